This design comes from an exercise in tuning for small area on the open sky130 flow, not from production work. Where RTL was checked, it was by simulation tests only, not by an equivalence proof against the original. Runs are listed by start time; runs that overlapped did not see each other's results, and the first one shown may already differ from the original design. Some runs may be left out. An edit can pass the tests and still lose a function that they never use. Function not checked in runs 2 to 4: the RTL went through the layout flow alone. No driver is modelled on the clock port, so clocking that relies on it looks cheaper here than on a real chip. Power is estimated from default activity; no workload was simulated.

==> flow/design.v <==
package quad_pkg;
   localparam int W_IN_DEF   = 16;
   localparam int W_DISC_DEF = 2*W_IN_DEF + 2;
   localparam int W_ROOT_DEF = W_IN_DEF + 1;
   localparam logic [1:0] ST_NONE   = 2'd0;
   localparam logic [1:0] ST_DOUBLE = 2'd1;
   localparam logic [1:0] ST_TWO    = 2'd2;
   localparam logic [1:0] ST_DEGEN  = 2'd3;
   typedef enum logic [1:0] {
      S_IDLE,
      S_LOAD,
      S_ROOT,
      S_DONE
   } state_t;
endpackage
module quad_isqrt #(
   parameter int W_ROOT = quad_pkg::W_ROOT_DEF
) (
   input  logic                  clk_i,
   input  logic                  rst_i,
   input  logic                  start_i,
   input  logic [2*W_ROOT-1:0]   radicand_i,
   output logic                  busy_o,
   output logic                  done_o,
   output logic [W_ROOT-1:0]     root_o,
   output logic [W_ROOT+3:0]     rem_o
);
   localparam int RW = W_ROOT + 2;
   localparam int CW = $clog2(W_ROOT);
   localparam logic [CW-1:0] LAST = CW'(W_ROOT - 1);
   logic [2*W_ROOT-1:0] rad_q;
   logic [W_ROOT-1:0]   root_q;
   logic [RW-1:0]       rem_q;
   logic [CW-1:0]       cnt_q;
   logic                busy_q;
   logic [RW+1:0]       rem_t;
   logic [RW+1:0]       trial;
   logic [RW+1:0]       rem_n;
   logic [W_ROOT-1:0]   root_n;
   always_comb begin
      rem_t  = {rem_q, rad_q[2*W_ROOT-1 -: 2]};
      trial  = {2'b00, root_q, 2'b01};
      rem_n  = rem_t;
      root_n = {root_q[W_ROOT-2:0], 1'b0};
      if (rem_t >= trial) begin
         rem_n  = rem_t - trial;
         root_n = {root_q[W_ROOT-2:0], 1'b1};
      end
   end
   assign busy_o = busy_q;
   assign done_o = busy_q && (cnt_q == LAST);
   assign root_o = root_n;
   assign rem_o  = rem_n;
   always_ff @(posedge clk_i) begin
      if (rst_i) begin
         rad_q  <= '0;
         root_q <= '0;
         rem_q  <= '0;
         cnt_q  <= '0;
         busy_q <= 1'b0;
      end else if (start_i) begin
         rad_q  <= radicand_i;
         root_q <= '0;
         rem_q  <= '0;
         cnt_q  <= '0;
         busy_q <= 1'b1;
      end else if (busy_q) begin
         rad_q  <= {rad_q[2*W_ROOT-3:0], 2'b00};
         root_q <= root_n;
         rem_q  <= rem_n[RW-1:0];
         cnt_q  <= cnt_q + 1'b1;
         if (done_o) busy_q <= 1'b0;
      end
   end
endmodule
module quad_disc_root #(
   parameter int W_IN   = quad_pkg::W_IN_DEF,
   parameter int W_DISC = 2*W_IN + 2,
   parameter int W_ROOT = W_IN + 1
) (
   input  logic                     CLK,
   input  logic                     RST,
   input  logic                     START,
   input  logic signed [W_IN-1:0]   A,
   input  logic signed [W_IN-1:0]   B,
   input  logic signed [W_IN-1:0]   C,
   output logic                     BUSY,
   output logic                     DONE,
   output logic signed [W_DISC-1:0] DISC,
   output logic        [W_ROOT-1:0] SQRT,
   output logic                     EXACT,
   output logic        [1:0]        ST
);
   quad_pkg::state_t                   state_q, state_d;
   logic signed [W_IN-1:0]   a_q, a_d, b_q, b_d, c_q, c_d;
   logic signed [W_DISC-1:0] dwork_q, dwork_d;
   logic signed [W_DISC-1:0] disc_q, disc_d;
   logic        [W_ROOT-1:0] sqrt_q, sqrt_d;
   logic                     exact_q, exact_d;
   logic        [1:0]        st_q, st_d;
   logic signed [W_DISC-1:0] aa, bb, cc, disc_full;
   logic                     root_start, root_busy, root_done;
   logic        [W_ROOT-1:0] root_val;
   logic        [W_ROOT+3:0] root_rem;
   assign aa        = {{(W_DISC-W_IN){a_q[W_IN-1]}}, a_q};
   assign bb        = {{(W_DISC-W_IN){b_q[W_IN-1]}}, b_q};
   assign cc        = {{(W_DISC-W_IN){c_q[W_IN-1]}}, c_q};
   assign disc_full = bb*bb - ((aa*cc) <<< 2);
   quad_isqrt #(.W_ROOT(W_ROOT)) u_isqrt (
      .clk_i      (CLK),
      .rst_i      (RST),
      .start_i    (root_start),
      .radicand_i (disc_full),
      .busy_o     (root_busy),
      .done_o     (root_done),
      .root_o     (root_val),
      .rem_o      (root_rem)
   );
   always_comb begin
      state_d    = state_q;
      a_d        = a_q;
      b_d        = b_q;
      c_d        = c_q;
      dwork_d    = dwork_q;
      disc_d     = disc_q;
      sqrt_d     = sqrt_q;
      exact_d    = exact_q;
      st_d       = st_q;
      root_start = 1'b0;
      case (state_q)
         quad_pkg::S_IDLE: if (START) begin
            a_d     = A;
            b_d     = B;
            c_d     = C;
            state_d = quad_pkg::S_LOAD;
         end
         quad_pkg::S_LOAD: begin
            dwork_d = disc_full;
            if (a_q == '0) begin
               {disc_d, sqrt_d, exact_d, st_d} = {disc_full, {W_ROOT{1'b0}}, 1'b0, quad_pkg::ST_DEGEN};
               state_d = quad_pkg::S_DONE;
            end else if (disc_full[W_DISC-1]) begin
               {disc_d, sqrt_d, exact_d, st_d} = {disc_full, {W_ROOT{1'b0}}, 1'b0, quad_pkg::ST_NONE};
               state_d = quad_pkg::S_DONE;
            end else if (disc_full == '0) begin
               {disc_d, sqrt_d, exact_d, st_d} = {disc_full, {W_ROOT{1'b0}}, 1'b1, quad_pkg::ST_DOUBLE};
               state_d = quad_pkg::S_DONE;
            end else begin
               root_start = 1'b1;
               state_d    = quad_pkg::S_ROOT;
            end
         end
         quad_pkg::S_ROOT: if (root_done) begin
            disc_d  = dwork_q;
            sqrt_d  = root_val;
            exact_d = (root_rem == '0);
            st_d    = quad_pkg::ST_TWO;
            state_d = quad_pkg::S_DONE;
         end
         quad_pkg::S_DONE:  state_d = quad_pkg::S_IDLE;
         default: state_d = quad_pkg::S_IDLE;
      endcase
   end
   always_ff @(posedge CLK) begin
      if (RST) begin
         state_q <= quad_pkg::S_IDLE;
         a_q     <= '0;
         b_q     <= '0;
         c_q     <= '0;
         dwork_q <= '0;
         disc_q  <= '0;
         sqrt_q  <= '0;
         exact_q <= 1'b0;
         st_q    <= quad_pkg::ST_NONE;
      end else begin
         state_q <= state_d;
         a_q     <= a_d;
         b_q     <= b_d;
         c_q     <= c_d;
         dwork_q <= dwork_d;
         disc_q  <= disc_d;
         sqrt_q  <= sqrt_d;
         exact_q <= exact_d;
         st_q    <= st_d;
      end
   end
   assign BUSY  = (state_q != quad_pkg::S_IDLE) || root_busy;
   assign DONE  = (state_q == quad_pkg::S_DONE);
   assign DISC  = disc_q;
   assign SQRT  = sqrt_q;
   assign EXACT = exact_q;
   assign ST    = st_q;
endmodule
==> flow/run.sh <==
#!/bin/bash
# synth_recipe.tcl (not shown) runs the flow's synth.tcl, then flattens the netlist and writes it again
# the make line also repeats each setting of config.mk as NAME=value (left out here)
make -C /OpenROAD-flow-scripts/flow DESIGN_CONFIG=/design/flow/config.mk WORK_HOME=/design/flow/orfs CLKGATE_MAP_FILE= SYNTH_SCRIPT=/design/flow/synth_recipe.tcl finish
==> flow/config.mk <==
export PLATFORM = sky130hd
export DESIGN_NAME = quad_disc_root
export DESIGN_NICKNAME = quad_disc_root
export VERILOG_FILES = /design/flow/design.v
export SDC_FILE = /design/flow/constraint.sdc
export NUM_CORES = 4
export LEC_CHECK = 0
export CAP_MARGIN = 20
export CORE_MARGIN = 2
export CORE_UTILIZATION = 30
export SLEW_MARGIN = 20
==> flow/constraint.sdc <==
create_clock -name core_clock -period 13.5 [get_ports {CLK}]
set_input_delay 2.7000 -clock core_clock [delete_from_list [all_inputs] [get_ports {CLK}]]
set_output_delay 2.7000 -clock core_clock [all_outputs]
set_load 0.01 [all_outputs]
==> key figures, run 1 <==
Run status
  • Status: complete, no violations

Critical path
  • Crit path max-delay cell type: dfxtp_1
  • Most frequent CP cell: fa_1
  • CP max stage delay: 590 ps
  • CP arrival: 13280 ps
  • CP Max Fanout: 10
  • Worst Path Class, Setup: reg -> reg
  • Worst setup SP type: register
  • Req. time, crit path: 13970 ps
  • Crit. End Element: register

STA
  • Final Cycle Share: 94.9%
  • RSZ-0062 raised after global routing: no
  • Max frequency: 0.0781 GHz
  • Clk_skew: 42.9 ps
  • Setup TNS: 0 ps
  • Setup violators final: 0
  • Worst-Margin Slew: 926 ps
  • Final Slew Violations: 0
  • Max-Slew Margin vs Limit: 38.2%
  • Final Hold Fails: 0
  • Final Critical Period: 12810 ps

Clocking
  • Sink Count: 211
  • CTS tree: built
  • CTS clk-pin slew, worst paths: 70 ps
  • Clock Path Buffers: 3
  • # H-tree levels: 1
  • CTS buffer count: 28
  • Clock root buffer: clkbuf_16
  • Clock latency (worst-skew pair): 610 ps
  • Hold-fix buffers, CTS: 0

Final layout
  • Antenna Cells: 0
  • Commonest non-fill, non-tap cell in the layout: inv_1
  • Commonest cells after routing, fill and taps aside: 650 x inv_1, 539 x fa_1, 363 x nand2_1
  • Share of cells above drive strength 1: 4.79%
  • Final net count: 4081
  • Synthesis-to-finish area growth: 11.4%

Routing
  • Vias: 21.1k
  • # DRC: 0
  • Final WL: 72100 microns
  • Routed vias/inst: 4.60
  • Antenna viol nets, final: 0
  • Total iterations of the first detailed-routing run: 5
  • WL per Instance: 15.7 microns
  • 1st-iter DRT viols: 1294

Synthesis
  • Cells after synthesis: 3286
  • Register area share after synthesis: 14.3%
  • Synth warnings: 2
  • Syn nets: 4066
  • Asr flop ratio synth: 0%
  • Avg Cell Area, Syn: 8.97 sq um
  • Synth cell types: 77
  • Post-Syn Area: 29500 sq um
  • Top FF cell, synth: dfxtp_1
  • Post-synth EDFFs: 0
  • Seq cells post-synth: 211

Placed design
  • Placer Congestion: 0.852
  • PortBufs: 105
  • HPWL Detailed: 57600 microns

GRT
  • GR Util All Layers: 14.8%
  • Largest net degree at the start of global routing: 97
  • Vias in the first global route: 22.2k
  • Overflow after GRT: 0
  • Global-route wire length before repair: 122000 microns
  • Initial antenna violation count: 0

Die
  • Die area: 101000 sq um
  • Die Y: 317 microns
  • I/O pin cnt: 107
  • Site Rows: 114
  • Core area: 97000 sq um
  • Chip width: 317 microns
  • Initial core utilization: 30.4%

Min path
  • Worst hold path class: reg -> reg

Job
  • Max-Cap Viols: 0
-- metrics by stage --
stage / utilization (%) / hold slack [ps] / worst slack (ps) / instance area [sq um] / std cells
2_1_floorplan: - / 446 / 1540 / 29500 / 3286
3_3_place_gp: 32.8 / 443 / 441 / 31800 / 4547
3_5_place_dp: 32.8 / 447 / 290 / 31800 / 4547
4_1_cts: 33.8 / 455 / 220 / 32800 / 4598
5_1_grt: 33.8 / 471 / 80.2 / 32800 / 4598
6_report: 33.8 / 452 / 692 / 32800 / 4598
-- cell usage after synthesis, types with 7 or more instances --
library cell / number / share of area (%)
nand2b_1: 33 / 0.70
buf_4: 10 / 0.25
nor2b_1: 12 / 0.25
nor3_1: 21 / 0.36
and2_1: 188 / 4.0
clkbuf_1: 131 / 1.7
nand3_1: 31 / 0.53
a211oi_1: 60 / 1.5
ha_1: 190 / 8.1
xor2_1: 32 / 0.95
buf_1: 7 / 0.089
a311oi_1: 9 / 0.27
xnor2_1: 62 / 1.8
o21bai_1: 7 / 0.18
nor4_1: 11 / 0.23
buf_2: 7 / 0.12
nand4_1: 10 / 0.21
o21ai_0: 51 / 0.87
fa_1: 539 / 37
mux2_2: 8 / 0.31
a31oi_1: 7 / 0.15
o21a_1: 17 / 0.43
or3_1: 12 / 0.25
mux2i_1: 98 / 3.3
and3_1: 7 / 0.15
a211oi_2: 17 / 0.72
a21oi_1: 148 / 2.5
nor2_1: 219 / 2.8
nand2_1: 364 / 4.6
a21o_1: 24 / 0.61
dfxtp_1: 211 / 14
o211ai_1: 7 / 0.18
inv_1: 650 / 8.3
-- critical path, delay by kind of cell (launching register included) --
kind,cells,cell delay [ps]
fa+ha+maj,14,6170
compound gates,9,2490
simple gates,10,2490
flops,1,590
buf+inv,9,950
-- layout make-up --
type | count | area [sq um]
fill | 10000 | 64200
multi-input combinational | 2264 | 22100
sequential | 211 | 4250
inverter | 651 | 2440
tap | 1276 | 1600
timing repair buffer | 145 | 1390
clock buffer | 36 | 801
clock inverter | 15 | 205
-- routing by layer --
metal	up-vias	GRT usage (%)	part of all wire, %
met5	-	0	0
met4	0	2.98	2.1
met3	76	2.18	4.9
met2	420	23.5	45
met1	10500	21.3	48
li1	10200	-	-
-- kinds of logic after synthesis --
group / synth area share (%)
AOI/OAI and AO/OA: 9.03
xor gates and xnor gates: 2.79
adders and majority gates: 44.7
buffers and inverters: 10.6
DFF: 14.3
muxes: 3.63
other: 0.0127
and+or+nand+nor: 14.9
-- sequential cells by signal (all words and copies together) (netlist names) --
| name | cells |
|---|---|
| u_isqrt.rad_q | 33 |
| disc_q | 33 |
| u_isqrt.cnt_q | 5 |
| u_isqrt.root_q | 17 |
| st_q | 2 |
| b_q | 16 |
| u_isqrt.rem_q | 19 |
| c_q | 16 |
| sqrt_q | 17 |
| exact_q | 1 |
| state_q | 2 |
| a_q | 16 |
| u_isqrt.busy_q | 1 |
| dwork_q | 33 |
-- path summary, 6_finish.rpt --
path	from	to	slack, ps	depth (start not counted)
max	a_q[6]$_SDFFE_PP0P_	disc_q[11]$_SDFFE_PP0P_	690	42
min	sqrt_q[2]$_SDFFE_PP0P_	sqrt_q[2]$_SDFFE_PP0P_	450	2
max reg2reg	a_q[6]$_SDFFE_PP0P_	disc_q[11]$_SDFFE_PP0P_	690	42
min reg2reg	sqrt_q[2]$_SDFFE_PP0P_	sqrt_q[2]$_SDFFE_PP0P_	450	2
-- timing repair --
action	in CTS	in global routing
resized for setup	0	20
setup endpoints to repair	0	71
setup buffers	0	0
Power of run 1 is not shown: default switching activity piles up to over one toggle a cycle in this logic, so the estimate is an artifact.
==> run 2, diff against run 1 <==
==> flow/design.v (replaced) <==
package quad_pkg;
   localparam int W_IN_DEF   = 16;
   localparam int W_DISC_DEF = 2*W_IN_DEF + 2;
   localparam int W_ROOT_DEF = W_IN_DEF + 1;
   localparam logic [1:0] ST_NONE   = 2'd0;
   localparam logic [1:0] ST_DOUBLE = 2'd1;
   localparam logic [1:0] ST_TWO    = 2'd2;
   localparam logic [1:0] ST_DEGEN  = 2'd3;
endpackage
module quad_isqrt #(
   parameter int W_ROOT = quad_pkg::W_ROOT_DEF
) (
   input  logic [W_ROOT:0]   rem_i,
   input  logic [1:0]        pair_i,
   input  logic [W_ROOT-1:0] root_i,
   output logic [W_ROOT:0]   rem_o,
   output logic              bit_o
);
   logic [W_ROOT+2:0] rem_t, trial, diff;
   logic              c;
   always_comb begin
      rem_t = {rem_i, pair_i};
      trial = {1'b0, root_i, 2'b01};
      c     = 1'b1;
      for (int k = 0; k <= W_ROOT+2; k++) begin
         diff[k] = rem_t[k] ^ ~trial[k] ^ c;
         c       = (rem_t[k] & ~trial[k]) | (c & (rem_t[k] ^ ~trial[k]));
      end
      bit_o = c;
      rem_o = bit_o ? diff[W_ROOT:0] : rem_t[W_ROOT:0];
   end
endmodule
module quad_disc_root #(
   parameter int W_IN   = quad_pkg::W_IN_DEF,
   parameter int W_DISC = 2*W_IN + 2,
   parameter int W_ROOT = W_IN + 1
) (
   input  logic                     CLK,
   input  logic                     RST,
   input  logic                     START,
   input  logic signed [W_IN-1:0]   A,
   input  logic signed [W_IN-1:0]   B,
   input  logic signed [W_IN-1:0]   C,
   output logic                     BUSY,
   output logic                     DONE,
   output logic signed [W_DISC-1:0] DISC,
   output logic        [W_ROOT-1:0] SQRT,
   output logic                     EXACT,
   output logic        [1:0]        ST
);
   localparam int WH = W_DISC - W_IN + 1;    
   logic              run_q, done_q, az_q;
   logic [5:0]        cnt_q;
   logic [W_ROOT:0]   ar_q;     
   logic [W_ROOT-1:0] br_q;     
   logic [WH-1:0]     hi_q;     
   logic [W_IN-1:0]   lo_q;     
   logic [W_DISC-1:0] disc_q;
   logic [W_ROOT-1:0] sqrt_q;
   logic              exact_q;
   logic [1:0]        st_q;
   logic              accept, mul, sq, fin, half, last, pbit, sub;
   logic [WH:0]       opnd, addend, sum;
   function automatic logic [WH:0] add_rc(input logic [WH:0] x, input logic [WH:0] y,
                                          input logic ci);
      logic c;
      c = ci;
      for (int k = 0; k <= WH; k++) begin
         add_rc[k] = x[k] ^ y[k] ^ c;
         c         = (x[k] & y[k]) | (c & (x[k] ^ y[k]));
      end
   endfunction
   function automatic logic [5:0] inc6(input logic [5:0] x);
      logic c;
      c = 1'b1;
      for (int k = 0; k < 6; k++) begin
         inc6[k] = x[k] ^ c;
         c       = x[k] & c;
      end
   endfunction
   logic [W_ROOT:0]   rem_n;
   logic              root_bit;
   logic [W_DISC-1:0] dcur;
   assign accept = START & ~run_q;
   assign mul    = run_q & ~cnt_q[5];
   assign sq     = run_q & cnt_q[5] & (cnt_q[4:0] <= 5'd16);
   assign fin    = run_q & (cnt_q == 6'd49);
   assign half   = cnt_q[0];
   assign last   = (cnt_q[4:1] == 4'd15);
   assign pbit   = half ? lo_q[0] : br_q[cnt_q[4:1]];
   assign sub    = half ^ last;
   assign opnd   = half ? {{(WH-W_IN-1){ar_q[W_IN-1]}}, ar_q[W_IN-1:0], 2'b00}
                        : {{(WH-W_IN+1){br_q[W_IN-1]}}, br_q[W_IN-1:0]};
   assign addend = pbit ? (sub ? ~opnd : opnd) : '0;
   assign sum    = add_rc({hi_q[WH-1], hi_q}, addend, pbit & sub);
   assign dcur   = {hi_q[W_DISC-W_IN-1:0], lo_q};
   quad_isqrt #(.W_ROOT(W_ROOT)) u_isqrt (
      .rem_i  (ar_q),
      .pair_i (hi_q[W_DISC-W_IN-1 -: 2]),
      .root_i (br_q),
      .rem_o  (rem_n),
      .bit_o  (root_bit)
   );
   always_ff @(posedge CLK) begin
      if (accept) begin
         ar_q <= {{(W_ROOT+1-W_IN){1'b0}}, A};
         br_q <= {{(W_ROOT-W_IN){1'b0}}, B};
         hi_q <= '0;
         lo_q <= C;
         az_q <= (A == '0);
      end else if (mul) begin
         if (half) begin
            hi_q <= sum[WH:1];
            lo_q <= {sum[0], lo_q[W_IN-1:1]};
         end else begin
            hi_q <= sum[WH-1:0];
         end
         if (cnt_q[4:0] == 5'd31) begin
            ar_q <= '0;
            br_q <= '0;
         end
      end else if (sq) begin
         {hi_q[W_DISC-W_IN-1:0], lo_q} <= {dcur[W_DISC-3:0], dcur[W_DISC-1 -: 2]};
         ar_q <= rem_n;
         br_q <= {br_q[W_ROOT-2:0], root_bit};
      end
   end
   always_ff @(posedge CLK) begin
      if (RST) begin
         run_q <= 1'b0;
         cnt_q <= '0;
      end else if (accept) begin
         run_q <= 1'b1;
         cnt_q <= '0;
      end else if (run_q) begin
         cnt_q <= inc6(cnt_q);
         if (fin) run_q <= 1'b0;
      end
   end
   always_ff @(posedge CLK) begin
      if (RST) begin
         done_q  <= 1'b0;
         disc_q  <= '0;
         sqrt_q  <= '0;
         exact_q <= 1'b0;
         st_q    <= quad_pkg::ST_NONE;
      end else begin
         done_q <= fin;
         if (fin) begin
            disc_q  <= dcur;
            sqrt_q  <= (az_q | dcur[W_DISC-1]) ? '0 : br_q;
            exact_q <= ~az_q & ~dcur[W_DISC-1] & (ar_q == '0);
            if (az_q)                 st_q <= quad_pkg::ST_DEGEN;
            else if (dcur[W_DISC-1])  st_q <= quad_pkg::ST_NONE;
            else if (br_q == '0)      st_q <= quad_pkg::ST_DOUBLE;
            else                      st_q <= quad_pkg::ST_TWO;
         end
      end
   end
   assign BUSY  = run_q;
   assign DONE  = done_q;
   assign DISC  = disc_q;
   assign SQRT  = sqrt_q;
   assign EXACT = exact_q;
   assign ST    = st_q;
endmodule
--- a/flow/config.mk
+++ b/flow/config.mk
@@ -6,6 +6,7 @@
 export NUM_CORES = 4
 export LEC_CHECK = 0
+export ABC_AREA = 1
 export CAP_MARGIN = 20
 export CORE_MARGIN = 2
-export CORE_UTILIZATION = 30
+export CORE_UTILIZATION = 60
 export SLEW_MARGIN = 20
==> run 2 against run 1 <==
- sequential share of layout area up 23 points
- worst setup slack improved by 3200 ps
- critical path type unchanged
- still clean on timing, DRC and antenna
- wire length fell by 74%
- non-clock buffer count is 34 lower
- global-route usage rose by 16 points
- register-to-register slack improved by 3200 ps
- via count fell by 71%
==> key figures, run 2 <==
Critical path
  • CP max stage delay: 530 ps
  • Origin of the worst setup path: cnt_q[0]$_SDFFE_PP0P_
  • Bufs and invs on worst path: 5
  • Req. time, crit path: 13840 ps
  • CP arrival: 9910 ps
  • Worst Path Class, Setup: reg -> reg
  • CP Max Fanout: 51
  • Crit path max-delay family: adder cells
  • RR Startpoint: cnt_q[0]$_SDFFE_PP0P_
  • Worst setup SP type: register
  • Crit. End Element: register
  • Most frequent CP cell: fa_1
  • Crit path max-delay cell type: fa_1

Synthesis
  • Most frequent cells after synthesis: 158 x nand2_1, 110 x o21ai_0, 91 x inv_1, 84 x dfxtp_1, 66 x nor2_1
  • Top FF cell, synth: dfxtp_1
  • Cells after synthesis: 835
  • Synth top area share: 23.3%
  • Synth cell types: 40
  • Top cells by area, synth: dfxtp_1 23%, edfxtp_1 20%, fa_1 10%, nand2_1 8.2%, o21ai_0 7.6%
  • Avg Cell Area, Syn: 8.64 sq um
  • Syn nets: 930
  • Seq cells post-synth: 133
  • Yosys top cell by area: dfxtp_1
  • Synth warnings: 2
  • Most frequent cell after synthesis: nand2_1
  • Post-Syn Area: 7210 sq um
  • Asr flop ratio synth: 0%
  • Register area share after synthesis: 43.7%
  • Post-synth EDFFs: 49

Die
  • I/O pin cnt: 107
  • Die area: 12900 sq um
  • Core area: 11900 sq um
  • Initial core utilization: 60.8%
  • Site Rows: 40
  • Chip width: 114 microns
  • Die Y: 114 microns

Final layout
  • Cell Count, Final, Fillers Out: 1082
  • Layout fillers: 883
  • Fin util: 74.3%
  • Seq. cell area: 3150 sq um
  • Share of cells above drive strength 1: 5.67%
  • Biggest regs: disc_q: 34 flops, hi_q: 19 flops, ar_q: 18 flops
  • Commonest non-fill, non-tap cell in the layout: nand2_1
  • Commonest cells after routing, fill and taps aside: 158 x nand2_1, 110 x o21ai_0, 106 x clkdlybuf4s50_1
  • Largest register FFs: 34
  • Synthesis-to-finish area growth: 22.2%
  • Multi-input gate area: 3430 sq um
  • Biggest register: disc_q
  • Antenna Cells: 0
  • Final net count: 1017

Placed design
  • DP Worst Slack: 4030 ps
  • Placer Congestion: 0.930
  • Dpl cells: 1050
  • HPWL Detailed: 13600 microns
  • PortBufs: 106

Clocking
  • Clock Path Buffers: 2
  • Post-CTS Setup Bufs: 0
  • Clock latency (worst-skew pair): 420 ps
  • Clock root buffer: clkbuf_16
  • PostCTS Resize Cnt: 0
  • CTS tree: built
  • # H-tree levels: 4
  • Sink Count: 133
  • Hold-fix buffers, CTS: 0
  • CTS clk-pin slew, worst paths: 60 ps
  • CTS buffer count: 17

GRT
  • Largest net degree at the start of global routing: 52
  • Overflow after GRT: 0
  • Vias in the first global route: 5998
  • GR Util All Layers: 30.8%
  • Initial antenna violation count: 0
  • Global-route wire length before repair: 30400 microns

STA
  • Final Cycle Share: 70.9%
  • Hold_ws: 455 ps
  • Max frequency: 0.104 GHz
  • Max-Slew Margin vs Limit: 42.6%
  • RSZ-0062 raised after global routing: no
  • Worst-Margin Slew: 861 ps
  • Final Slew Violations: 0
  • Setup TNS: 0 ps
  • Setup violators final: 0
  • Final worst-path setup slack: 3930 ps
  • Final Hold Fails: 0
  • Final Critical Period: 9570 ps
  • Clk_skew: 10.4 ps

Routing
  • Antenna viol nets, final: 0
  • Vias: 6220
  • WL per Instance: 17.5 microns
  • Total iterations of the first detailed-routing run: 5
  • # DRC: 0
  • 1st-iter DRT viols: 585
  • Routed vias/inst: 5.75
  • Final WL: 18900 microns

Min path
  • Hold Startpoint: exact_q$_SDFFE_PP0P_
  • Worst hold path class: reg -> reg

Power and ir drop
  • Power Dens Cells: 127 nW/um^2
  • Leak Pwr: 3.54 nW
  • IR drop worst, VDD: 0.000105 V

Run status
  • Status: complete, no violations

Job
  • Max-Cap Viols: 0
[run 2: path summary, 6_finish.rpt]
path | slack (ps) | end | cells past startpoint
setup / recovery | 3930 | hi_q[17]$_SDFFE_PP0P_ | 31
hold / removal | 450 | exact_q$_SDFFE_PP0P_ | 2
setup reg to reg | 3930 | hi_q[17]$_SDFFE_PP0P_ | 31
hold reg to reg | 450 | exact_q$_SDFFE_PP0P_ | 2
[run 2: final cells by class]
type	instances	share of cell area, %
Tap cell	147	2.09
Sequential cell	133	35.8
Multi-Input combinational cell	560	38.9
Timing Repair Buffer	111	12.5
Clock inverter	13	1.49
Inverter	99	4.22
Clock buffer	19	5.03
[run 2: cells by family after synthesis]
kind of cell	share of synthesized area, %
AOI/OAI and AO/OA	19.0
adders and majority gates	11.4
and+or+nand+nor	14.9
DFF	43.7
xor gates and xnor gates	2.31
buffers and inverters	8.71
[run 2: power breakdown]
group,internal [W],total (W),switching (W)
clock,0.000275,0.000449,0.000174
sequential,0.000448,0.000476,0.0000284
combinational,0.0000742,0.000196,0.000122
[run 2: routing by layer]
layer  global-route usage, %  up-vias  wire length [microns]
met2                    51.2      258                   9310
met5                       0        -                      0
li1                        -     2973                      -
met4                    12.7        0                    622
met3                    6.70       44                   1190
met1                    39.3     2945                   7800
[run 2: worst register-to-register path, delay by kind of cell, from the launching register on]
kind | cells | cell delay, ps
AO/OA/AOI/OAI | 3 | 420
AND/OR/NAND/NOR | 4 | 830
buffers and inverters | 5 | 1050
adder cells (fa/ha/maj) | 19 | 6910
flip-flops | 1 | 300
[run 2: metrics by stage]
step | area, sq um | total power (W)
after floorplan | 7210 | 0.000612
after detailed placement | 8240 | 0.000677
after global placement | 8240 | 0.000668
after global routing | 8810 | 0.00117
final | 8810 | 0.00112
after CTS | 8810 | 0.00112
==> run 3, diff against run 2 <==
==> flow/design.v (replaced) <==
package quad_pkg;
   localparam int W_IN_DEF   = 16;
   localparam int W_DISC_DEF = 2*W_IN_DEF + 2;
   localparam int W_ROOT_DEF = W_IN_DEF + 1;
   localparam logic [1:0] ST_NONE   = 2'd0;
   localparam logic [1:0] ST_DOUBLE = 2'd1;
   localparam logic [1:0] ST_TWO    = 2'd2;
   localparam logic [1:0] ST_DEGEN  = 2'd3;
endpackage
module quad_isqrt #(
   parameter int W_ROOT = quad_pkg::W_ROOT_DEF,
   parameter int WA     = W_ROOT + 2
) (
   input  logic              mul_i,      
   input  logic              pbit_i,     
   input  logic              sub_i,      
   input  logic [W_ROOT-1:0] y_i,        
   input  logic              neg_i,      
   input  logic [1:0]        pair_i,     
   output logic [WA-1:0]     addend_o,
   output logic              cin_o
);
   logic [WA-1:0] y;
   logic          pbit, sub;
   always_comb begin
      y    = {{(WA-W_ROOT){mul_i & y_i[W_ROOT-1]}}, y_i};
      pbit = ~mul_i | pbit_i;
      sub  = mul_i ? sub_i : ~neg_i;
      addend_o = pbit ? (sub ? ~y : y) : '0;
      cin_o    = mul_i ? (pbit_i & sub_i) : (pair_i != 2'b00);
   end
endmodule
module quad_disc_root #(
   parameter int W_IN   = quad_pkg::W_IN_DEF,
   parameter int W_DISC = 2*W_IN + 2,
   parameter int W_ROOT = W_IN + 1
) (
   input  logic                     CLK,
   input  logic                     RST,
   input  logic                     START,
   input  logic signed [W_IN-1:0]   A,
   input  logic signed [W_IN-1:0]   B,
   input  logic signed [W_IN-1:0]   C,
   output logic                     BUSY,
   output logic                     DONE,
   output logic signed [W_DISC-1:0] DISC,
   output logic        [W_ROOT-1:0] SQRT,
   output logic                     EXACT,
   output logic        [1:0]        ST
);
   localparam int WA = W_ROOT + 2;           
   localparam int WL = W_IN + 2;             
   logic              run_q, done_q, az_q;
   logic [5:0]        cnt_q;
   logic [W_ROOT-1:0] ar_q;     
   logic [W_IN-1:0]   br_q;     
   logic [WA-1:0]     acc_q;    
   logic [WL-1:0]     lo_q;     
   logic [W_DISC-1:0] disc_q;
   logic [W_ROOT-1:0] sqrt_q;
   logic              exact_q;
   logic [1:0]        st_q;
   logic              accept, mul, sq, fin, half, mul_end, ar_zero, dneg;
   logic              pbit, sub, cin;
   logic [4:0]        k;
   logic [WA-1:0]     addend, sum;
   logic [1:0]        pair;
   logic [W_DISC-1:0] dcur;
   function automatic logic [WA-1:0] add_rc(input logic [WA-1:0] x, input logic [WA-1:0] y,
                                            input logic ci);
      logic c;
      c = ci;
      for (int i = 0; i < WA; i++) begin
         add_rc[i] = x[i] ^ y[i] ^ c;
         c         = (x[i] & y[i]) | (c & (x[i] ^ y[i]));
      end
   endfunction
   function automatic logic [5:0] inc6(input logic [5:0] x);
      logic c;
      c = 1'b1;
      for (int i = 0; i < 6; i++) begin
         inc6[i] = x[i] ^ c;
         c       = x[i] & c;
      end
   endfunction
   assign accept  = START & ~run_q;
   assign k       = cnt_q[5:1];
   assign half    = cnt_q[0];
   assign mul     = (cnt_q < 6'd36);
   assign sq      = ~mul & (cnt_q < 6'd53);
   assign fin     = run_q & (cnt_q == 6'd53);
   assign mul_end = (cnt_q == 6'd35);
   assign dcur    = {br_q, lo_q};
   assign dneg    = br_q[W_IN-1];
   assign ar_zero = (ar_q == '0);
   assign pair    = br_q[W_IN-1 -: 2];
   assign pbit = half ? lo_q[0] : (~k[4] & ar_q[k[3:0]]);
   assign sub  = half ? (k != 5'd17) : (k == 5'd15);
   quad_isqrt #(.W_ROOT(W_ROOT), .WA(WA)) u_sel (
      .mul_i    (mul),
      .pbit_i   (pbit),
      .sub_i    (sub),
      .y_i      (ar_q),
      .neg_i    (acc_q[WA-1]),
      .pair_i   (pair),
      .addend_o (addend),
      .cin_o    (cin)
   );
   assign sum = add_rc(acc_q, addend, cin);
   always_ff @(posedge CLK) begin
      if (accept) begin
         ar_q  <= {B[W_IN-1], B};
         br_q  <= A;
         acc_q <= '0;
         lo_q  <= {C, 2'b00};
      end else if (mul) begin
         ar_q <= {br_q[W_IN-1], br_q};
         br_q <= ar_q[W_IN-1:0];
         if (half) begin
            acc_q <= {sum[WA-1], sum[WA-1:1]};
            lo_q  <= {sum[0], lo_q[WL-1:1]};
         end else begin
            acc_q <= sum;
         end
         if (mul_end) begin
            br_q  <= sum[W_IN:1];
            acc_q <= '0;
            ar_q  <= '0;
            az_q  <= ar_zero;
         end
      end else if (sq) begin
         acc_q        <= {sum[WA-3:0], pair[1] ^ ~pair[0], ~pair[0]};
         ar_q         <= {ar_q[W_ROOT-2:0], ~sum[WA-1]};
         {br_q, lo_q} <= {dcur[W_DISC-3:0], pair};
      end
   end
   always_ff @(posedge CLK) begin
      if (RST) begin
         run_q <= 1'b0;
         cnt_q <= '0;
      end else if (accept) begin
         run_q <= 1'b1;
         cnt_q <= '0;
      end else if (run_q) begin
         cnt_q <= inc6(cnt_q);
         if (fin) run_q <= 1'b0;
      end
   end
   always_ff @(posedge CLK) begin
      if (RST) begin
         done_q  <= 1'b0;
         disc_q  <= '0;
         sqrt_q  <= '0;
         exact_q <= 1'b0;
         st_q    <= quad_pkg::ST_NONE;
      end else begin
         done_q <= fin;
         if (fin) begin
            disc_q  <= dcur;
            sqrt_q  <= (az_q | dneg) ? '0 : ar_q;
            exact_q <= ~az_q & ~dneg & ((acc_q == '0) | (acc_q == ~{1'b0, ar_q, 1'b0}));
            if (az_q)         st_q <= quad_pkg::ST_DEGEN;
            else if (dneg)    st_q <= quad_pkg::ST_NONE;
            else if (ar_zero) st_q <= quad_pkg::ST_DOUBLE;
            else              st_q <= quad_pkg::ST_TWO;
         end
      end
   end
   assign BUSY  = run_q;
   assign DONE  = done_q;
   assign DISC  = disc_q;
   assign SQRT  = sqrt_q;
   assign EXACT = exact_q;
   assign ST    = st_q;
endmodule
==> flow/flow/run.sh (new file) <==
#!/bin/bash
# The standard layout (standard.sh), with smaller port buffers and a lighter clock tree.
set -euo pipefail
export BUFFER_PORTS_ARGS="-buffer_cell sky130_fd_sc_hd__buf_1"
export CTS_ARGS="-sink_clustering_enable -repair_clock_nets -buf_list sky130_fd_sc_hd__clkbuf_4 -dont_use_dummy_load"
bash standard.sh > standard.log 2>&1
==> flow/standard.sh (new file) <==
#!/bin/bash
# synth_recipe.tcl (not shown) runs the flow's synth.tcl, then flattens the netlist and writes it again
# the make line also repeats each setting of config.mk as NAME=value (left out here)
make -C /OpenROAD-flow-scripts/flow DESIGN_CONFIG=/design/flow/config.mk WORK_HOME=/design/flow/orfs CLKGATE_MAP_FILE= SYNTH_SCRIPT=/design/flow/synth_recipe.tcl "${@:-finish}"
removed: flow/run.sh
==> run 3 against run 2 <==
- non-clock buffer count increased by 2
- clock power decreased by 59%
- cell count decreased by 2.1%
- via count increased by 5.9%
- sequential power increased by 12%
- cell area decreased by 15%
- register-to-register slack got worse by 1200 ps
- still clean
- area after synthesis decreased by 3.6%
- clock skew increased by 32 ps
==> key figures, run 3 <==
GRT
  • Global-route wire length before repair: 32700 microns
  • Gr busiest metal: met2
  • Overflow after GRT: 0
  • GR Util All Layers: 33.9%
  • Initial antenna violation count: 0
  • Vias in the first global route: 6052
  • Met2 Use GR: 50.5%
  • Grt met3 use: 7.29%
  • Largest net degree at the start of global routing: 55
  • GR Util met1: 48.9%

Clocking
  • # H-tree levels: 4
  • CTS buffer count: 17
  • PostCTS Resize Cnt: 0
  • Clock root buffer: clkbuf_4
  • CTS clk-pin slew, worst paths: 110 ps
  • Sink Count: 133
  • Clock latency (worst-skew pair): 550 ps
  • Hold-fix buffers, CTS: 0
  • CTS tree: built
  • Post-CTS Setup Bufs: 0
  • Clock Path Buffers: 2

Final layout
  • Largest register FFs: 34
  • Biggest regs: disc_q: 34 flops, acc_q: 19 flops, lo_q: 18 flops
  • Share of cells above drive strength 1: 7.21%
  • Biggest register: disc_q
  • Commonest non-fill, non-tap cell in the layout: nand2_1
  • Synthesis-to-finish area growth: 8.39%
  • Final net count: 994
  • Antenna Cells: 0
  • Commonest cells after routing, fill and taps aside: 192 x nand2_1, 106 x buf_1, 90 x inv_1

Placed design
  • HPWL Detailed: 15300 microns
  • Placer Congestion: 0.953
  • PortBufs: 106

Synthesis
  • Seq cells post-synth: 133
  • Top cells by area, synth: dfxtp_1 24%, edfxtp_1 22%, nand2_1 10%, o21ai_0 5.8%, fa_1 5.2%
  • Synth top area share: 23.9%
  • Post-synth EDFFs: 50
  • Post-Syn Area: 6950 sq um
  • Synth warnings: 2
  • Cells after synthesis: 831
  • Most frequent cell after synthesis: nand2_1
  • Register area share after synthesis: 45.5%
  • Asr flop ratio synth: 0%
  • Yosys top cell by area: dfxtp_1
  • Most frequent cells after synthesis: 192 x nand2_1, 90 x inv_1, 83 x dfxtp_1, 81 x o21ai_0, 50 x edfxtp_1
  • Top FF cell, synth: dfxtp_1
  • Synth cell types: 46
  • Syn nets: 907
  • Avg Cell Area, Syn: 8.37 sq um

STA
  • Final Slew Violations: 0
  • Clk_skew: 42.5 ps
  • Worst-Margin Slew: 993 ps
  • RSZ-0062 raised after global routing: no
  • Setup violators final: 0
  • Final Hold Fails: 0
  • Max frequency: 0.0931 GHz
  • Final Critical Period: 10740 ps
  • Setup TNS: 0 ps
  • Max-Slew Margin vs Limit: 33.7%
  • Final Cycle Share: 79.6%

Critical path
  • Origin of the worst setup path: cnt_q[0]$_SDFFE_PP0P_
  • Reg2Reg Setup Slack: 2760 ps
  • Crit path max-delay cell type: dfxtp_1
  • CP arrival: 11000 ps
  • Worst reg2reg path endpoint: ar_q[0]$_DFFE_PP_
  • RR Startpoint: cnt_q[0]$_SDFFE_PP0P_
  • CP max stage delay: 880 ps
  • CP Max Fanout: 24
  • Crit. End Element: register
  • Most frequent CP cell: fa_1
  • Worst Path Class, Setup: reg -> reg
  • Worst setup SP type: register
  • Worst reg2reg path depth: 33
  • Req. time, crit path: 13750 ps

Run status
  • Status: complete, no violations

Die
  • Core area: 11400 sq um
  • Site Rows: 39
  • Initial core utilization: 61.1%
  • Die area: 12500 sq um
  • Die Y: 112 microns
  • Chip width: 112 microns
  • I/O pin cnt: 107

Routing
  • Total iterations of the first detailed-routing run: 6
  • 1st-iter DRT viols: 913
  • Vias: 6589
  • Antenna viol nets, final: 0
  • Routed vias/inst: 6.22
  • WL per Instance: 19.8 microns
  • Final WL: 21000 microns
  • # DRC: 0

Min path
  • Worst hold path class: reg -> reg
  • Hold Startpoint: sqrt_q[14]$_SDFFE_PP0P_
  • Min-Delay Path Depth: 2
  • Hold Path Sink: sqrt_q[14]$_SDFFE_PP0P_

Power and ir drop
  • IR drop worst, VDD: 0.000112 V
  • Total Power: 0.00105 W
  • Power Dens Cells: 139 nW/um^2
  • Leak Pwr: 3.04 nW

Job
  • Max-Cap Viols: 0
-- run 3: changes by cell type after synthesis, moves of 17 or more --
cell     delta
nand3_1    +40
nor2_1     -31
o21ai_1    -21
o21ai_0    -29
a21oi_1    -36
nand2_1    +34
a32o_1     -17
a31oi_1    +18
fa_1       -18
-- run 3: critical path, delay by kind of cell (launching register included) --
family	cells	cell delay [ps]
compound gates	1	70
xor+xnor	1	170
fa+ha+maj	18	7410
buf+inv	6	1010
flops	1	880
simple gates	7	910
-- run 3: how the worst max path moves through the flow --
stage,endpoint,slack [ps],cells after the start
after CTS,ar_q[0]$_DFFE_PP_,2780,33
after floorplan,ar_q[0]$_DFFE_PP_,3900,36
after detailed placement,ar_q[0]$_DFFE_PP_,2890,33
final,ar_q[0]$_DFFE_PP_,2760,33
after global routing,ar_q[0]$_DFFE_PP_,2310,33
after global placement,ar_q[0]$_DFFE_PP_,3120,33
-- run 3: per-layer routing --
| metal | share of wire [%] | wire [microns] |
|---|---|---|
| met4 | 3.1 | 646 |
| met3 | 10 | 2120 |
| met5 | 0 | 0 |
| met2 | 45 | 9430 |
| met1 | 42 | 8750 |
-- run 3: layout make-up --
class / instances / area (sq um)
well taps: 143 / 179
clock buffers: 17 / 128
flip-flops and latches: 133 / 3160
inverters: 98 / 368
fillers: 1006 / 3830
multi-input cells: 555 / 3230
repair buffers: 113 / 470
-- run 3: power by group --
group / switching [W] / leakage, nW / internal [W] / total (W)
logic: 0.000202 / 1.75 / 0.000126 / 0.000328
clock network: 0.000128 / 0.0782 / 0.0000575 / 0.000186
registers: 0.0000656 / 1.21 / 0.000470 / 0.000535
-- run 3: logic make-up (layout without fill, tap and decap cells) --
kind of cell	after synthesis	after routing	synth area share [%]
compound gates	200	200	18.5
simple gates	323	323	20.4
xor+xnor	7	7	0.882
buf+inv	143	228	8.30
fa+ha+maj	25	25	6.44
flops	133	133	45.5
-- run 3: per-stage QoR --
| step | area, sq um | setup slack (ps) | util, % | hold WS [ps] | cells |
|---|---|---|---|---|---|
| 3_5_place_dp | 7380 | 2890 | 64.9 | 444 | 1041 |
| 6_report | 7530 | 2760 | 66.3 | 469 | 1059 |
| 5_1_grt | 7530 | 2310 | 66.3 | 488 | 1059 |
| 2_1_floorplan | 6950 | 3900 | - | 475 | 831 |
| 4_1_cts | 7510 | 2780 | 66.0 | 469 | 1058 |
| 3_3_place_gp | 7380 | 3120 | 64.9 | 435 | 1041 |
==> run 4, diff against run 3 <==
==> flow/flow/run.sh (replaced) <==
#!/bin/bash
# The standard layout (standard.sh), with smaller port buffers and a lighter clock tree.
set -euo pipefail
export BUFFER_PORTS_ARGS="-buffer_cell sky130_fd_sc_hd__buf_1"
export CTS_ARGS="-sink_clustering_enable -repair_clock_nets -buf_list sky130_fd_sc_hd__clkbuf_8 -dont_use_dummy_load"
bash standard.sh > standard.log 2>&1
==> run 4 against run 3 <==
- sequential cell count unchanged
- die area did not move
- largest power group unchanged
- highest routed layer unchanged
- combinational power barely moved
- non-clock buffer count did not move
- via count decreased by 0.14%
- area after synthesis stayed put
==> key figures, run 4 <==
Routing
  • Vias: 6580
  • Antenna viol nets, final: 0
  • Total iterations of the first detailed-routing run: 7
  • Met2 WL post-DR: 9650 microns
  • Final WL: 21100 microns
  • Routed vias/inst: 6.21
  • DRT met1 WL: 8820 microns
  • WL per Instance: 20.0 microns
  • Detail Route met3 WL: 2190 microns
  • # DRC: 0
  • 1st-iter DRT viols: 887
  • Top routing layer used: met4

STA
  • Max frequency: 0.0932 GHz
  • Final worst-path setup slack: 2770 ps
  • Clk_skew: 25.4 ps
  • Setup TNS: 0 ps
  • Final Cycle Share: 79.5%
  • Final Slew Violations: 0
  • Worst-Margin Slew: 986 ps
  • Max-Slew Margin vs Limit: 34.2%
  • Setup violators final: 0
  • Final Hold Fails: 0
  • RSZ-0062 raised after global routing: no
  • Final Critical Period: 10730 ps

GRT
  • Largest net degree at the start of global routing: 55
  • Vias in the first global route: 6043
  • Initial antenna violation count: 0
  • Global-route wire length before repair: 32800 microns
  • Overflow after GRT: 0
  • GR Util All Layers: 34.0%

Placed design
  • Placed Instance Area: 7380 sq um
  • HPWL Detailed: 15300 microns
  • PortBufs: 106
  • DP Worst Slack: 2890 ps
  • Placer Congestion: 0.953

Synthesis
  • Cells after synthesis: 831
  • Yosys top cell by area: dfxtp_1
  • Post-Syn Area: 6950 sq um
  • Synth cell types: 46
  • Asr flop ratio synth: 0%
  • Top FF cell, synth: dfxtp_1
  • Seq cells post-synth: 133
  • Syn nets: 907
  • Most frequent cell after synthesis: nand2_1
  • Synth top area share: 23.9%
  • Avg Cell Area, Syn: 8.37 sq um
  • Post-synth EDFFs: 50
  • Top cells by area, synth: dfxtp_1 24%, edfxtp_1 22%, nand2_1 10%, o21ai_0 5.8%, fa_1 5.2%
  • Most frequent cells after synthesis: 192 x nand2_1, 90 x inv_1, 83 x dfxtp_1, 81 x o21ai_0, 50 x edfxtp_1
  • Synth warnings: 2
  • Register area share after synthesis: 45.5%

Clocking
  • CTS clk-pin slew, worst paths: 70 ps
  • CTS tree: built
  • # H-tree levels: 4
  • Clock root buffer: clkbuf_8
  • Clock latency (worst-skew pair): 450 ps
  • Post-CTS Setup Bufs: 0
  • PostCTS Resize Cnt: 0
  • Clock Path Buffers: 2
  • Sink Count: 133
  • Hold-fix buffers, CTS: 0
  • CTS buffer count: 17

Critical path
  • Crit path max-delay cell type: dfxtp_1
  • Worst Path Class, Setup: reg -> reg
  • Bufs and invs on worst path: 6
  • CP Max Fanout: 24
  • Reg2Reg Setup Slack: 2770 ps
  • Most frequent CP cell: fa_1
  • Crit. path cell count: 33
  • Worst reg2reg path depth: 33
  • CP arrival: 10900 ps
  • Req. time, crit path: 13660 ps
  • Worst setup SP type: register
  • RR Startpoint: cnt_q[0]$_SDFFE_PP0P_
  • Crit path max-delay family: adder cells
  • Critical Path Sink: ar_q[0]$_DFFE_PP_
  • Crit. End Element: register
  • Worst reg2reg path endpoint: ar_q[0]$_DFFE_PP_
  • CP max stage delay: 870 ps
  • Origin of the worst setup path: cnt_q[0]$_SDFFE_PP0P_

Final layout
  • Seq. cell area: 3160 sq um
  • Final net count: 994
  • Antenna Cells: 0
  • Biggest regs: disc_q: 34 flops, acc_q: 19 flops, lo_q: 18 flops
  • Commonest non-fill, non-tap cell in the layout: nand2_1
  • Final Cell Area: 7640 sq um
  • Synthesis-to-finish area growth: 9.92%
  • Largest register FFs: 34
  • Multi-input gate area: 3230 sq um
  • Layout fillers: 995
  • Share of cells above drive strength 1: 7.21%
  • Biggest register: disc_q
  • Commonest cells after routing, fill and taps aside: 192 x nand2_1, 106 x buf_1, 90 x inv_1

Job
  • Max-Cap Viols: 0

Power and ir drop
  • Power Dens Cells: 146 nW/um^2
  • IR drop worst, VDD: 0.000110 V
  • Leak Pwr: 3.08 nW

Min path
  • Worst hold path class: reg -> reg

Die
  • Chip width: 112 microns
  • Site Rows: 39
  • Die Y: 112 microns
  • Initial core utilization: 61.1%
  • I/O pin cnt: 107
  • Die area: 12500 sq um
  • Core area: 11400 sq um

Run status
  • Status: complete, no violations
-- run 4: changes by cell type in the layout (fill, tap and decap cells not counted) --
cell,before,now
clkbuf_8,0,17
clkbuf_4,17,0
-- run 4: worst min path at each step --
| stage | slack, ps | to | start | cells after the start |
|---|---|---|---|---|
| final | 460 | disc_q[8]$_SDFFE_PP0P_ | disc_q[8]$_SDFFE_PP0P_ | 2 |
| after global routing | 480 | sqrt_q[13]$_SDFFE_PP0P_ | sqrt_q[13]$_SDFFE_PP0P_ | 2 |
| after CTS | 460 | disc_q[8]$_SDFFE_PP0P_ | disc_q[8]$_SDFFE_PP0P_ | 2 |
| after global placement | 440 | disc_q[11]$_SDFFE_PP0P_ | disc_q[11]$_SDFFE_PP0P_ | 2 |
| after detailed placement | 440 | disc_q[6]$_SDFFE_PP0P_ | disc_q[6]$_SDFFE_PP0P_ | 2 |
| after floorplan | 480 | disc_q[1]$_SDFFE_PP0P_ | lo_q[1]$_SDFFE_PP0P_ | 2 |
-- run 4: area by class of cell --
class                      instances  share of cell area (%)
tap                              143                    2.34
sequential                       133                    41.4
multi-input combinational        555                    42.2
clock buffer                      17                    3.06
inverter                          98                    4.81
timing repair buffer             113                    6.16
-- run 4: per-layer routing --
layer  global-route usage [%]  vias to the layer above
met5                        0                        -
met4                     12.3                        0
met3                     7.24                       43
met2                     50.6                      359
met1                     49.3                     3158
li1                         -                     3020
-- run 4: cells by family after synthesis --
group | Yosys count | share of synthesized area, %
AOI/OAI and AO/OA | 200 | 18.5
xor gates and xnor gates | 7 | 0.882
adders and majority gates | 25 | 6.44
buffers and inverters | 143 | 8.30
DFF | 133 | 45.5
and+or+nand+nor | 323 | 20.4
-- run 4: tightest hold or removal path, stage by stage, from the launching register on --
cell     delay, ps
dfxtp_1        330
nand2_1         50
o21ai_0         50
-- run 4: stage by stage --
stage | utilization [%] | hold slack [ps] | instances | total power [W]
2_1_floorplan | - | 475 | 831 | 0.000735
3_3_place_gp | 64.9 | 435 | 1041 | 0.000851
3_5_place_dp | 64.9 | 444 | 1041 | 0.000860
4_1_cts | 67.0 | 462 | 1058 | 0.00110
5_1_grt | 67.2 | 483 | 1059 | 0.00116
6_report | 67.2 | 458 | 1059 | 0.00111
-- run 4: power breakdown --
group	switching, W	total [W]	internal [W]	leakage [nW]
registers	0.0000659	0.000536	0.000470	1.21
logic	0.000203	0.000329	0.000126	1.75
clock network	0.000136	0.000247	0.000111	0.122
==> run 5, diff against run 4 <==
--- a/flow/design.v
+++ b/flow/design.v
@@ -61,5 +61,5 @@
    logic              exact_q;
    logic [1:0]        st_q;
-   logic              accept, mul, sq, fin, half, mul_end, ar_zero, dneg;
+   logic              accept, mul, fin, half, mul_end, ar_zero, dneg;
    logic              pbit, sub, cin;
    logic [4:0]        k;
@@ -88,5 +88,4 @@
    assign half    = cnt_q[0];
    assign mul     = (cnt_q < 6'd36);
-   assign sq      = ~mul & (cnt_q < 6'd53);
    assign fin     = run_q & (cnt_q == 6'd53);
    assign mul_end = (cnt_q == 6'd35);
@@ -129,5 +128,5 @@
             az_q  <= ar_zero;
          end
-      end else if (sq) begin
+      end else begin
          acc_q        <= {sum[WA-3:0], pair[1] ^ ~pair[0], ~pair[0]};
          ar_q         <= {ar_q[W_ROOT-2:0], ~sum[WA-1]};
==> flow/flow/run.sh (replaced) <==
#!/bin/bash
# The standard layout (standard.sh), with smaller port buffers and a lighter clock tree.
set -euo pipefail
export BUFFER_PORTS_ARGS="-buffer_cell sky130_fd_sc_hd__buf_1"
export CTS_ARGS='-sink_clustering_enable -repair_clock_nets -buf_list {sky130_fd_sc_hd__clkbuf_4 sky130_fd_sc_hd__clkbuf_8} -dont_use_dummy_load'
bash standard.sh > standard.log 2>&1
==> run 5 against run 4 <==
- sequential power fell by 2%
- clock skew fell by 3.9 ps
- worst hold slack improved by 12 ps
- power up 4.9%
- critical endpoint is now acc_q[17]$_SDFF_PP0_
- area after synthesis is 3.0% lower
- highest routed layer unchanged
- critical path type unchanged
==> key figures, run 5 <==
Run status
  • Status: complete, no violations

Critical path
  • CP Max Fanout: 27
  • Crit path max-delay cell type: dfxtp_1
  • Bufs and invs on worst path: 3
  • CP arrival: 11110 ps
  • Most frequent CP cell: fa_1
  • RR Startpoint: cnt_q[0]$_SDFFE_PP0P_
  • Crit. End Element: register
  • CP max stage delay: 910 ps
  • Worst reg2reg path endpoint: acc_q[17]$_SDFF_PP0_
  • Reg2Reg Setup Slack: 2770 ps
  • Worst Path Class, Setup: reg -> reg
  • Worst setup SP type: register
  • Worst reg2reg path depth: 31
  • Crit path max-delay family: adder cells
  • Req. time, crit path: 13880 ps

Synthesis
  • Most frequent cells after synthesis: 226 x nand2_1, 116 x dfxtp_1, 101 x nand3_1, 77 x nor2_1, 56 x inv_1
  • Post-synth EDFFs: 17
  • Seq cells post-synth: 133
  • Avg Cell Area, Syn: 7.51 sq um
  • Yosys top cell by area: dfxtp_1
  • Top cells by area, synth: dfxtp_1 34%, nand2_1 13%, edfxtp_1 7.6%, nand3_1 7.5%, fa_1 5.3%
  • Synth cell types: 43
  • Synth warnings: 2
  • Asr flop ratio synth: 0%
  • Most frequent cell after synthesis: nand2_1
  • Top FF cell, synth: dfxtp_1
  • Register area share after synthesis: 42.0%
  • Syn nets: 973
  • Synth top area share: 34.4%
  • Cells after synthesis: 898
  • Post-Syn Area: 6750 sq um

GRT
  • Largest net degree at the start of global routing: 98
  • Overflow after GRT: 0
  • Initial antenna violation count: 0
  • Global-route wire length before repair: 31200 microns
  • GR Util All Layers: 34.5%
  • Vias in the first global route: 5911

Final layout
  • Final Cell Area: 7380 sq um
  • Final net count: 1050
  • Share of cells above drive strength 1: 6.27%
  • Synthesis-to-finish area growth: 9.42%
  • Largest register FFs: 34
  • Layout fillers: 940
  • Commonest non-fill, non-tap cell in the layout: nand2_1
  • Commonest cells after routing, fill and taps aside: 225 x nand2_1, 116 x dfxtp_1, 106 x buf_1
  • Antenna Cells: 0
  • Seq. cell area: 2830 sq um
  • Biggest regs: disc_q: 34 flops, acc_q: 19 flops, lo_q: 18 flops
  • Multi-input gate area: 3460 sq um
  • Biggest register: disc_q

Placed design
  • HPWL Detailed: 14600 microns
  • PortBufs: 106
  • Placed Instance Area: 7140 sq um
  • Placer Congestion: 1.00

Min path
  • Hold Path Sink: disc_q[9]$_SDFFE_PP0P_
  • Hold Startpoint: disc_q[9]$_SDFFE_PP0P_
  • Min-Delay Path Depth: 2
  • Worst hold path class: reg -> reg

Die
  • Core area: 10900 sq um
  • Site Rows: 38
  • Die area: 12100 sq um
  • I/O pin cnt: 107
  • Chip width: 110 microns
  • Die Y: 110 microns
  • Initial core utilization: 62.0%

Clocking
  • Clock root buffer: clkbuf_8
  • CTS buffer count: 17
  • # H-tree levels: 4
  • Clock Path Buffers: 2
  • CTS tree: built
  • PostCTS Resize Cnt: 0
  • Clock latency (worst-skew pair): 450 ps
  • Post-CTS Setup Bufs: 0
  • Sink Count: 133
  • CTS clk-pin slew, worst paths: 70 ps
  • Hold-fix buffers, CTS: 0

Routing
  • Final WL: 20400 microns
  • # DRC: 0
  • 1st-iter DRT viols: 835
  • Total iterations of the first detailed-routing run: 6
  • Vias: 6745
  • Routed vias/inst: 6.06
  • Antenna viol nets, final: 0
  • WL per Instance: 18.3 microns

Power and ir drop
  • Leak Pwr: 3.15 nW
  • Power Dens Cells: 158 nW/um^2
  • IR drop worst, VDD: 0.000106 V

STA
  • Worst-Margin Slew: 905 ps
  • Final Critical Period: 10730 ps
  • Hold_ws: 470 ps
  • Clk_skew: 21.5 ps
  • Final Cycle Share: 79.5%
  • Max-Slew Margin vs Limit: 39.6%
  • Setup TNS: 0 ps
  • Final Hold Fails: 0
  • RSZ-0062 raised after global routing: no
  • Max frequency: 0.0932 GHz
  • Final Slew Violations: 0
  • Setup violators final: 0

Job
  • Max-Cap Viols: 0
==> run 5: how the worst max path moves through the flow <==
stage,from,endpoint,slack (ps),cells past startpoint
after CTS,cnt_q[0]$_SDFFE_PP0P_,acc_q[17]$_SDFF_PP0_,2810,31
after global routing,cnt_q[0]$_SDFFE_PP0P_,acc_q[17]$_SDFF_PP0_,2220,31
after detailed placement,cnt_q[0]$_SDFFE_PP0P_,acc_q[17]$_SDFF_PP0_,2870,31
final,cnt_q[0]$_SDFFE_PP0P_,acc_q[17]$_SDFF_PP0_,2770,31
after floorplan,cnt_q[3]$_SDFFE_PP0P_,acc_q[17]$_SDFF_PP0_,4240,29
after global placement,cnt_q[0]$_SDFFE_PP0P_,acc_q[17]$_SDFF_PP0_,3110,32
==> run 5: power by group <==
| group | total [W] | leakage (nW) | switching [W] | internal, W |
|---|---|---|---|---|
| Clock | 0.000245 | 0.122 | 0.000134 | 0.000111 |
| Combinational | 0.000397 | 1.92 | 0.000224 | 0.000174 |
| Sequential | 0.000525 | 1.11 | 0.0000729 | 0.000453 |
| Total | 0.00117 | 3.15 | 0.000431 | 0.000737 |
==> run 5: cell type report <==
cell class	count	share of cell area (%)
Inverter	61	3.10
Sequential cell	133	38.4
Clock buffer	17	3.17
Tap cell	140	2.37
Timing Repair Buffer	113	6.10
Multi-Input combinational cell	649	46.9
==> run 5: logic make-up after synthesis <==
kind of cell	after synthesis	synth area share, %
simple gates	450	29.0
compound gates	168	14.7
flops	133	42.0
buf+inv	116	6.86
fa+ha+maj	24	6.46
xor+xnor	7	0.909
==> run 5: metal layers <==
layer | part of all wire (%) | GRT usage (%)
met1 | 41 | 47.7
met2 | 46 | 52.5
met3 | 9.4 | 6.35
met4 | 3.6 | 15.9
met5 | 0 | 0
==> run 5: worst register-to-register path: cells and delay by family, from the launching register on <==
family / cells / cell delay [ps]
adder cells (fa/ha/maj): 18 / 7460
AND/OR/NAND/NOR: 7 / 1000
flip-flops: 1 / 910
buffers and inverters: 3 / 760
XOR/XNOR: 1 / 190
AO/OA/AOI/OAI: 2 / 360
==> run 5: stage by stage <==
| stage | power [W] | cells | utilization [%] | setup WS (ps) |
|---|---|---|---|---|
| final | 0.00117 | 1113 | 67.8 | 2770 |
| after CTS | 0.00116 | 1113 | 67.7 | 2810 |
| after detailed placement | 0.000916 | 1096 | 65.6 | 2870 |
| after global routing | 0.00123 | 1113 | 67.8 | 2220 |
| after floorplan | 0.000794 | 898 | - | 4240 |
| after global placement | 0.000914 | 1096 | 65.6 | 3110 |
==> run 6, diff against run 5 <==
==> flow/flow/run.sh (replaced) <==
#!/bin/bash
# The standard layout (standard.sh), with smaller port buffers and a lighter clock tree.
set -euo pipefail
export BUFFER_PORTS_ARGS="-buffer_cell sky130_fd_sc_hd__buf_1"
export CTS_ARGS="-sink_clustering_enable -repair_clock_nets -buf_list sky130_fd_sc_hd__clkbuf_4 -sink_clustering_size 10 -dont_use_dummy_load"
bash standard.sh > standard.log 2>&1
==> run 6 against run 5 <==
- wire length shrank 0.29%
- synthesized cell count did not move
- global-route usage down 0.30 points
- largest power group unchanged
- largest cell class unchanged
==> key figures, run 6 <==
Run status
  • Status: complete, no violations

Critical path
  • Reg2Reg Setup Slack: 2780 ps
  • Crit path max-delay cell type: dfxtp_1
  • Most frequent CP cell: fa_1
  • Worst reg2reg path endpoint: acc_q[17]$_SDFF_PP0_
  • RR Startpoint: cnt_q[0]$_SDFFE_PP0P_
  • Worst setup SP type: register
  • Req. time, crit path: 13980 ps
  • CP max stage delay: 920 ps
  • CP arrival: 11210 ps
  • Worst reg2reg path depth: 31
  • Crit. End Element: register
  • Worst Path Class, Setup: reg -> reg
  • CP Max Fanout: 27

Synthesis
  • Asr flop ratio synth: 0%
  • Synth top area share: 34.4%
  • Largest family of logic cells by synthesized area: simple AND/OR/NAND/NOR gates
  • Post-Syn Area: 6750 sq um
  • Avg Cell Area, Syn: 7.51 sq um
  • XOR/XNOR Fraction of Synth Area: 0.909%
  • Top FF cell, synth: dfxtp_1
  • Register area share after synthesis: 42.0%
  • Post-synthesis mux area share: 0%
  • Synth cell types: 43
  • Syn nets: 973
  • Seq cells post-synth: 133
  • Most frequent cells after synthesis: 226 x nand2_1, 116 x dfxtp_1, 101 x nand3_1, 77 x nor2_1, 56 x inv_1
  • Simple-Gate Fraction of Synth Area: 29.0%
  • Yosys top cell by area: dfxtp_1
  • Adder-cell area share of the yosys netlist: 6.46%
  • Synth warnings: 2
  • Top cells by area, synth: dfxtp_1 34%, nand2_1 13%, edfxtp_1 7.6%, nand3_1 7.5%, fa_1 5.3%
  • Most frequent cell after synthesis: nand2_1
  • Cells after synthesis: 898
  • Post-synth EDFFs: 17
  • Compound-Gate Fraction of Synth Area: 14.7%

Clocking
  • Hold-fix buffers, CTS: 0
  • Sink Count: 133
  • Post-CTS Setup Bufs: 0
  • CTS tree: built
  • Clock Path Buffers: 2
  • # H-tree levels: 4
  • Clock root buffer: clkbuf_4
  • PostCTS Resize Cnt: 0
  • CTS clk-pin slew, worst paths: 90 ps
  • Clock latency (worst-skew pair): 560 ps
  • CTS buffer count: 17

GRT
  • Largest net degree at the start of global routing: 98
  • Overflow after GRT: 0
  • Vias in the first global route: 5867
  • Global-route wire length before repair: 31000 microns
  • Initial antenna violation count: 0
  • GR Util All Layers: 34.2%

Power and ir drop
  • Power Dens Cells: 152 nW/um^2
  • Clk pwr share: 16.6%
  • Net Switching: 0.000421 W
  • Sw frac: 38.2%
  • Power share of the combinational group: 35.8%
  • P_int: 0.000683 W
  • Leak Pwr: 3.11 nW
  • IR drop worst, VDD: 0.000107 V
  • Flop pwr share: 47.6%

STA
  • Max-Slew Margin vs Limit: 39.4%
  • Clk_skew: 37.1 ps
  • Worst-Margin Slew: 908 ps
  • Final Cycle Share: 79.4%
  • Final Hold Fails: 0
  • Hold_ws: 477 ps
  • Final Slew Violations: 0
  • Max frequency: 0.0932 GHz
  • Setup TNS: 0 ps
  • Setup violators final: 0
  • RSZ-0062 raised after global routing: no
  • Final Critical Period: 10720 ps
  • Final worst-path setup slack: 2780 ps

Final layout
  • Synthesis-to-finish area growth: 7.85%
  • Biggest register: disc_q
  • Final Cell Area: 7270 sq um
  • Final net count: 1050
  • Layout fillers: 965
  • Share of cells above drive strength 1: 6.27%
  • Commonest non-fill, non-tap cell in the layout: nand2_1
  • Antenna Cells: 0
  • Commonest cells after routing, fill and taps aside: 225 x nand2_1, 116 x dfxtp_1, 106 x buf_1
  • Largest register FFs: 34
  • Cell Count, Final, Fillers Out: 1113
  • Biggest regs: disc_q: 34 flops, acc_q: 19 flops, lo_q: 18 flops

Placed design
  • Placer Congestion: 1.00
  • HPWL Detailed: 14600 microns
  • Placed Instance Area: 7140 sq um
  • PortBufs: 106
  • DP Worst Slack: 2870 ps
  • Dpl cells: 1096

Die
  • Core area: 10900 sq um
  • Die Y: 110 microns
  • Die area: 12100 sq um
  • Site Rows: 38
  • Initial core utilization: 62.0%
  • I/O pin cnt: 107
  • Chip width: 110 microns

Routing
  • Vias: 6740
  • Total iterations of the first detailed-routing run: 5
  • 1st-iter DRT viols: 889
  • WL per Instance: 18.3 microns
  • # DRC: 0
  • Antenna viol nets, final: 0
  • Final WL: 20300 microns
  • Routed vias/inst: 6.06

Min path
  • Hold Path Sink: disc_q[16]$_SDFFE_PP0P_
  • Worst hold path class: reg -> reg
  • Min-Delay Path Depth: 2
  • Hold Startpoint: disc_q[16]$_SDFFE_PP0P_

Job
  • Max-Cap Viols: 0
==> run 6: cell families (layout without fill, tap and decap cells) <==
logic type               after synthesis  in the layout
buffers and inverters                116            191
adder cells (fa/ha/maj)               24             24
AO/OA/AOI/OAI                        168            168
XOR/XNOR                               7              7
AND/OR/NAND/NOR                      450            450
flip-flops                           133            133
==> run 6: area by class of cell <==
cell class / instances / area [sq um] / area share, %
clock buffer: 17 / 128 / 1.75
multi-input combinational: 649 / 3460 / 47.6
inverter: 61 / 229 / 3.15
timing repair buffer: 113 / 450 / 6.19
sequential: 133 / 2830 / 38.9
tap: 140 / 175 / 2.41
==> run 6: routing by layer <==
| layer | global-route usage [%] | vias to the layer above | part of all wire [%] |
|---|---|---|---|
| met2 | 52.1 | 375 | 46 |
| met3 | 6.06 | 56 | 9.0 |
| met1 | 47.7 | 3136 | 42 |
| met5 | 0 | - | 0 |
| li1 | - | 3173 | - |
| met4 | 15.0 | 0 | 3.4 |
==> run 6: how the worst max path moves through the flow <==
stage,startpoint,end,slack (ps),depth (start not counted)
5_1_grt,cnt_q[0]$_SDFFE_PP0P_,acc_q[17]$_SDFF_PP0_,2230,31
3_5_place_dp,cnt_q[0]$_SDFFE_PP0P_,acc_q[17]$_SDFF_PP0_,2870,31
2_1_floorplan,cnt_q[3]$_SDFFE_PP0P_,acc_q[17]$_SDFF_PP0_,4240,29
3_3_place_gp,cnt_q[0]$_SDFFE_PP0P_,acc_q[17]$_SDFF_PP0_,3110,32
6_report,cnt_q[0]$_SDFFE_PP0P_,acc_q[17]$_SDFF_PP0_,2780,31
4_1_cts,cnt_q[0]$_SDFFE_PP0P_,acc_q[17]$_SDFF_PP0_,2800,31
==> run 6: power groups by stage <==
stage	clock, W	combinational (W)	sequential (W)
6_report	0.000183	0.000395	0.000525
5_1_grt	0.000198	0.000440	0.000531
4_1_cts	0.000183	0.000389	0.000523
3_5_place_dp	0	0.000384	0.000531
3_3_place_gp	0	0.000380	0.000534
2_1_floorplan	0	0.000291	0.000503
==> run 6: metrics by stage <==
stage               utilization [%]  power (W)
floorplan                         -   0.000794
global placement               65.6   0.000914
detailed placement             65.6   0.000916
CTS                            66.8    0.00109
global route                   66.8    0.00117
finish                         66.8    0.00110
==> run 6: worst max-delay path: cells and delay by family, from the launching register on <==
kind,cells,cell delay [ps]
flip-flops,1,920
XOR/XNOR,1,180
AND/OR/NAND/NOR,7,990
AO/OA/AOI/OAI,2,360
buffers and inverters,3,750
adder cells (fa/ha/maj),18,7410
==> run 7, diff against run 6 <==
--- a/flow/design.v
+++ b/flow/design.v
@@ -27,5 +27,5 @@
       pbit = ~mul_i | pbit_i;
       sub  = mul_i ? sub_i : ~neg_i;
-      addend_o = pbit ? (sub ? ~y : y) : '0;
+      addend_o = {WA{pbit}} & (y ^ {WA{sub}});
       cin_o    = mul_i ? (pbit_i & sub_i) : (pair_i != 2'b00);
    end
@@ -50,6 +50,7 @@
 );
    localparam int WA = W_ROOT + 2;           
-   localparam int WL = W_IN + 2;             
-   logic              run_q, done_q, az_q;
+   localparam int WL = W_IN + 3;             
+   localparam int WH = W_DISC - W_IN;        
+   logic              run_q, done_q, skip_q;
    logic [5:0]        cnt_q;
    logic [W_ROOT-1:0] ar_q;     
@@ -90,8 +91,11 @@
    assign fin     = run_q & (cnt_q == 6'd53);
    assign mul_end = (cnt_q == 6'd35);
-   assign dcur    = {br_q, lo_q};
-   assign dneg    = br_q[W_IN-1];
+   always_comb begin
+      for (int i = 0; i < W_IN; i++) dcur[WH+i] = br_q[(i + 2) % W_IN];
+      for (int m = 0; m < WH; m++)   dcur[m]    = lo_q[(2*m + 3 + 4*17) % WL];
+   end
+   assign dneg    = dcur[W_DISC-1];
    assign ar_zero = (ar_q == '0);
-   assign pair    = br_q[W_IN-1 -: 2];
+   assign pair    = (cnt_q < 6'd44 ? br_q[W_IN-1 -: 2] : {lo_q[12], lo_q[10]}) & {2{~skip_q}};
    assign pbit = half ? lo_q[0] : (~k[4] & ar_q[k[3:0]]);
    assign sub  = half ? (k != 5'd17) : (k == 5'd15);
@@ -107,62 +111,50 @@
    );
    assign sum = add_rc(acc_q, addend, cin);
+   logic [WL-1:0] c_slots;
+   always_comb begin
+      c_slots = '0;
+      for (int j = 2; j <= 8; j++) c_slots[2*j+1] = C[j-2];
+      for (int i = 0; i <= 8; i++) c_slots[2*i]   = C[7+i];
+   end
+   logic s_ld, s_b, s_c, s_end, s_r;
+   assign s_ld  = accept;
+   assign s_b   = ~accept & mul & ~half;
+   assign s_c   = ~accept & mul & half & ~mul_end;
+   assign s_end = ~accept & mul_end;
+   assign s_r   = ~accept & ~mul;
    always_ff @(posedge CLK) begin
-      if (accept) begin
-         ar_q  <= {B[W_IN-1], B};
-         br_q  <= A;
-         acc_q <= '0;
-         lo_q  <= {C, 2'b00};
-      end else if (mul) begin
-         ar_q <= {br_q[W_IN-1], br_q};
-         br_q <= ar_q[W_IN-1:0];
-         if (half) begin
-            acc_q <= {sum[WA-1], sum[WA-1:1]};
-            lo_q  <= {sum[0], lo_q[WL-1:1]};
-         end else begin
-            acc_q <= sum;
-         end
-         if (mul_end) begin
-            br_q  <= sum[W_IN:1];
-            acc_q <= '0;
-            ar_q  <= '0;
-            az_q  <= ar_zero;
-         end
-      end else begin
-         acc_q        <= {sum[WA-3:0], pair[1] ^ ~pair[0], ~pair[0]};
-         ar_q         <= {ar_q[W_ROOT-2:0], ~sum[WA-1]};
-         {br_q, lo_q} <= {dcur[W_DISC-3:0], pair};
-      end
+      ar_q  <= ({W_ROOT{s_ld}} & {B[W_IN-1], B})
+             | ({W_ROOT{s_b | s_c}} & {br_q[W_IN-1], br_q})
+             | ({W_ROOT{s_r}} & {ar_q[W_ROOT-2:0], ~sum[WA-1]});
+      br_q  <= ({W_IN{s_ld}} & A)
+             | ({W_IN{s_b | s_c}} & ar_q[W_IN-1:0])
+             | ({W_IN{s_end}} & sum[W_IN:1])
+             | ({W_IN{s_r}} & {br_q[W_IN-3:0], br_q[W_IN-1 -: 2]});
+      acc_q <= ({WA{s_b}} & sum)
+             | ({WA{s_c}} & {sum[WA-1], sum[WA-1:1]})
+             | ({WA{s_r}} & {sum[WA-3:0], pair[1] ^ ~pair[0], ~pair[0]});
+      lo_q  <= ({WL{s_ld}} & c_slots)
+             | ({WL{~s_ld & mul}} & {half ? sum[0] : lo_q[0], lo_q[WL-1:1]})
+             | ({WL{s_r}} & {lo_q[WL-5:0], lo_q[WL-1 -: 4]});
+      if (s_end) skip_q <= ar_zero | sum[W_IN];
    end
    always_ff @(posedge CLK) begin
-      if (RST) begin
-         run_q <= 1'b0;
-         cnt_q <= '0;
-      end else if (accept) begin
-         run_q <= 1'b1;
-         cnt_q <= '0;
-      end else if (run_q) begin
-         cnt_q <= inc6(cnt_q);
-         if (fin) run_q <= 1'b0;
-      end
+      cnt_q <= accept ? '0 : inc6(cnt_q);
+      run_q <= ~RST & (accept | (run_q & ~fin));
    end
+   logic o_ld, o_hold;
+   logic [1:0] st_n;
+   logic       exact_n;
+   assign o_ld   = fin & ~RST;
+   assign o_hold = ~fin & ~RST;
+   assign st_n    = dneg ? quad_pkg::ST_NONE : skip_q ? quad_pkg::ST_DEGEN :
+                    ar_zero ? quad_pkg::ST_DOUBLE : quad_pkg::ST_TWO;
+   assign exact_n = ~skip_q & ((acc_q == '0) | (acc_q == ~{1'b0, ar_q, 1'b0}));
    always_ff @(posedge CLK) begin
-      if (RST) begin
-         done_q  <= 1'b0;
-         disc_q  <= '0;
-         sqrt_q  <= '0;
-         exact_q <= 1'b0;
-         st_q    <= quad_pkg::ST_NONE;
-      end else begin
-         done_q <= fin;
-         if (fin) begin
-            disc_q  <= dcur;
-            sqrt_q  <= (az_q | dneg) ? '0 : ar_q;
-            exact_q <= ~az_q & ~dneg & ((acc_q == '0) | (acc_q == ~{1'b0, ar_q, 1'b0}));
-            if (az_q)         st_q <= quad_pkg::ST_DEGEN;
-            else if (dneg)    st_q <= quad_pkg::ST_NONE;
-            else if (ar_zero) st_q <= quad_pkg::ST_DOUBLE;
-            else              st_q <= quad_pkg::ST_TWO;
-         end
-      end
+      done_q  <= o_ld;
+      disc_q  <= ({W_DISC{o_ld}} & dcur)    | ({W_DISC{o_hold}} & disc_q);
+      sqrt_q  <= ({W_ROOT{o_ld}} & ar_q)    | ({W_ROOT{o_hold}} & sqrt_q);
+      exact_q <= (o_ld & exact_n)           | (o_hold & exact_q);
+      st_q    <= ({2{o_ld}} & st_n)         | ({2{o_hold}} & st_q);
    end
    assign BUSY  = run_q;
==> flow/flow/run.sh (replaced) <==
#!/bin/bash
# The standard layout (standard.sh), with the smallest buffer on the ports and a lighter
# clock tree: clkbuf_4 clock buffers, those with a slow clock edge at their flip-flops
# upsized after CTS (fixclk.tcl).
set -euo pipefail
here="$(cd "$(dirname "$0")" && pwd)"
export BUFFER_PORTS_ARGS="-buffer_cell sky130_fd_sc_hd__buf_1"
export CTS_ARGS="-sink_clustering_enable -repair_clock_nets -buf_list sky130_fd_sc_hd__clkbuf_4 -dont_use_dummy_load"
export POST_CTS_TCL="$here/fixclk.tcl"
bash standard.sh > standard.log 2>&1
==> flow/flow/fixclk.tcl (new file) <==
# Run after CTS (POST_CTS_TCL): upsize each clock buffer whose flip-flops would see a
# slow clock edge to clkbuf_8, then legalize the placement again.
estimate_parasitics -placement
set slow_drivers {}
foreach pin [all_registers -clock_pins -edge_triggered] {
  set worst 0
  foreach edge {rise fall} {
    foreach analysis {min max} {
      set s [get_property $pin slew_${analysis}_$edge]
      if {$s > $worst} { set worst $s }
    }
  }
  if {$worst > 0.110} {
    foreach drv [get_pins -of_objects [get_nets -of_objects $pin] -filter "direction==output"] {
      lappend slow_drivers [get_cells -of_objects $drv]
    }
  }
}
set n 0
foreach inst [lsort -unique $slow_drivers] {
  set master [get_property $inst ref_name]
  if {[string match sky130_fd_sc_hd__clkbuf_* $master] && $master ne "sky130_fd_sc_hd__clkbuf_8"} {
    replace_cell $inst sky130_fd_sc_hd__clkbuf_8
    incr n
  }
}
puts "fixclk: upsized $n clock buffers"
detailed_placement
estimate_parasitics -placement
==> run 7 against run 6 <==
- wire length shrank 8.5%
- highest routed layer unchanged
- worst hold slack lost 13 ps
- first-iteration DRC count shrank 2.2%
- sequential cell count grew 1
- sequential share of layout area grew 1.1 points
- global-route usage is essentially flat
==> key figures, run 7 <==
Synthesis
  • Post-synth EDFFs: 1
  • Register area share after synthesis: 43.7%
  • Synth warnings: 2
  • Synth top area share: 43.2%
  • Asr flop ratio synth: 0%
  • Top FF cell, synth: dfxtp_1
  • Most frequent cells after synthesis: 261 x nand2_1, 133 x dfxtp_1, 61 x nor2_1, 45 x inv_1, 40 x nand3_1
  • Yosys top cell by area: dfxtp_1
  • Cells after synthesis: 784
  • Top cells by area, synth: dfxtp_1 43%, nand2_1 16%, fa_1 5.8%, nor2_1 3.7%, o211ai_1 3.4%
  • Seq cells post-synth: 134
  • Post-Syn Area: 6160 sq um
  • Avg Cell Area, Syn: 7.86 sq um
  • Synth cell types: 40
  • Most frequent cell after synthesis: nand2_1
  • Syn nets: 859

Critical path
  • CP max stage delay: 560 ps
  • Crit. End Element: register
  • Bufs and invs on worst path: 3
  • Worst Path Class, Setup: reg -> reg
  • Crit path max-delay family: adder cells
  • Req. time, crit path: 13980 ps
  • Most frequent CP cell: fa_1
  • CP arrival: 10590 ps
  • Crit path max-delay cell type: dfxtp_1
  • Worst setup SP type: register
  • CP Max Fanout: 17

Final layout
  • Synthesis-to-finish area growth: 9.16%
  • Antenna Cells: 0
  • Multi-input gate area: 3100 sq um
  • Commonest non-fill, non-tap cell in the layout: nand2_1
  • Seq. cell area: 2690 sq um
  • Final net count: 952
  • Commonest cells after routing, fill and taps aside: 261 x nand2_1, 133 x dfxtp_1, 106 x buf_1
  • Layout fillers: 866
  • Largest register FFs: 34
  • Biggest regs: disc_q: 34 flops, acc_q: 19 flops, lo_q: 19 flops
  • Share of cells above drive strength 1: 5.94%
  • Biggest register: disc_q

Die
  • I/O pin cnt: 107
  • Initial core utilization: 62.5%
  • Core area: 9860 sq um
  • Site Rows: 36
  • Chip width: 105 microns
  • Die Y: 105 microns
  • Die area: 11100 sq um

Routing
  • Final WL: 18600 microns
  • Routed vias/inst: 5.94
  • Total iterations of the first detailed-routing run: 8
  • # DRC: 0
  • Vias: 5983
  • Antenna viol nets, final: 0
  • WL per Instance: 18.5 microns
  • 1st-iter DRT viols: 869

STA
  • Final worst-path setup slack: 3390 ps
  • RSZ-0062 raised after global routing: no
  • Final Cycle Share: 74.9%
  • Final Hold Fails: 0
  • Final Critical Period: 10110 ps
  • Final Slew Violations: 0
  • Max-Slew Margin vs Limit: 25.7%
  • Max frequency: 0.0989 GHz
  • Setup TNS: 0 ps
  • Hold_ws: 464 ps
  • Clk_skew: 38.0 ps
  • Worst-Margin Slew: 1110 ps
  • Setup violators final: 0

GRT
  • Global-route wire length before repair: 29400 microns
  • Overflow after GRT: 0
  • Initial antenna violation count: 0
  • Vias in the first global route: 5481
  • Largest net degree at the start of global routing: 58
  • GR Util All Layers: 34.2%

Placed design
  • PortBufs: 106
  • Placer Congestion: 0.986
  • DP Worst Slack: 3460 ps
  • HPWL Detailed: 13800 microns

Clocking
  • Sink Count: 134
  • CTS clk-pin slew, worst paths: 90 ps
  • CTS tree: built
  • Clock latency (worst-skew pair): 550 ps

Power and ir drop
  • IR drop worst, VDD: 0.0000877 V
  • Power Dens Cells: 158 nW/um^2
  • Leak Pwr: 2.74 nW

Min path
  • Worst hold path class: reg -> reg

Job
  • Max-Cap Viols: 0

Run status
  • Status: complete, no violations
==> run 7: per-layer routing <==
| layer | wire length (microns) | global-route usage [%] | vias up |
|---|---|---|---|
| met5 | 0 | 0 | - |
| met4 | 344 | 8.86 | 0 |
| met2 | 8050 | 50.5 | 373 |
| met1 | 7990 | 50.3 | 2807 |
| met3 | 2240 | 8.16 | 36 |
| li1 | - | - | 2767 |
==> run 7: cell type report <==
class	count	area share, %
Multi-Input combinational cell	562	46.1
Sequential cell	134	40.0
Timing Repair Buffer	109	6.25
Inverter	53	2.96
Tap cell	133	2.47
Clock buffer	17	2.18
==> run 7: per-stage QoR <==
stage	area [sq um]	power [W]	util (%)	cells
after global placement	6580	0.000861	66.7	991
after global routing	6730	0.00112	68.2	1008
final	6730	0.00106	68.2	1008
after floorplan	6160	0.000747	-	784
after detailed placement	6580	0.000863	66.7	991
==> run 7: worst paths after layout <==
path                             from               to  slack [ps]  cells after the start
setup / recovery  cnt_q[1]$_SDFF_PP0_  ar_q[0]$_DFF_P_        3390                     32
hold / removal        st_q[0]$_DFF_P_  st_q[0]$_DFF_P_         460                      1
setup reg to reg  cnt_q[1]$_SDFF_PP0_  ar_q[0]$_DFF_P_        3390                     32
hold reg to reg       st_q[0]$_DFF_P_  st_q[0]$_DFF_P_         460                      1
==> run 7: logic make-up (layout without fill, tap and decap cells) <==
logic type | Yosys count | after routing | synth area share, %
AND/OR/NAND/NOR | 420 | 420 | 29.5
XOR/XNOR | 8 | 8 | 1.14
buffers and inverters | 88 | 179 | 6.17
adder cells (fa/ha/maj) | 24 | 24 | 7.07
flip-flops | 134 | 134 | 43.7
AO/OA/AOI/OAI | 110 | 110 | 12.4
==> run 7: power breakdown <==
part           switching, W  total (W)  internal, W
sequential        0.0000699   0.000517     0.000448
clock              0.000127   0.000194    0.0000667
combinational      0.000225   0.000350     0.000124
==> run 8, diff against run 7 <==
==> flow/flow/run.sh (replaced) <==
#!/bin/bash
# The standard layout (standard.sh) with three changes:
#  - synthesis maps the combinational logic with an area-oriented abc script (synth.tcl,
#    area.abc); everything else in it is the standard synthesis;
#  - the smallest buffer (buf_1) on the ports;
#  - a lighter clock tree: clkbuf_4 clock buffers, those with a slow clock edge at their
#    flip-flops upsized after CTS (fixclk.tcl).
set -euo pipefail
here="$(cd "$(dirname "$0")" && pwd)"
export MY_ABC_SCRIPT="$here/area.abc"
export BUFFER_PORTS_ARGS="-buffer_cell sky130_fd_sc_hd__buf_1"
export CTS_ARGS="-sink_clustering_enable -repair_clock_nets -buf_list sky130_fd_sc_hd__clkbuf_4 -dont_use_dummy_load"
export POST_CTS_TCL="$here/fixclk.tcl"
bash standard.sh SYNTH_SCRIPT="$here/synth.tcl" synth > synth.log 2>&1
bash standard.sh > standard.log 2>&1
==> flow/flow/area.abc (new file) <==
strash
dc2
dch -f
amap
topo
==> flow/flow/synth.tcl (new file) <==
# synth_recipe.tcl (the standard synthesis), except that abc maps the combinational
# logic with an area-oriented script (area.abc, named by MY_ABC_SCRIPT) instead of
# ORFS's abc_area.script. Flip-flops are mapped before abc, so they are unchanged.
proc synth {args} { yosys synth -nofsm -noshare {*}$args }
proc abc {args} {
  set i [lsearch -exact $args -script]
  if {$i >= 0} { lset args [expr {$i + 1}] $::env(MY_ABC_SCRIPT) }
  yosys abc {*}$args
}
source $::env(SCRIPTS_DIR)/synth.tcl
# left out here: clear keep_hierarchy, flatten, clean up, hide names made inside functions, write 1_2_yosys.v
==> run 8 against run 7 <==
- still clean
- area after synthesis is 11% lower
- fmax is 4.9% lower
- cell area is 6.3% lower
- sequential cell count stayed put
- critical endpoint unchanged
- largest cell class is now registers
==> key figures, run 8 <==
Run status
  • Status: complete, no violations

Final layout
  • Seq. cell area: 2690 sq um
  • Share of cells above drive strength 1: 4.29%
  • Cell Count, Final, Fillers Out: 808
  • Fin util: 71.5%
  • Biggest register: disc_q
  • Biggest regs: disc_q: 34 flops, acc_q: 19 flops, lo_q: 19 flops
  • Final Cell Area: 6300 sq um
  • Final net count: 777
  • Synthesis-to-finish area growth: 14.5%
  • Commonest cells after routing, fill and taps aside: 133 x dfxtp_1, 106 x buf_1, 85 x clkinv_1
  • Largest register FFs: 34
  • Antenna Cells: 0
  • Commonest non-fill, non-tap cell in the layout: dfxtp_1
  • Layout fillers: 706
  • Multi-input gate area: 2510 sq um

Critical path
  • CP arrival: 11010 ps
  • CP Max Fanout: 18
  • Crit path max-delay cell type: fa_1
  • CP max stage delay: 450 ps
  • Worst setup SP type: register
  • Req. time, crit path: 13880 ps
  • Crit. End Element: register
  • Worst Path Class, Setup: reg -> reg
  • Most frequent CP cell: fa_1

Synthesis
  • Synth warnings: 2
  • Seq cells post-synth: 134
  • Syn nets: 642
  • Asr flop ratio synth: 0%
  • Register area share after synthesis: 48.9%
  • Yosys top cell by area: dfxtp_1
  • Most frequent cell after synthesis: dfxtp_1
  • Largest family of logic cells by synthesized area: compound AO/OA/AOI/OAI gates
  • Synth top area share: 48.4%
  • XOR/XNOR Fraction of Synth Area: 0%
  • Most frequent cells after synthesis: 133 x dfxtp_1, 85 x clkinv_1, 64 x o21ai_0, 52 x nand2_1
  • Post-Syn Area: 5500 sq um
  • Synth cell types: 30
  • Top cells by area, synth: dfxtp_1 48%, a222oi_1 7.3%, fa_1 6.5%, o21ai_0 5.8%, clkinv_1 5.8%
  • Cells after synthesis: 567
  • Avg Cell Area, Syn: 9.71 sq um
  • Adder-cell area share of the yosys netlist: 7.91%
  • Top FF cell, synth: dfxtp_1
  • Compound-Gate Fraction of Synth Area: 28.6%
  • Post-synthesis mux area share: 0%
  • Simple-Gate Fraction of Synth Area: 8.75%
  • Post-synth EDFFs: 1

Routing
  • Antenna viol nets, final: 0
  • Total iterations of the first detailed-routing run: 8
  • # DRC: 0
  • WL per Instance: 20.0 microns
  • Vias: 5321
  • Routed vias/inst: 6.59
  • 1st-iter DRT viols: 628
  • Final WL: 16200 microns

Clocking
  • Clock latency (worst-skew pair): 520 ps
  • Sink Count: 134
  • CTS clk-pin slew, worst paths: 80 ps
  • CTS tree: built

Placed design
  • HPWL Detailed: 11200 microns
  • Placer Congestion: 0.948
  • Dpl cells: 790
  • Placed Instance Area: 6130 sq um
  • PortBufs: 106

Power and ir drop
  • Leak Pwr: 2.28 nW
  • Power Dens Cells: 163 nW/um^2
  • IR drop worst, VDD: 0.0000824 V

GRT
  • Met2 Use GR: 49.2%
  • Vias in the first global route: 4896
  • Gr busiest metal: met2
  • GR Util All Layers: 33.1%
  • Overflow after GRT: 0
  • Global-route wire length before repair: 25600 microns
  • Largest net degree at the start of global routing: 58
  • Initial antenna violation count: 0
  • GR Util met1: 48.5%
  • Grt met3 use: 6.96%

STA
  • Max-Slew Margin vs Limit: 40.6%
  • Setup TNS: 0 ps
  • Final Hold Fails: 0
  • Clk_skew: 35.9 ps
  • RSZ-0062 raised after global routing: no
  • Final Cycle Share: 78.7%
  • Final Critical Period: 10630 ps
  • Setup violators final: 0
  • Worst-Margin Slew: 885 ps
  • Final Slew Violations: 0
  • Max frequency: 0.0941 GHz

Job
  • Max-Cap Viols: 0

Die
  • Chip width: 99.8 microns
  • Initial core utilization: 62.5%
  • Core area: 8810 sq um
  • Site Rows: 34
  • Die Y: 99.8 microns
  • Die area: 9950 sq um
  • I/O pin cnt: 107

Min path
  • Worst hold path class: reg -> reg
[run 8: cell count changes in the layout (fill, tap and decap cells not counted), moves of 24 or more]
cell,change
o211ai_1,-28
clkinv_1,+85
inv_1,-45
o21ai_0,+29
a221oi_1,+24
nand2_1,-209
a222oi_1,+40
nand3_1,-34
[run 8: final cells by class]
type	instances	area share [%]
well taps	108	2.14
inverters	85	5.06
multi-input cells	348	39.9
repair buffers	116	7.83
clock buffers	17	2.32
flip-flops and latches	134	42.7
[run 8: worst max-delay path, delay by kind of cell (launching register included)]
kind                       cells  cell delay, ps
AOI/OAI and AO/OA              8            1580
adders and majority gates     18            7760
buffers and inverters          3             560
and+or+nand+nor                2             170
DFF                            1             430
[run 8: worst paths after layout]
path,depth (start not counted),slack [ps],to,start
worst max-delay path,31,2870,ar_q[0]$_DFF_P_,cnt_q[1]$_SDFF_PP0_
worst min-delay path,2,460,disc_q[22]$_DFF_P_,disc_q[22]$_DFF_P_
worst max register to register,31,2870,ar_q[0]$_DFF_P_,cnt_q[1]$_SDFF_PP0_
worst min register to register,2,460,disc_q[22]$_DFF_P_,disc_q[22]$_DFF_P_
[run 8: cell families (layout without fill, tap and decap cells)]
| logic type | Yosys count | count (layout) |
|---|---|---|
| DFF | 134 | 134 |
| adders and majority gates | 24 | 24 |
| AOI/OAI and AO/OA | 209 | 209 |
| buffers and inverters | 85 | 218 |
| and+or+nand+nor | 115 | 115 |
[run 8: through the flow]
| stage | power [W] | hold WS (ps) | setup WS, ps |
|---|---|---|---|
| final | 0.00102 | 458 | 2870 |
| after global routing | 0.00108 | 487 | 2190 |
| after detailed placement | 0.000829 | 441 | 2970 |
| after global placement | 0.000820 | 431 | 3070 |
| after floorplan | 0.000718 | 443 | 2930 |
[run 8: layer usage]
| metal | up-vias | routed length, microns |
|---|---|---|
| met5 | - | 0 |
| met4 | 0 | 282 |
| met3 | 29 | 1710 |
| met2 | 313 | 7210 |
| met1 | 2546 | 6950 |
| li1 | 2433 | - |
[run 8: power breakdown]
part / switching (W) / internal (W)
Clock: 0.000121 / 0.0000669
Sequential: 0.0000638 / 0.000448
Combinational: 0.000198 / 0.000127
Total: 0.000382 / 0.000642
==> run 9, diff against run 8 <==
--- a/flow/design.v
+++ b/flow/design.v
@@ -52,5 +52,5 @@
    localparam int WL = W_IN + 3;             
    localparam int WH = W_DISC - W_IN;        
-   logic              run_q, done_q, skip_q;
+   logic              run_q, done_q, skip_q, rz_q;
    logic [5:0]        cnt_q;
    logic [W_ROOT-1:0] ar_q;     
@@ -138,4 +138,5 @@
              | ({WL{s_r}} & {lo_q[WL-5:0], lo_q[WL-1 -: 4]});
       if (s_end) skip_q <= ar_zero | sum[W_IN];
+      rz_q <= ((acc_q == '0) | rz_q) & (pair == 2'b00);
    end
    always_ff @(posedge CLK) begin
@@ -150,11 +151,11 @@
    assign st_n    = dneg ? quad_pkg::ST_NONE : skip_q ? quad_pkg::ST_DEGEN :
                     ar_zero ? quad_pkg::ST_DOUBLE : quad_pkg::ST_TWO;
-   assign exact_n = ~skip_q & ((acc_q == '0) | (acc_q == ~{1'b0, ar_q, 1'b0}));
+   assign exact_n = ~skip_q & ((acc_q == '0) | rz_q);
    always_ff @(posedge CLK) begin
       done_q  <= o_ld;
-      disc_q  <= ({W_DISC{o_ld}} & dcur)    | ({W_DISC{o_hold}} & disc_q);
-      sqrt_q  <= ({W_ROOT{o_ld}} & ar_q)    | ({W_ROOT{o_hold}} & sqrt_q);
-      exact_q <= (o_ld & exact_n)           | (o_hold & exact_q);
-      st_q    <= ({2{o_ld}} & st_n)         | ({2{o_hold}} & st_q);
+      disc_q  <= (({W_DISC{fin}} & dcur)    | ({W_DISC{~fin}} & disc_q)) & {W_DISC{~RST}};
+      sqrt_q  <= (({W_ROOT{fin}} & ar_q)    | ({W_ROOT{~fin}} & sqrt_q)) & {W_ROOT{~RST}};
+      exact_q <= ((fin & exact_n)           | (~fin & exact_q)) & ~RST;
+      st_q    <= (({2{fin}} & st_n)         | ({2{~fin}} & st_q)) & {2{~RST}};
    end
    assign BUSY  = run_q;
--- a/flow/config.mk
+++ b/flow/config.mk
@@ -7,6 +7,6 @@
 export LEC_CHECK = 0
 export ABC_AREA = 1
-export CAP_MARGIN = 20
+export CAP_MARGIN = 0
 export CORE_MARGIN = 2
 export CORE_UTILIZATION = 60
-export SLEW_MARGIN = 20
+export SLEW_MARGIN = 0
==> run 9 against run 8 <==
- via count decreased by 7.2%
- still clean on timing, DRC and antenna
- highest routed layer unchanged
- worst setup slack improved by 170 ps
- first-iteration DRC count shrank 8.6%
- critical path depth increased by 3
==> key figures, run 9 <==
Critical path
  • CP arrival: 10860 ps
  • Crit. End Element: register
  • CP Max Fanout: 18
  • Crit path max-delay cell type: dfxtp_1
  • Req. time, crit path: 13900 ps
  • Bufs and invs on worst path: 5
  • Most frequent CP cell: fa_1
  • Worst Path Class, Setup: reg -> reg
  • CP max stage delay: 440 ps
  • Worst setup SP type: register
  • Crit path max-delay family: adder cells

Die
  • Initial core utilization: 61.5%
  • Die Y: 98.3 microns
  • I/O pin cnt: 107
  • Core area: 8680 sq um
  • Site Rows: 34
  • Die area: 9670 sq um
  • Chip width: 98.3 microns

Synthesis
  • Yosys top cell by area: dfxtp_1
  • Most frequent cell after synthesis: dfxtp_1
  • Asr flop ratio synth: 0%
  • Top cells by area, synth: dfxtp_1 50%, a222oi_1 6.7%, fa_1 6.7%, o21ai_0 6.3%, clkinv_1 5.5%
  • Avg Cell Area, Syn: 9.98 sq um
  • Synth warnings: 2
  • Seq cells post-synth: 135
  • Most frequent cells after synthesis: 134 x dfxtp_1, 78 x clkinv_1, 67 x o21ai_0, 50 x nand2_1, 36 x a222oi_1
  • Syn nets: 610
  • Synth cell types: 31
  • Post-Syn Area: 5340 sq um
  • Post-synth EDFFs: 1
  • Register area share after synthesis: 50.8%
  • Synth top area share: 50.2%
  • Cells after synthesis: 535
  • Top FF cell, synth: dfxtp_1

Routing
  • Vias: 4939
  • # DRC: 0
  • WL per Instance: 19.2 microns
  • Routed vias/inst: 6.36
  • Final WL: 14900 microns
  • Antenna viol nets, final: 0
  • Total iterations of the first detailed-routing run: 10
  • 1st-iter DRT viols: 574

GRT
  • Largest net degree at the start of global routing: 58
  • Initial antenna violation count: 0
  • Gr busiest metal: met2
  • GR Util met1: 41.5%
  • GR Util All Layers: 31.5%
  • Overflow after GRT: 0
  • Grt met3 use: 6.94%
  • Global-route wire length before repair: 24100 microns
  • Vias in the first global route: 4739
  • Met2 Use GR: 50.7%

Min path
  • Worst hold path class: reg -> reg

Power and ir drop
  • IR drop worst, VDD: 0.0000901 V
  • Power Dens Cells: 161 nW/um^2
  • Leak Pwr: 2.22 nW
  • Total Power: 0.000985 W

STA
  • Setup TNS: 0 ps
  • Final Critical Period: 10460 ps
  • Final Hold Fails: 0
  • Final Cycle Share: 77.5%
  • RSZ-0062 raised after global routing: no
  • Final Slew Violations: 0
  • Max frequency: 0.0956 GHz
  • Setup violators final: 0
  • Clk_skew: 28.6 ps
  • Worst-Margin Slew: 914 ps
  • Final worst-path setup slack: 3040 ps
  • Max-Slew Margin vs Limit: 38.7%

Final layout
  • Share of cells above drive strength 1: 4.49%
  • Antenna Cells: 0
  • Final net count: 745
  • Commonest non-fill, non-tap cell in the layout: dfxtp_1
  • Commonest cells after routing, fill and taps aside: 134 x dfxtp_1, 106 x buf_1, 78 x clkinv_1
  • Biggest regs: disc_q: 34 flops, acc_q: 19 flops, lo_q: 19 flops
  • Biggest register: disc_q
  • Largest register FFs: 34
  • Synthesis-to-finish area growth: 14.5%

Clocking
  • Sink Count: 135
  • Clock latency (worst-skew pair): 520 ps
  • CTS tree: built
  • CTS clk-pin slew, worst paths: 90 ps

Placed design
  • PortBufs: 106
  • DP Worst Slack: 3060 ps
  • HPWL Detailed: 10500 microns
  • Placer Congestion: 0.955

Job
  • Max-Cap Viols: 0

Run status
  • Status: complete, no violations
run 9: cell types whose count changed in the layout (fill, tap and decap cells not counted), moves of 4 or more:
cell       delta
a2111oi_0     -4
clkinv_1      -7
nor2_1       -15
nor3_1        +4
a222oi_1      -4
run 9: logic make-up (layout without fill, tap and decap cells):
logic type | count (synthesis) | in the layout | share of synthesized area, %
flip-flops | 135 | 135 | 50.8
adder cells (fa/ha/maj) | 24 | 24 | 8.16
buffers and inverters | 78 | 211 | 5.48
AO/OA/AOI/OAI | 197 | 197 | 27.4
AND/OR/NAND/NOR | 101 | 101 | 8.13
run 9: metrics by stage:
step | instances | utilization [%] | instance area [sq um] | hold WS, ps
6_report | 776 | 70.4 | 6110 | 457
5_1_grt | 776 | 70.4 | 6110 | 483
3_5_place_dp | 759 | 68.7 | 5960 | 441
3_3_place_gp | 759 | 68.7 | 5960 | 433
2_1_floorplan | 535 | - | 5340 | 440
run 9: final cells by class:
type                    instances  area, sq um
repair buffers                116          473
inverters                      78          293
well taps                     108          135
clock buffers                  17          146
flip-flops and latches        135         2710
multi-input cells             322         2350
fillers                       724         2570
run 9: worst min-delay path, stage by stage (launching register included):
cell     delay, ps
dfxtp_1        330
nand2_1         40
o21ai_0         50
run 9: worst paths after layout:
| check | start | to | slack, ps | cells past startpoint |
|---|---|---|---|---|
| max | cnt_q[2]$_SDFF_PP0_ | ar_q[0]$_DFF_P_ | 3040 | 34 |
| min | sqrt_q[1]$_DFF_P_ | sqrt_q[1]$_DFF_P_ | 460 | 2 |
| max reg2reg | cnt_q[2]$_SDFF_PP0_ | ar_q[0]$_DFF_P_ | 3040 | 34 |
| min reg2reg | sqrt_q[1]$_DFF_P_ | sqrt_q[1]$_DFF_P_ | 460 | 2 |
run 9: routing by layer:
metal | part of all wire, % | wire length (microns) | vias to the layer above
met5 | 0 | 0 | -
met4 | 2.3 | 344 | 0
met3 | 8.3 | 1230 | 34
met2 | 47 | 7060 | 257
met1 | 42 | 6290 | 2360
li1 | - | - | 2288
run 9: report_power, final:
part / leakage, nW / internal, W / total (W) / switching (W)
registers: 1.11 / 0.000450 / 0.000501 / 0.0000505
logic: 1.03 / 0.000118 / 0.000298 / 0.000181
clock network: 0.0860 / 0.0000668 / 0.000186 / 0.000119
total: 2.22 / 0.000635 / 0.000985 / 0.000350
==> run 10, diff against run 9 <==
--- a/flow/config.mk
+++ b/flow/config.mk
@@ -7,6 +7,6 @@
 export LEC_CHECK = 0
 export ABC_AREA = 1
-export CAP_MARGIN = 0
+export CAP_MARGIN = 20
 export CORE_MARGIN = 2
 export CORE_UTILIZATION = 60
-export SLEW_MARGIN = 0
+export SLEW_MARGIN = 20
==> run 10 against run 9 <==
- area after synthesis unchanged
- clock power barely moved
- non-clock buffer count did not move
- count of clock-buffer cells in the layout unchanged
- clock skew did not move
- sequential power about the same
- global-route usage unchanged
- largest cell class unchanged
- critical path depth unchanged
==> key figures, run 10 <==
Final layout
  • Share of cells above drive strength 1: 4.49%
  • Commonest non-fill, non-tap cell in the layout: dfxtp_1
  • Largest register FFs: 34
  • Final net count: 745
  • Commonest cells after routing, fill and taps aside: 134 x dfxtp_1, 106 x buf_1, 78 x clkinv_1
  • Antenna Cells: 0
  • Biggest regs: disc_q: 34 flops, acc_q: 19 flops, lo_q: 19 flops
  • Synthesis-to-finish area growth: 14.5%
  • Layout fillers: 724
  • Fin util: 70.4%
  • Biggest register: disc_q
  • Final Cell Area: 6110 sq um

Synthesis
  • Synth cell types: 31
  • Avg Cell Area, Syn: 9.98 sq um
  • Asr flop ratio synth: 0%
  • Syn nets: 610
  • Most frequent cell after synthesis: dfxtp_1
  • Seq cells post-synth: 135
  • Synth top area share: 50.2%
  • Cells after synthesis: 535
  • Yosys top cell by area: dfxtp_1
  • Post-synth EDFFs: 1
  • Synth warnings: 2
  • Top cells by area, synth: dfxtp_1 50%, a222oi_1 6.7%, fa_1 6.7%, o21ai_0 6.3%, clkinv_1 5.5%
  • Top FF cell, synth: dfxtp_1
  • Most frequent cells after synthesis: 134 x dfxtp_1, 78 x clkinv_1, 67 x o21ai_0, 50 x nand2_1, 36 x a222oi_1
  • Post-Syn Area: 5340 sq um
  • Register area share after synthesis: 50.8%

Critical path
  • Req. time, crit path: 13900 ps
  • CP Max Fanout: 18
  • Crit. End Element: register
  • Worst Path Class, Setup: reg -> reg
  • Reg2Reg Setup Slack: 3040 ps
  • Worst setup SP type: register
  • Crit path max-delay cell type: dfxtp_1
  • CP max stage delay: 440 ps
  • CP arrival: 10860 ps
  • Most frequent CP cell: fa_1

Placed design
  • HPWL Detailed: 10500 microns
  • DP Worst Slack: 3060 ps
  • Placer Congestion: 0.955
  • Placed Instance Area: 5960 sq um
  • PortBufs: 106

STA
  • Final worst-path setup slack: 3040 ps
  • Setup TNS: 0 ps
  • RSZ-0062 raised after global routing: no
  • Worst-Margin Slew: 914 ps
  • Final Critical Period: 10460 ps
  • Final Hold Fails: 0
  • Final Slew Violations: 0
  • Setup violators final: 0
  • Max-Slew Margin vs Limit: 38.7%
  • Clk_skew: 28.6 ps
  • Final Cycle Share: 77.5%
  • Max frequency: 0.0956 GHz

Die
  • I/O pin cnt: 107
  • Core area: 8680 sq um
  • Die area: 9670 sq um
  • Site Rows: 34
  • Chip width: 98.3 microns
  • Die Y: 98.3 microns
  • Initial core utilization: 61.5%

GRT
  • GR Util All Layers: 31.5%
  • Largest net degree at the start of global routing: 58
  • Global-route wire length before repair: 24100 microns
  • Initial antenna violation count: 0
  • Vias in the first global route: 4739
  • Overflow after GRT: 0

Clocking
  • Sink Count: 135
  • CTS tree: built
  • Clock latency (worst-skew pair): 520 ps
  • CTS clk-pin slew, worst paths: 90 ps

Power and ir drop
  • IR drop worst, VDD: 0.0000901 V
  • Leak Pwr: 2.22 nW
  • Power Dens Cells: 161 nW/um^2

Routing
  • 1st-iter DRT viols: 574
  • Antenna viol nets, final: 0
  • Vias: 4939
  • Routed vias/inst: 6.36
  • WL per Instance: 19.2 microns
  • # DRC: 0
  • Final WL: 14900 microns
  • Total iterations of the first detailed-routing run: 10

Job
  • Max-Cap Viols: 0

Min path
  • Worst hold path class: reg -> reg

Run status
  • Status: complete, no violations
## run 10: report_power, final
group,total [W],internal (W),switching (W)
logic,0.000298,0.000118,0.000181
clock network,0.000186,0.0000668,0.000119
registers,0.000501,0.000450,0.0000505
total,0.000985,0.000635,0.000350
## run 10: area by class of cell
| type | instances | area, sq um | share of cell area [%] |
|---|---|---|---|
| Sequential cell | 135 | 2710 | 44.4 |
| Clock buffer | 17 | 146 | 2.40 |
| Multi-Input combinational cell | 322 | 2350 | 38.5 |
| Timing Repair Buffer | 116 | 473 | 7.74 |
| Inverter | 78 | 293 | 4.79 |
| Tap cell | 108 | 135 | 2.21 |
## run 10: worst max-delay path, delay by kind of cell, from the launching register on
| kind | cells | cell delay (ps) |
|---|---|---|
| adders and majority gates | 18 | 7680 |
| buffers and inverters | 5 | 820 |
| and+or+nand+nor | 5 | 620 |
| DFF | 1 | 440 |
| AOI/OAI and AO/OA | 6 | 790 |
## run 10: worst paths after layout
path | cells after the start | to | startpoint
setup / recovery | 34 | ar_q[0]$_DFF_P_ | cnt_q[2]$_SDFF_PP0_
hold / removal | 2 | sqrt_q[1]$_DFF_P_ | sqrt_q[1]$_DFF_P_
hold reg to reg | 2 | sqrt_q[1]$_DFF_P_ | sqrt_q[1]$_DFF_P_
setup reg to reg | 34 | ar_q[0]$_DFF_P_ | cnt_q[2]$_SDFF_PP0_
## run 10: metrics by stage
step | hold WS [ps] | cells | total power, W
after global routing | 483 | 776 | 0.00104
final | 457 | 776 | 0.000985
after global placement | 433 | 759 | 0.000795
after detailed placement | 441 | 759 | 0.000797
after floorplan | 440 | 535 | 0.000695
## run 10: cells by family (layout without fill, tap and decap cells)
kind of cell / count (synthesis) / in the layout / synth area share, %
buffers and inverters: 78 / 211 / 5.48
flip-flops: 135 / 135 / 50.8
adder cells (fa/ha/maj): 24 / 24 / 8.16
AND/OR/NAND/NOR: 101 / 101 / 8.13
AO/OA/AOI/OAI: 197 / 197 / 27.4
## run 10: routing by layer
metal,GRT usage (%),share of wire (%),routed length [microns],vias to the layer above
met5,0,0,0,-
li1,-,-,-,2288
met4,12.8,2.3,344,0
met3,6.94,8.3,1230,34
met1,41.5,42,6290,2360
met2,50.7,47,7060,257
==> run 11, diff against run 10 <==
--- a/flow/design.v
+++ b/flow/design.v
@@ -53,9 +53,12 @@
    localparam int WH = W_DISC - W_IN;        
    logic              run_q, done_q, skip_q, rz_q;
-   logic [5:0]        cnt_q;
-   logic [W_ROOT-1:0] ar_q;     
-   logic [W_IN-1:0]   br_q;     
-   logic [WA-1:0]     acc_q;    
-   logic [WL-1:0]     lo_q;     
+   logic [5:0]        cnt_q, cntn_q;
+   logic [W_ROOT-1:0] ar_q, arn_q;     
+   logic [W_IN-1:0]   br_q;            
+   logic [WA-1:0]     acc_q;           
+   logic [WL-1:0]     lo_q, lon_q;     
+   assign cnt_q = ~cntn_q;
+   assign ar_q  = ~arn_q;
+   assign lo_q  = ~lon_q;
    logic [W_DISC-1:0] disc_q;
    logic [W_ROOT-1:0] sqrt_q;
@@ -124,7 +127,7 @@
    assign s_r   = ~accept & ~mul;
    always_ff @(posedge CLK) begin
-      ar_q  <= ({W_ROOT{s_ld}} & {B[W_IN-1], B})
+      arn_q <= ~(({W_ROOT{s_ld}} & {B[W_IN-1], B})
              | ({W_ROOT{s_b | s_c}} & {br_q[W_IN-1], br_q})
-             | ({W_ROOT{s_r}} & {ar_q[W_ROOT-2:0], ~sum[WA-1]});
+             | ({W_ROOT{s_r}} & {ar_q[W_ROOT-2:0], ~sum[WA-1]}));
       br_q  <= ({W_IN{s_ld}} & A)
              | ({W_IN{s_b | s_c}} & ar_q[W_IN-1:0])
@@ -134,12 +137,12 @@
              | ({WA{s_c}} & {sum[WA-1], sum[WA-1:1]})
              | ({WA{s_r}} & {sum[WA-3:0], pair[1] ^ ~pair[0], ~pair[0]});
-      lo_q  <= ({WL{s_ld}} & c_slots)
+      lon_q <= ~(({WL{s_ld}} & c_slots)
              | ({WL{~s_ld & mul}} & {half ? sum[0] : lo_q[0], lo_q[WL-1:1]})
-             | ({WL{s_r}} & {lo_q[WL-5:0], lo_q[WL-1 -: 4]});
+             | ({WL{s_r}} & {lo_q[WL-5:0], lo_q[WL-1 -: 4]}));
       if (s_end) skip_q <= ar_zero | sum[W_IN];
       rz_q <= ((acc_q == '0) | rz_q) & (pair == 2'b00);
    end
    always_ff @(posedge CLK) begin
-      cnt_q <= accept ? '0 : inc6(cnt_q);
+      cntn_q <= ~(accept ? '0 : inc6(cnt_q));
       run_q <= ~RST & (accept | (run_q & ~fin));
    end
==> run 11 against run 10 <==
- still clean
- clock power rose by 2%
- via count is 0.55% lower
- clock skew rose by 7.8 ps
- critical path depth shrank 5
- global-route usage is 0.22 points higher
- fmax down 3.1%
- sequential power up 0.8%
- worst hold slack got worse by 45 ps
- power about the same
- die area fell by 2.1%
- critical path type unchanged
- largest cell class unchanged
- largest power group unchanged
==> key figures, run 11 <==
Routing
  • Antenna viol nets, final: 0
  • 1st-iter DRT viols: 682
  • WL per Instance: 19.8 microns
  • Met2 WL post-DR: 6560 microns
  • Final WL: 14900 microns
  • Total iterations of the first detailed-routing run: 8
  • # DRC: 0
  • Routed vias/inst: 6.54
  • Detail Route met3 WL: 1580 microns
  • Top routing layer used: met4
  • Vias: 4912
  • DRT met1 WL: 6530 microns

Synthesis
  • Cells after synthesis: 511
  • Asr flop ratio synth: 0%
  • Syn nets: 586
  • Post-Syn Area: 5220 sq um
  • Synth cell types: 33
  • Seq cells post-synth: 135
  • Synth warnings: 2
  • Most frequent cell after synthesis: dfxtp_1
  • Avg Cell Area, Syn: 10.2 sq um
  • Top FF cell, synth: dfxtp_1
  • Synth top area share: 51.4%
  • Most frequent cells after synthesis: 134 x dfxtp_1, 63 x o21ai_0, 58 x clkinv_1, 49 x nand2_1, 41 x a222oi_1
  • Yosys top cell by area: dfxtp_1
  • Register area share after synthesis: 51.9%
  • Top cells by area, synth: dfxtp_1 51%, a222oi_1 7.9%, fa_1 6.9%, o21ai_0 6.0%, clkinv_1 4.2%
  • Post-synth EDFFs: 1

Final layout
  • Share of cells above drive strength 1: 4.67%
  • Layout fillers: 717
  • Synthesis-to-finish area growth: 14.9%
  • Commonest non-fill, non-tap cell in the layout: dfxtp_1
  • Biggest regs: disc_q: 34 flops, acc_q: 19 flops, lon_q: 19 flops
  • Final Cell Area: 6000 sq um
  • Commonest cells after routing, fill and taps aside: 134 x dfxtp_1, 106 x buf_1, 63 x o21ai_0
  • Largest register FFs: 34
  • Final net count: 720
  • Biggest register: disc_q
  • Antenna Cells: 0

Die
  • Initial core utilization: 60.8%
  • I/O pin cnt: 107
  • Die Y: 97.3 microns
  • Chip width: 97.3 microns
  • Die area: 9470 sq um
  • Core area: 8590 sq um
  • Site Rows: 34

Power and ir drop
  • Sw frac: 35.6%
  • Clk pwr share: 19.3%
  • Leak Pwr: 2.17 nW
  • Power Dens Cells: 164 nW/um^2
  • Net Switching: 0.000350 W
  • P_int: 0.000635 W
  • Flop pwr share: 51.2%
  • IR drop worst, VDD: 0.0000901 V
  • Power share of the combinational group: 29.5%
  • Total Power: 0.000985 W

STA
  • Final Slew Violations: 0
  • Final Hold Fails: 0
  • Max-Slew Margin vs Limit: 44.7%
  • Worst-Margin Slew: 824 ps
  • Setup violators final: 0
  • Final Cycle Share: 79.9%
  • Clk_skew: 36.4 ps
  • Final Critical Period: 10790 ps
  • Setup TNS: 0 ps
  • Max frequency: 0.0927 GHz
  • RSZ-0062 raised after global routing: no

GRT
  • Largest net degree at the start of global routing: 54
  • Initial antenna violation count: 0
  • Global-route wire length before repair: 23800 microns
  • Vias in the first global route: 4574
  • Overflow after GRT: 0
  • GR Util All Layers: 31.7%

Run status
  • Status: complete, no violations

Min path
  • Min-Delay Path Depth: 1
  • Worst hold path class: reg -> reg
  • Hold Startpoint: cntn_q[0]$_DFF_P_
  • Hold Path Sink: cntn_q[0]$_DFF_P_

Critical path
  • RR Startpoint: cntn_q[1]$_DFF_P_
  • CP Max Fanout: 18
  • Crit path max-delay family: adder cells
  • Worst reg2reg path depth: 29
  • CP arrival: 11150 ps
  • Bufs and invs on worst path: 2
  • Worst Path Class, Setup: reg -> reg
  • Worst setup SP type: register
  • Reg2Reg Setup Slack: 2710 ps
  • Worst reg2reg path endpoint: acc_q[18]$_DFF_P_
  • Crit. End Element: register
  • CP max stage delay: 620 ps
  • Most frequent CP cell: fa_1
  • Req. time, crit path: 13860 ps
  • Crit path max-delay cell type: a2111oi_0

Clocking
  • CTS tree: built
  • Sink Count: 135
  • CTS clk-pin slew, worst paths: 90 ps
  • Clock latency (worst-skew pair): 510 ps

Placed design
  • PortBufs: 106
  • Placed Instance Area: 5830 sq um
  • HPWL Detailed: 10500 microns
  • Placer Congestion: 0.919

Job
  • Max-Cap Viols: 0
==> run 11: cell types whose count changed in the layout (fill, tap and decap cells not counted), sizes merged, moves of 3 or more <==
cell    change
a22oi      -11
or4         +3
a21oi      +14
o22ai      +15
nor2b       -3
nor2        -6
clkinv     -21
o21ai       -4
a222oi      +5
o221ai      -9
a22o        -6
==> run 11: area by class of cell <==
| type | instances | area, sq um | share of cell area, % |
|---|---|---|---|
| well taps | 108 | 135 | 2.25 |
| inverters | 58 | 218 | 3.63 |
| multi-input cells | 318 | 2310 | 38.5 |
| repair buffers | 115 | 478 | 7.96 |
| clock buffers | 17 | 146 | 2.44 |
| flip-flops and latches | 135 | 2710 | 45.2 |
==> run 11: how the worst max path moves through the flow <==
stage                            from                 to  slack (ps)  cells after the start
global route        cntn_q[1]$_DFF_P_   arn_q[0]$_DFF_P_        2340                     30
detailed placement  cntn_q[1]$_DFF_P_   arn_q[0]$_DFF_P_        2860                     30
global placement    cntn_q[1]$_DFF_P_   arn_q[0]$_DFF_P_        2960                     30
finish              cntn_q[1]$_DFF_P_  acc_q[18]$_DFF_P_        2710                     29
floorplan           cntn_q[1]$_DFF_P_   arn_q[0]$_DFF_P_        3110                     28
==> run 11: worst register-to-register path, delay by kind of cell, from the launching register on <==
kind,cells,cell delay [ps]
adder cells (fa/ha/maj),18,7740
AO/OA/AOI/OAI,7,1570
flip-flops,1,600
buffers and inverters,2,560
AND/OR/NAND/NOR,2,200
==> run 11: cells by family (layout without fill, tap and decap cells) <==
group | after synthesis | count (layout) | synth area share (%)
AOI/OAI and AO/OA | 204 | 204 | 28.1
adders and majority gates | 24 | 24 | 8.34
buffers and inverters | 58 | 190 | 4.17
DFF | 135 | 135 | 51.9
and+or+nand+nor | 90 | 90 | 7.43
==> run 11: layer usage <==
metal	vias up	GRT usage, %
li1	2242	-
met1	2350	46.7
met2	299	47.4
met3	21	7.77
met4	0	8.01
met5	-	0
==> run 11: power by group through the flow <==
stage                     sequential (W)  combinational, W  clock (W)
after floorplan                 0.000493          0.000199          0
after global placement          0.000512          0.000277          0
after detailed placement        0.000512          0.000279          0
after global routing            0.000512          0.000317   0.000206
final                           0.000505          0.000290   0.000190
==> run 11: per-stage QoR <==
| step | utilization [%] | cells | hold WS (ps) | setup WS, ps |
|---|---|---|---|---|
| 5_1_grt | 69.8 | 751 | 447 | 2340 |
| 6_report | 69.8 | 751 | 412 | 2710 |
| 3_5_place_dp | 67.9 | 733 | 395 | 2860 |
| 2_1_floorplan | - | 511 | 375 | 3110 |
| 3_3_place_gp | 67.9 | 733 | 400 | 2960 |
==> run 12, diff against run 11 <==
==> flow/flow/area.abc (replaced) <==
strash
dc2
dch -f
amap -F 4
topo
==> run 12 against run 11 <==
- sequential share of layout area about the same
- area after synthesis down 0.48%
- first-iteration DRC count down 7.2%
- cell area about the same
- clock power about the same
- register-to-register slack worse by 40 ps
- die area down 0.45%
- still clean on timing, DRC and antenna
- critical endpoint is now arn_q[0]$_DFF_P_
- critical path depth up 1
- power up 3.4%
- wire length down 0.84%
==> key figures, run 12 <==
Synthesis
  • Most frequent cells after synthesis: 134 x dfxtp_1, 58 x clkinv_1, 55 x o21ai_0, 49 x a222oi_1, 42 x nand2_1
  • Seq cells post-synth: 135
  • Most frequent cell after synthesis: dfxtp_1
  • Yosys top cell by area: dfxtp_1
  • Asr flop ratio synth: 0%
  • Synth warnings: 2
  • Syn nets: 575
  • Top cells by area, synth: dfxtp_1 52%, a222oi_1 9.4%, fa_1 6.9%, o21ai_0 5.3%, clkinv_1 4.2%
  • Post-Syn Area: 5200 sq um
  • Cells after synthesis: 500
  • Synth top area share: 51.6%
  • Register area share after synthesis: 52.2%
  • Post-synth EDFFs: 1
  • Avg Cell Area, Syn: 10.4 sq um
  • Synth cell types: 30
  • Top FF cell, synth: dfxtp_1

Clocking
  • Sink Count: 135
  • CTS clk-pin slew, worst paths: 90 ps
  • CTS tree: built
  • Clock latency (worst-skew pair): 530 ps

Critical path
  • RR Startpoint: cntn_q[1]$_DFF_P_
  • Worst Path Class, Setup: reg -> reg
  • Crit path max-delay cell type: dfxtp_1
  • CP max stage delay: 560 ps
  • Req. time, crit path: 13910 ps
  • Crit. End Element: register
  • CP arrival: 11240 ps
  • Origin of the worst setup path: cntn_q[1]$_DFF_P_
  • CP Max Fanout: 18
  • Worst reg2reg path depth: 30
  • Worst reg2reg path endpoint: arn_q[0]$_DFF_P_
  • Worst setup SP type: register
  • Most frequent CP cell: fa_1
  • Reg2Reg Setup Slack: 2670 ps

Placed design
  • HPWL Detailed: 10500 microns
  • PortBufs: 106
  • DP Worst Slack: 2750 ps
  • Placed Instance Area: 5820 sq um
  • Placer Congestion: 0.987

STA
  • Worst-Margin Slew: 991 ps
  • Final worst-path setup slack: 2670 ps
  • Setup TNS: 0 ps
  • Final Hold Fails: 0
  • Clk_skew: 31.7 ps
  • Final Cycle Share: 80.2%
  • Max-Slew Margin vs Limit: 33.4%
  • Final Slew Violations: 0
  • Max frequency: 0.0923 GHz
  • Setup violators final: 0
  • Hold_ws: 430 ps
  • RSZ-0062 raised after global routing: no
  • Final Critical Period: 10830 ps

GRT
  • Global-route wire length before repair: 23800 microns
  • Largest net degree at the start of global routing: 53
  • GR Util All Layers: 31.8%
  • Overflow after GRT: 0
  • Vias in the first global route: 4546
  • Initial antenna violation count: 0

Min path
  • Min-Delay Path Depth: 1
  • Worst hold path class: reg -> reg
  • Hold Path Sink: cntn_q[0]$_DFF_P_
  • Hold Startpoint: cntn_q[0]$_DFF_P_

Final layout
  • Commonest non-fill, non-tap cell in the layout: dfxtp_1
  • Synthesis-to-finish area growth: 15.4%
  • Final net count: 709
  • Layout fillers: 682
  • Largest register FFs: 34
  • Antenna Cells: 0
  • Biggest register: disc_q
  • Final Cell Area: 6000 sq um
  • Share of cells above drive strength 1: 4.75%
  • Seq. cell area: 2710 sq um
  • Biggest regs: disc_q: 34 flops, acc_q: 19 flops, lon_q: 19 flops
  • Multi-input gate area: 2300 sq um
  • Commonest cells after routing, fill and taps aside: 134 x dfxtp_1, 106 x buf_1, 58 x clkinv_1

Routing
  • Total iterations of the first detailed-routing run: 8
  • Routed vias/inst: 6.63
  • # DRC: 0
  • WL per Instance: 20.0 microns
  • Antenna viol nets, final: 0
  • Vias: 4888
  • Final WL: 14800 microns
  • 1st-iter DRT viols: 633

Job
  • Max-Cap Viols: 0

Die
  • Site Rows: 33
  • Die Y: 97.1 microns
  • Initial core utilization: 62.6%
  • I/O pin cnt: 107
  • Die area: 9430 sq um
  • Core area: 8300 sq um
  • Chip width: 97.1 microns

Run status
  • Status: complete, no violations

Power and ir drop
  • Power Dens Cells: 170 nW/um^2
  • IR drop worst, VDD: 0.0000983 V
  • Leak Pwr: 2.16 nW
## run 12: changes by cell type after synthesis, sizes merged, moves of 3 or more
cell / before / now
a222oi: 41 / 49
a22o: 12 / 16
a22oi: 8 / 3
nand2: 49 / 42
nor4: 4 / 7
o21ai: 63 / 55
o22ai: 20 / 25
## run 12: cell families (layout without fill, tap and decap cells)
group	after synthesis	in the layout	share of synthesized area, %
adder cells (fa/ha/maj)	24	24	8.38
buffers and inverters	58	190	4.19
flip-flops	135	135	52.2
AND/OR/NAND/NOR	81	81	6.81
AO/OA/AOI/OAI	202	202	28.4
## run 12: critical path, delay by kind of cell, from the launching register on
kind                     cells  cell delay (ps)
AO/OA/AOI/OAI                6             1140
flip-flops                   1              560
buffers and inverters        4              990
adder cells (fa/ha/maj)     18             7740
AND/OR/NAND/NOR              2              310
## run 12: report_power, final
part / internal (W) / switching, W / total (W) / leakage, nW
clock: 0.0000698 / 0.000121 / 0.000191 / 0.0886
sequential: 0.000451 / 0.0000567 / 0.000508 / 1.11
combinational: 0.000130 / 0.000190 / 0.000320 / 0.964
total: 0.000651 / 0.000368 / 0.00102 / 2.16
## run 12: worst max-delay path by stage
stage	slack, ps	endpoint	depth (start not counted)
after floorplan	2970	arn_q[0]$_DFF_P_	29
after global placement	2960	arn_q[0]$_DFF_P_	31
after detailed placement	2750	arn_q[0]$_DFF_P_	31
after global routing	2100	acc_q[17]$_DFF_P_	32
final	2670	arn_q[0]$_DFF_P_	30
## run 12: final cells by class
class | instances | area share [%]
clock buffers | 17 | 2.55
repair buffers | 115 | 8.10
flip-flops and latches | 135 | 45.2
well taps | 105 | 2.19
inverters | 58 | 3.63
multi-input cells | 307 | 38.3
## run 12: routing by layer
metal  track usage (%)  share of wire, %  up-vias
li1                  -                 -     2223
met1              46.7                43     2340
met2              47.1                45      302
met3              8.35                11       23
met4              7.69              0.96        0
met5                 0                 0        -
## run 12: metrics by stage
step,total power [W],util (%),std cells
global route,0.00107,72.3,737
global placement,0.000817,70.1,719
detailed placement,0.000824,70.1,719
floorplan,0.000714,-,500
finish,0.00102,72.3,737

[what the ideal ports hide]
No port has a modelled driver above. Below, the same layouts with a new extraction and two added sets of constraints.
Step 1 (the two cells are an assumption about what drives the block):
set clk [get_ports {CLK}]
set_driving_cell -lib_cell sky130_fd_sc_hd__clkbuf_16 $clk
set_driving_cell -lib_cell sky130_fd_sc_hd__buf_2 [delete_from_list [all_inputs] $clk]
Step 2 times the ports against the registers' clock, not the clock port: input delays grow and output delays shrink by t, the midpoint of the rising clock arrivals with the driver on.
Slacks: ideal ports / drivers / drivers and shift; pairs: ideal ports / drivers.
run | t, ns | slack for setup (ns) | slew at the worst register clock pin (ns)
run 1 | 0.655 | 0.692 / 0.692 / 0.692 | 0.07 / 0.07
run 2 | 0.459 | 3.927 / 3.927 / 3.927 | 0.06 / 0.06
run 3 | 0.559 | 2.757 / 2.757 / 2.757 | 0.12 / 0.12
run 4 | 0.469 | 2.768 / 2.768 / 2.768 | 0.08 / 0.08
run 5 | 0.476 | 2.770 / 2.770 / 2.770 | 0.08 / 0.08
run 6 | 0.573 | 2.776 / 2.776 / 2.776 | 0.12 / 0.12
run 7 | 0.567 | 3.389 / 3.389 / 3.389 | 0.11 / 0.11
run 8 | 0.533 | 2.870 / 2.870 / 2.870 | 0.11 / 0.11
run 9 | 0.533 | 3.043 / 3.043 / 3.043 | 0.10 / 0.10
run 10 | 0.533 | 3.043 / 3.043 / 3.043 | 0.10 / 0.10
run 11 | 0.520 | 2.709 / 2.709 / 2.709 | 0.11 / 0.11
run 12 | 0.544 | 2.669 / 2.669 / 2.669 | 0.10 / 0.10
After both steps every run listed still meets setup and hold.
